What follows belongs to an exercise in optimizing a design on an open flow for small area; a production flow would make more cautious choices.
Only simulation tests tie the RTL to the original design; equivalence was not proved.
Order is by start time. A run may have started before the one above it ended, and the first run may already hold edits.
Not every run is shown, and edits may drop behaviour that the tests do not exercise.
The clock cells of runs 7 and 8 come from the design's own scripts or RTL, not from TritonCTS.
The clock port is modelled as an ideal driver, which makes a skipped or thinned clock tree look cheaper than it is; a real chip needs a root buffer or a tree.
Power figures rest on the tool's default switching activity, not on a simulated workload.

<file path="run.sh">
#!/bin/bash
# synth_recipe.tcl (not shown) runs the flow's synth.tcl, then flattens the netlist and writes it again
# the make line also repeats each setting of config.mk as NAME=value (left out here)
make -C /OpenROAD-flow-scripts/flow DESIGN_CONFIG=/design/flow/config.mk WORK_HOME=/design/flow/orfs CLKGATE_MAP_FILE= SYNTH_SCRIPT=/design/flow/synth_recipe.tcl finish
</file>
<file path="constraint.sdc">
create_clock -name core_clock -period 8.0 [get_ports {clk}]
set_input_delay 1.6000 -clock core_clock [delete_from_list [all_inputs] [get_ports {clk}]]
set_output_delay 1.6000 -clock core_clock [all_outputs]
set_load 0.01 [all_outputs]
</file>
<file path="design.v">
module reg_file #(
  parameter int DATA_W = 32,
  parameter int ADDR_W = 5
) (
  input  logic              clk,
  input  logic              rst,
  input  logic              we_i,
  input  logic [ADDR_W-1:0] waddr_i,
  input  logic [DATA_W-1:0] wdata_i,
  input  logic              re1_i,
  input  logic [ADDR_W-1:0] raddr1_i,
  output logic [DATA_W-1:0] rdata1_o,
  input  logic              re2_i,
  input  logic [ADDR_W-1:0] raddr2_i,
  output logic [DATA_W-1:0] rdata2_o
);
  logic [DATA_W-1:0] r_regs [2**ADDR_W];
  logic              w_hit1, w_hit2;
  always_ff @(posedge clk or negedge rst)
    if (!rst)
      for (int i = 0; i < 2**ADDR_W; i++) r_regs[i] <= '0;
    else if (we_i && waddr_i != '0)
      r_regs[waddr_i] <= wdata_i;
  assign w_hit1 = we_i && waddr_i != '0 && raddr1_i == waddr_i;
  assign w_hit2 = we_i && waddr_i != '0 && raddr2_i == waddr_i;
  assign rdata1_o = (!rst || !re1_i || raddr1_i == '0) ? '0 :
                    w_hit1 ? wdata_i : r_regs[raddr1_i];
  assign rdata2_o = (!rst || !re2_i || raddr2_i == '0) ? '0 :
                    w_hit2 ? wdata_i : r_regs[raddr2_i];
endmodule
</file>
<file path="config.mk">
export PLATFORM = sky130hd
export DESIGN_NAME = reg_file
export DESIGN_NICKNAME = reg_file
export VERILOG_FILES = /design/flow/design.v
export SDC_FILE = /design/flow/constraint.sdc
export NUM_CORES = 4
export LEC_CHECK = 0
export CAP_MARGIN = 20
export CORE_MARGIN = 2
export CORE_UTILIZATION = 35
export SLEW_MARGIN = 20
</file>
==> metrics.md, run 1 <==
| Metric | Value |
|---|---|
| Mapped Avg Cell Area | `11.8 um2` |
| Cts bufs inserted | `108` |
| Buffers added on ports | `115` |
| Post-synth EDFFs | `0` |
| Layout cell share with drive strength beyond 1 | `35.6%` |
| Clk Latency, worst-skew pair | `0.73 ns` |
| Synth Register Bits | `992` |
| Worst EP arrival | `6.03 ns` |
| Iteration-0 DRC count of the detailed router | `9426` |
| Status | `no timing/DRC/antenna violations` |
| Worst EP required | `6.40 ns` |
| Fillers | `13251` |
| Hold slack | `0.531 ns` |
| R2R setup slack | `7.07 ns` |
| Worst setup path category | `in -> out` |
| Critical Path Fanout Max | `17` |
| Most flop-heavy register | `r_regs` |
| Worst reg2reg startpoint | `r_regs[2][18]` |
| Dpl ws | `0.612 ns` |
| Slowest-stage cell, CP | `clkdlybuf4s50_1` |
| Vias after detailed routing | `45780` |
| Most common cell after layout, fill and taps aside | `dfrtp_1` |
| HP Start | `r_regs[11][7]` |
| CTS Sinks | `992` |
| Minimum clock period | `7.63 ns` |
| Die H | `382 um` |
| Routability cong. | `0.995` |
| Pre-Repair DR Iteration Count | `10` |
| CTS root buffer | `clkbuf_16` |
| Area Growth Syn to Fin | `16.9%` |
| Sequential area share after synthesis | `49.6%` |
| CP startpoint kind | `input port` |
| Total wire length | `263 mm` |
| Nets@finish | `4361` |
| Worst vdd ir | `199 uV` |
| CP top delay family | `buffers and inverters` |
| Asr flop ratio synth | `100%` |
| FMAX | `131 MHz` |
| Overall Power | `14.3 mW` |
| CP Buf/Inv Count | `5` |
| Fin Setup TNS | `0 ns` |
| Worst min-delay path class | `reg -> reg` |
| Final WS setup | `0.370 ns` |
| Drt via density | `7.27` |
| Max reg flops | `992` |
| Mapped Cells | `4226` |
| Clock Tree Buf Depth | `3` |
| Final hold vios | `0` |
| CTS tree | `done` |
| Full die area | `146000 um2` |
| Row count | `138` |
| Reg-to-reg endpoint | `r_regs[2][18]` |
| Pleak | `24.5 nW` |
| Hold Path Stages | `1` |
| Clock slew at reported path FFs | `0.06 ns` |
| RSZ-0062 raised after global routing | `no` |
| Crit. End Element | `primary output` |
| Final-report max-slew violation count | `0` |
| Worst-Margin Slew | `1.23 ns` |
| Leading register cell type out of synthesis | `dfrtp_1` |
| Initial antenna violation count | `17` |
| Pwr dens | `244 nW/um2` |
| Vias in the first global route | `43401` |
| Worst path cell trace | `clkdlybuf4s50_1 -> nand3_1 -> nor2_4 -> buf_4 -> buf_4 -> a22oi_1 -> nand4_1 -> nor4_1 -> buf_4 -> a21oi_1 -> clkdlybuf4s50_1` |
| Starting Density | `35.3%` |
| Final ANT Viol Nets | `0` |
| First-pass GRT wire length | `357 mm` |
| Largest regs | `r_regs: 992 flops` |
| Hold Buf Count CTS | `0` |
| All-Layer GR Usage | `34.8%` |
| PostCTS Resize Cnt | `0` |
| Post-CTS Setup Bufs | `0` |
| Post-Route Skew | `0 ns` |
| Worst Hold End | `r_regs[11][7]` |
| Most frequent cells in the layout | `992 x dfrtp_1, 985 x mux2_2, 623 x a22oi_1` |
| I/O pins | `116` |
| Drt wl/cell | `41.7 um` |
| Die outline width | `382 um` |
| Synthesized cell area | `50100 um2` |
| Setup-failing EPs final | `0` |
| Max-Cap Viols | `0` |
| Crit path largest cell delay | `1.10 ns` |
| Yosys warns | `2` |
| Post-DP HPWL | `160 mm` |
| CORE AREA | `142000 um2` |
| Grt ovf | `0` |
| DR DRC count | `0` |
| Largest net degree at the start of global routing | `160` |
| FF-to-FF path depth | `1` |
| Most common cell on crit path | `buf_4` |
| H-tree depth | `3` |
| Fin crit share | `95.4%` |
| Rel. slew slack | `17.7%` |
| Synth cell types | `65` |
==> stage by stage <==
stage	instance area [um2]	instances	util, %
6_report	58500	6301	41.3
5_1_grt	58500	6293	41.3
4_1_cts	58400	6284	41.2
3_5_place_dp	54800	6085	38.6
3_3_place_gp	54700	6083	38.6
2_1_floorplan	50100	4226	-
==> worst max path at each step <==
stage	start	to	slack, ns	cells after the start
final	raddr2_i[0]	rdata2_o[7]	0.37	11
after global routing	raddr2_i[0]	rdata2_o[19]	0.34	11
after global placement	raddr2_i[1]	rdata2_o[19]	0.11	11
after detailed placement	raddr2_i[1]	rdata2_o[26]	0.61	10
after CTS	raddr2_i[1]	rdata2_o[26]	0.59	10
after floorplan	raddr1_i[3]	rdata1_o[27]	3.17	9
==> routing by layer <==
metal | vias to the layer above | global-route usage, % | wire (um)
met5 | - | 0.661 | 203
met3 | 1469 | 15.3 | 41100
met2 | 4670 | 47.1 | 103000
met4 | 12 | 22.7 | 21800
li1 | 16595 | - | -
met1 | 23034 | 44.7 | 96000
==> synthesized netlist by cell type (3+ instances only) <==
master	n	area share [%]
dfrtp_1	992	50
mux2_2	985	22
a22oi_1	623	9.3
clkbuf_1	198	1.5
buf_2	165	1.6
nand4_1	144	1.8
a221oi_1	142	2.5
a22o_1	131	2.3
nand2_1	121	0.91
nand3_1	96	0.96
nor2_1	86	0.64
a21oi_1	81	0.81
o21ai_0	78	0.78
buf_1	46	0.34
nor3_1	43	0.43
nor4_1	43	0.54
buf_4	31	0.46
a31oi_1	21	0.26
nand2b_1	15	0.19
inv_1	14	0.10
mux2i_1	14	0.28
and3_1	11	0.14
nor2b_1	11	0.14
nand3b_1	10	0.15
nor2_2	10	0.12
nor2_4	9	0.20
xnor2_1	8	0.14
or3_1	7	0.087
a32oi_1	6	0.10
mux2_1	6	0.13
nor3b_1	6	0.090
o21ai_1	6	0.060
a222oi_1	5	0.10
nand4b_1	5	0.087
o22ai_1	4	0.050
or2_2	4	0.050
or3b_1	4	0.070
a2111oi_0	3	0.052
and2_1	3	0.037
o31ai_1	3	0.045
or4_1	3	0.045
==> where the power goes <==
part	switching (mW)	internal, mW	total [mW]
combinational	0.974	1.02	1.99
sequential	1.04	6.00	7.04
clock	2.23	3.00	5.23
==> final cells by class <==
class | instances | area (um2) | share of cell area (%)
Antenna cell | 13 | 32.5 | 0.0556
Clock buffer | 160 | 3170 | 5.42
Clock inverter | 39 | 468 | 0.799
Inverter | 14 | 52.6 | 0.0898
Multi-Input combinational cell | 2778 | 23700 | 40.6
Sequential cell | 992 | 24800 | 42.4
Tap cell | 1890 | 2360 | 4.04
Timing Repair Buffer | 415 | 3880 | 6.63
==> kinds of logic after synthesis <==
group / count (synthesis) / share of synthesized area (%)
AO/OA/AOI/OAI: 1117 / 16.6
multiplexers: 1005 / 22.6
flip-flops: 992 / 49.6
AND/OR/NAND/NOR: 646 / 6.96
buffers and inverters: 456 / 4.09
XOR/XNOR: 10 / 0.175
==> run 2, diff against run 1 <==
==> design.v (replaced) <==
module reg_file_aoi3 (
  input  logic [2:0] a_i,
  input  logic [2:0] b_i,
  output logic       y_o
);
  assign y_o = !(|(a_i & b_i));
endmodule
module reg_file_rbit (
  input  logic [32:0] sel_i,
  input  logic [32:0] data_i,
  output logic        y_o
);
  logic [10:0] n;
  for (genvar g = 0; g < 11; g++) begin : g_aoi
    reg_file_aoi3 u_aoi (.a_i(sel_i[3*g +: 3]), .b_i(data_i[3*g +: 3]), .y_o(n[g]));
  end
  assign y_o = !(&n);
endmodule
module reg_file #(
  parameter int DATA_W = 32,
  parameter int ADDR_W = 5
) (
  input  logic              clk,
  input  logic              rst,
  input  logic              we_i,
  input  logic [ADDR_W-1:0] waddr_i,
  input  logic [DATA_W-1:0] wdata_i,
  input  logic              re1_i,
  input  logic [ADDR_W-1:0] raddr1_i,
  output logic [DATA_W-1:0] rdata1_o,
  input  logic              re2_i,
  input  logic [ADDR_W-1:0] raddr2_i,
  output logic [DATA_W-1:0] rdata2_o
);
  localparam int N = 2**ADDR_W;
  logic [N-1:1][DATA_W-1:0] r_data;
  logic [N-1:1]             r_valid;
  logic [N-1:1]             w_sel;
  logic [N-1:0]             s1, s2;
  always_comb
    for (int i = 1; i < N; i++) w_sel[i] = we_i && waddr_i == ADDR_W'(i);
  always_ff @(posedge clk or negedge rst)
    if (!rst) r_valid <= '0;
    else      r_valid <= r_valid | w_sel;
  always_ff @(posedge clk)
    for (int i = 1; i < N; i++)
      if (w_sel[i]) r_data[i] <= wdata_i;
  always_comb begin
    s1[0] = rst && re1_i && we_i && waddr_i != '0 && raddr1_i == waddr_i;
    s2[0] = rst && re2_i && we_i && waddr_i != '0 && raddr2_i == waddr_i;
    for (int i = 1; i < N; i++) begin
      s1[i] = rst && re1_i && raddr1_i == ADDR_W'(i) && r_valid[i] && !w_sel[i];
      s2[i] = rst && re2_i && raddr2_i == ADDR_W'(i) && r_valid[i] && !w_sel[i];
    end
  end
  for (genvar b = 0; b < DATA_W; b++) begin : g_bit
    logic [N-1:0] d;
    assign d[0] = wdata_i[b];
    for (genvar i = 1; i < N; i++) begin : g_d
      assign d[i] = r_data[i][b];
    end
    reg_file_rbit u_rd1 (.sel_i({1'b0, s1}), .data_i({1'b0, d}), .y_o(rdata1_o[b]));
    reg_file_rbit u_rd2 (.sel_i({1'b0, s2}), .data_i({1'b0, d}), .y_o(rdata2_o[b]));
  end
endmodule
--- a/config.mk
+++ b/config.mk
@@ -9,3 +9,4 @@
 export CORE_MARGIN = 2
 export CORE_UTILIZATION = 35
 export SLEW_MARGIN = 20
+export SYNTH_HIERARCHICAL = 1
==> metrics.md, run 2 <==
| Metric | Value |
|---|---|
| R2R setup slack | `7.19 ns (+0.12 ns)` |
| Final ANT Viol Nets | `0 (unchanged)` |
| First-pass GRT wire length | `229 mm (-36%)` |
| NetSw | `2.46 mW (-42%)` |
| Drt wl/cell | `38.9 um (-6.6%)` |
| Largest regs | `r_data: 992 flops, r_valid: 31 flops` |
| RSZ-0062 raised after global routing | `no` |
| Worst setup path category | `in -> out` |
| Largest cells by area after synthesis | `edfxtp_1 74%, a222oi_1 17%, nand4_1 2.0%, dfrtp_1 1.9%, or3_1 1.0%` |
| Synth Register Bits | `1023 (+3.1%)` |
| CTS tree | `done` |
| Asr flop ratio synth | `3.03% (-97 points)` |
| Design area | `48900 um2 (-17%)` |
| Largest net degree at the start of global routing | `38 (-76%)` |
| Starting Density | `35.3% (about the same)` |
| Post-DP HPWL | `93.1 mm (-42%)` |
| Int Power | `8.86 mW (-12%)` |
| Clock Tree Buf Depth | `3 (unchanged)` |
| Fin crit share | `90.2% (-5.2 points)` |
| H-tree depth | `3 (unchanged)` |
| Clk Latency, worst-skew pair | `0.68 ns (-0.05 ns)` |
| Die H | `344 um (-10%)` |
| CP startpoint kind | `input port` |
| Vias in the first global route | `31456 (-28%)` |
| Yosys warns | `7 (+5)` |
| Post-Route Skew | `0 ns (unchanged)` |
| Most frequent cells in the layout | `992 x edfxtp_1, 704 x a222oi_1, 148 x buf_4` |
| Rel. slew slack | `18.8% (+1.1 points)` |
| Placed Instance Area | `45500 um2 (-17%)` |
| Layout Utilization | `42.7% (+1.4 points)` |
| Critical Path Fanout Max | `32 (+15)` |
| Commonest cells in the netlist | `992 x edfxtp_1, 704 x a222oi_1, 132 x nand4_1` |
| Fin Setup TNS | `0 ns (unchanged)` |
| Synthesized cell area | `40500 um2 (-19%)` |
| Minimum clock period | `7.21 ns (-0.416 ns)` |
| Worst min-delay path class | `reg -> reg` |
| Worst path cell trace | `clkdlybuf4s50_1 -> nand4bb_1 -> o21ai_1 -> nor3_2 -> buf_4 -> a222oi_1 -> nand4_1 -> or3_1 -> clkdlybuf4s50_1` |
| CTS Sinks | `1023 (+3.1%)` |
| Logic pwr share | `4.4% (-9.6 points)` |
| Layout cell share with drive strength beyond 1 | `15.5% (-20 points)` |
| Max-Cap Viols | `0 (unchanged)` |
| Worst vdd ir | `161 uV (-19%)` |
| Pwr dens | `232 nW/um2 (-4.9%)` |
| Final-report max-slew violation count | `0 (unchanged)` |
| Worst EP required | `6.40 ns (about the same)` |
| Initial antenna violation count | `21 (+4)` |
| Crit. End Element | `primary output` |
| Vias after detailed routing | `31367 (-31%)` |
| Worst EP arrival | `5.61 ns (-0.42 ns)` |
| Sequential area share after synthesis | `75.5% (+26 points)` |
| Synth top area share | `73.6% (+24 points)` |
| Nets@finish | `2742 (-37%)` |
| Overall Power | `11.3 mW (-21%)` |
| Crit path largest cell delay | `0.76 ns (-0.34 ns)` |
| Die outline width | `344 um (-10%)` |
| Final hold vios | `0 (unchanged)` |
| DR DRC count | `0 (unchanged)` |
| CP Buf/Inv Count | `3 (-2)` |
| Grt ovf | `0 (unchanged)` |
| Post-synth EDFFs | `992 (+992)` |
| Most common cell on crit path | `clkdlybuf4s50_1` |
| Row count | `124 (-10%)` |
| Most common cell after layout, fill and taps aside | `edfxtp_1` |
| Drt via density | `7.31 (+0.61%)` |
| Mapped Avg Cell Area | `18.3 um2 (+54%)` |
| Synth cell types | `36 (-45%)` |
| Clock power frac | `42.4% (+5.7 points)` |
| All-Layer GR Usage | `27.4% (-7.4 points)` |
| Clock slew at reported path FFs | `0.06 ns (about the same)` |
| Iteration-0 DRC count of the detailed router | `8070 (-14%)` |
| I/O pins | `116 (unchanged)` |
| Fillers | `10022 (-24%)` |
| Top cell type by total area after synthesis | `edfxtp_1` |
| Area Growth Syn to Fin | `20.8%` |
| Full die area | `118000 um2 (-19%)` |
| FMAX | `139 MHz (+5.8%)` |
| Total wire length | `167 mm (-36%)` |
| PostCTS Resize Cnt | `0 (unchanged)` |
| Switching Share | `21.7% (-8.0 points)` |
| Most flop-heavy register | `r_data` |
| Max reg flops | `992 (unchanged)` |
| Flop pwr share | `53.2% (+3.8 points)` |
| Setup-failing EPs final | `0 (unchanged)` |
| Pre-Repair DR Iteration Count | `13 (+3)` |
| Pleak | `15.2 nW (-38%)` |
| Routability cong. | `0.878 (-12%)` |
| Cts bufs inserted | `99 (-8.3%)` |
| Hold Buf Count CTS | `0 (unchanged)` |
| Mapped Cells | `2217 (-48%)` |
| CTS root buffer | `clkbuf_16` |
| CORE AREA | `115000 um2 (-19%)` |
| Post-CTS Setup Bufs | `0 (unchanged)` |
| Status | `no timing/DRC/antenna violations` |
| Top-count cell post-synth | `edfxtp_1` |
| Leading register cell type out of synthesis | `edfxtp_1` |
| CP top delay family | `simple AND/OR/NAND/NOR gates` |
| Slowest-stage cell, CP | `nand4bb_1` |
| Buffers added on ports | `115 (unchanged)` |
| Worst-Margin Slew | `1.22 ns (-0.00959 ns)` |
-- run 2: area by class of cell --
| type | count | area, um2 | share of cell area, % |
|---|---|---|---|
| Clock inverter | 70 | 734 | 1.50 |
| Antenna cell | 5 | 12.5 | 0.0256 |
| Sequential cell | 1023 | 30600 | 62.5 |
| Tap cell | 1512 | 1890 | 3.87 |
| Timing Repair Buffer | 264 | 2260 | 4.62 |
| Clock buffer | 115 | 2590 | 5.30 |
| Multi-Input combinational cell | 1302 | 10800 | 22.1 |
-- run 2: logic make-up after synthesis --
group | after synthesis | share of synthesized area [%]
xor gates and xnor gates | 10 | 0.216
AOI/OAI and AO/OA | 736 | 17.8
buffers and inverters | 19 | 0.266
DFF | 1023 | 75.5
other | 1 | 0.00927
and+or+nand+nor | 428 | 6.12
-- run 2: stage by stage --
step / cells / hold WS [ns] / setup WS, ns
finish: 4291 / 0.464 / 0.786
global route: 4290 / 0.483 / 0.661
CTS: 4285 / 0.462 / 0.841
detailed placement: 4100 / 0.445 / 0.860
global placement: 4100 / 0.442 / 0.821
floorplan: 2344 / 0.426 / 1.39
-- run 2: layer usage --
layer  share of wire, %  vias to the layer above  GRT usage, %
met1                 34                    15590          34.5
met2                 44                     3138          41.3
met5              0.081                        -             0
met4                6.7                       22          16.4
met3                 16                      677          8.81
li1                   -                    11940             -
-- run 2: path summary, 6_finish.rpt --
check | start | to | cells after the start
worst max-delay path | waddr_i[1] | rdata1_o[9] | 9
worst min-delay path | r_valid[2] | r_valid[2] | 1
worst max register to register | r_valid[13] | r_valid[13] | 1
worst min register to register | r_valid[2] | r_valid[2] | 1
max in group asynchronous | rst | r_valid[18] | 2
min in group asynchronous | rst | r_valid[10] | 2
-- run 2: power by group through the flow --
stage          clock network (mW)  logic, mW  registers (mW)
2_1_floorplan                   0      0.194            6.12
3_3_place_gp                    0      0.474            6.13
3_5_place_dp                    0      0.487            6.13
4_1_cts                      4.82      0.489            6.02
5_1_grt                      5.02      0.526            6.03
6_report                     4.80      0.500            6.02
-- run 2: Yosys stat by module (local to each module, per instance) --
module / copies in the design / cells / flip-flops and latches / cell area [um2]
reg_file_aoi3: 704 / 1 / 0 / 10.0
reg_file_rbit: 64 / 4 / 0 / 23.8
reg_file: 1 / 1257 / 1023 / 31900
==> run 3, diff against run 2 <==
==> config.mk (replaced) <==
export PLATFORM = sky130hd
export DESIGN_NAME = reg_file
export DESIGN_NICKNAME = reg_file
export VERILOG_FILES = /design/flow/design.v
export SDC_FILE = /design/flow/constraint.sdc
export NUM_CORES = 4
export LEC_CHECK = 0
export CAP_MARGIN = 0
export CORE_MARGIN = 2
export CORE_UTILIZATION = 55
export CTS_BUF_LIST = sky130_fd_sc_hd__clkbuf_4 sky130_fd_sc_hd__clkbuf_8
export SLEW_MARGIN = 0
export SYNTH_HIERARCHICAL = 1
==> metrics.md, run 3 <==
| Metric | Value |
|---|---|
| Met1 wire length | `55.8 mm (-0.38%)` |
| Worst min-delay path class | `reg -> reg` |
| CP startpoint kind | `input port` |
| CP Buf/Inv Count | `3 (unchanged)` |
| Initial antenna violation count | `4 (-81%)` |
| Worst vdd ir | `176 uV (+9.4%)` |
| Status | `no timing/DRC/antenna violations` |
| Minimum clock period | `7.51 ns (+0.295 ns)` |
| Vias in the first global route | `31279 (-0.56%)` |
| Grt ovf | `0 (unchanged)` |
| Pwr dens | `228 nW/um2 (-1.7%)` |
| Fin crit share | `93.9% (+3.7 points)` |
| Total wire length | `168 mm (+0.69%)` |
| Clock Tree Buf Depth | `3 (unchanged)` |
| Yosys warns | `7 (unchanged)` |
| RSZ-0062 raised after global routing | `no` |
| Post-DP HPWL | `86.5 mm (-7.1%)` |
| DR WL met2 | `70.1 mm (-4.3%)` |
| Nets@finish | `2798 (+2.0%)` |
| Fraction of synthesized area in multiplexers | `0% (unchanged)` |
| Rel. slew slack | `7.17% (-12 points)` |
| Drt via density | `8.40 (+15%)` |
| Met3 wire len | `30.5 mm (+15%)` |
| Fillers | `5121 (-49%)` |
| Reg-to-reg endpoint | `r_valid[6]` |
| Full die area | `75800 um2 (-36%)` |
| Row count | `99 (-20%)` |
| Worst-Margin Slew | `1.38 ns (+0.169 ns)` |
| Synth top area share | `73.6% (unchanged)` |
| Placed Instance Area | `44900 um2 (-1.5%)` |
| Overall Power | `10.9 mW (-3.4%)` |
| Fin Setup TNS | `0 ns (unchanged)` |
| Synth cell types | `36 (unchanged)` |
| Die outline width | `275 um (-20%)` |
| Asr flop ratio synth | `3.03% (unchanged)` |
| Final ANT Viol Nets | `0 (unchanged)` |
| Leading register cell type out of synthesis | `edfxtp_1` |
| Worst reg2reg startpoint | `r_valid[6]` |
| Setup-failing EPs final | `0 (unchanged)` |
| FMAX | `133 MHz (-3.9%)` |
| Commonest cells in the netlist | `992 x edfxtp_1, 704 x a222oi_1, 132 x nand4_1` |
| Largest cells by area after synthesis | `edfxtp_1 74%, a222oi_1 17%, nand4_1 2.0%, dfrtp_1 1.9%, or3_1 1.0%` |
| Largest regs | `r_data: 992 flops, r_valid: 31 flops` |
| All-Layer GR Usage | `44.1% (+17 points)` |
| Starting Density | `55.6% (+20 points)` |
| Mapped Cells | `2217 (unchanged)` |
| Max reg flops | `992 (unchanged)` |
| Top cell type by total area after synthesis | `edfxtp_1` |
| H-tree depth | `4 (+1)` |
| Area Growth Syn to Fin | `18.7%` |
| CP Depth | `9 (unchanged)` |
| Slowest-stage cell, CP | `clkdlybuf4s50_1` |
| Top-count cell post-synth | `edfxtp_1` |
| Hold Buf Count CTS | `0 (unchanged)` |
| Worst EP required | `6.40 ns (about the same)` |
| Largest family of logic cells by synthesized area | `compound AO/OA/AOI/OAI gates` |
| Mapped Avg Cell Area | `18.3 um2 (unchanged)` |
| Max-Cap Viols | `0 (unchanged)` |
| CTS root buffer | `clkbuf_8` |
| Vias after detailed routing | `32233 (+2.8%)` |
| Most flop-heavy register | `r_data` |
| Synth Register Bits | `1023 (unchanged)` |
| Most common cell on crit path | `clkdlybuf4s50_1` |
| Post-synthesis simple-gate area fraction | `6.12% (unchanged)` |
| Pre-Repair DR Iteration Count | `12 (-1)` |
| Compound-Gate Fraction of Synth Area | `17.8% (unchanged)` |
| PostCTS Resize Cnt | `0 (unchanged)` |
| XOR/XNOR share of the synthesized area | `0.216% (unchanged)` |
| Die H | `275 um (-20%)` |
| CP top delay family | `buffers and inverters` |
| Worst setup path category | `in -> out` |
| Post-CTS Setup Bufs | `0 (unchanged)` |
| Critical Path Fanout Max | `21 (-34%)` |
| Pleak | `15.2 nW (+0.13%)` |
| CTS Sinks | `1023 (unchanged)` |
| Cts bufs inserted | `162 (+64%)` |
| Iteration-0 DRC count of the detailed router | `8527 (+5.7%)` |
| Synthesized cell area | `40500 um2 (unchanged)` |
| CP endpoint | `rdata2_o[25]` |
| Crit path largest cell delay | `0.77 ns (about the same)` |
| Drt wl/cell | `43.9 um (+13%)` |
| Largest net degree at the start of global routing | `34 (-11%)` |
| Worst EP arrival | `5.91 ns (+0.30 ns)` |
| Post-synthesis adder-cell area fraction | `0% (unchanged)` |
| Worst path cell trace | `clkdlybuf4s50_1 -> nand4b_1 -> o21ai_1 -> nor3_2 -> buf_4 -> a222oi_1 -> nand4_1 -> or3_1 -> clkdlybuf4s50_1` |
| FF-to-FF path depth | `1 (unchanged)` |
| Design area | `48000 um2 (-1.7%)` |
| Clock slew at reported path FFs | `0.05 ns (about the same)` |
| CTS tree | `done` |
| First-pass GRT wire length | `229 mm (-0.27%)` |
| DR DRC count | `0 (unchanged)` |
| Layout cell share with drive strength beyond 1 | `18.2% (+2.8 points)` |
| Worst Setup SP | `waddr_i[4]` |
| Max Used Layer | `met5` |
| Buffers added on ports | `115 (unchanged)` |
| Routability cong. | `0.926 (+5.5%)` |
| Most common cell after layout, fill and taps aside | `edfxtp_1` |
| CORE AREA | `72800 um2 (-36%)` |
| Most frequent cells in the layout | `992 x edfxtp_1, 704 x a222oi_1, 167 x clkbuf_8` |
| Post-Route Skew | `0 ns (unchanged)` |
| Post-synth EDFFs | `992 (unchanged)` |
| R2R setup slack | `7.16 ns (-0.03 ns)` |
| Final-report max-slew violation count | `0 (unchanged)` |
| Final hold vios | `0 (unchanged)` |
| Crit. End Element | `primary output` |
| Clk Latency, worst-skew pair | `0.84 ns (+0.16 ns)` |
| Sequential area share after synthesis | `75.5% (unchanged)` |
| I/O pins | `116 (unchanged)` |
[run 3: changes by cell type in the layout (fill, tap and decap cells not counted), sizes merged]
cell	previous run	this run
buf	153	143
bufinv	12	2
clkbuf	115	231
clkdlybuf4s50	111	114
clkinvlp	6	4
inv	4	5
[run 3: per-layer routing]
layer	track usage, %	vias to the layer above
met3	18.1	745
met5	1.07	-
met4	26.8	2
met2	61.9	3565
li1	-	12062
met1	57.5	15859
[run 3: cell families after synthesis]
kind of cell    Yosys count
simple gates            428
compound gates          736
buf+inv                  19
other cells               1
flops                  1023
xor+xnor                 10
[run 3: area by class of cell]
class	count	area (um2)	share of cell area, %
Sequential cell	1023	30600	63.6
Multi-Input combinational cell	1302	10800	22.5
Clock buffer	231	2780	5.78
Timing Repair Buffer	257	2290	4.76
Tap cell	959	1200	2.50
Clock inverter	59	387	0.805
Antenna cell	5	12.5	0.0260
[run 3: modules after synthesis (local to each module, per instance)]
module / flip-flops and latches / cell area (um2) / times used
reg_file: 1023 / 31900 / 1
reg_file_rbit: 0 / 23.8 / 64
reg_file_aoi3: 0 / 10.0 / 704
[run 3: report_power, final]
group	leakage (nW)	switching [mW]	total, mW	internal [mW]
clock	1.68	2.09	4.40	2.31
combinational	4.23	0.340	0.510	0.170
sequential	9.29	0.0471	6.03	5.98
[run 3: stage by stage]
step / utilization (%) / hold slack, ns / instances / setup WS (ns)
2_1_floorplan: - / 0.426 / 2344 / 1.39
3_3_place_gp: 61.6 / 0.445 / 3541 / 0.742
3_5_place_dp: 61.6 / 0.447 / 3541 / 0.691
4_1_cts: 65.9 / 0.460 / 3831 / 0.641
5_1_grt: 65.9 / 0.472 / 3832 / 0.466
6_report: 66.0 / 0.459 / 3836 / 0.491
[run 3: how the worst min path moves through the flow]
| stage | slack, ns | start | depth (start not counted) | endpoint |
|---|---|---|---|---|
| after floorplan | 0.43 | r_valid[10] | 1 | r_valid[10] |
| after global routing | 0.47 | r_valid[2] | 1 | r_valid[2] |
| final | 0.46 | r_valid[25] | 1 | r_valid[25] |
| after global placement | 0.44 | r_valid[10] | 1 | r_valid[10] |
| after CTS | 0.46 | r_valid[25] | 1 | r_valid[25] |
| after detailed placement | 0.45 | r_valid[2] | 1 | r_valid[2] |
==> run 4, diff against run 3 <==
==> flow/run.sh (new file) <==
#!/bin/bash
# The standard layout (standard.sh, standard synthesis unchanged), with:
#  - the port buffers made with the smallest buffer instead of the default delay cell;
#  - clock tree synthesis without dummy loads.
set -euo pipefail
export BUFFER_PORTS_ARGS="-buffer_cell sky130_fd_sc_hd__buf_1"
export CTS_ARGS="-sink_clustering_enable -repair_clock_nets -dont_use_dummy_load -buf_list {sky130_fd_sc_hd__clkbuf_4 sky130_fd_sc_hd__clkbuf_8}"
bash standard.sh finish > standard.log 2>&1
==> standard.sh (new file) <==
#!/bin/bash
# synth_recipe.tcl (not shown) runs the flow's synth.tcl, then flattens the netlist and writes it again
# the make line also repeats each setting of config.mk as NAME=value (left out here)
make -C /OpenROAD-flow-scripts/flow DESIGN_CONFIG=/design/flow/config.mk WORK_HOME=/design/flow/orfs CLKGATE_MAP_FILE= SYNTH_SCRIPT=/design/flow/synth_recipe.tcl "${@:-finish}"
removed: run.sh
==> metrics.md, run 4 <==
| Metric | Value |
|---|---|
| Status | `no timing/DRC/antenna violations` |
| Cts bufs inserted | `164 (+1.2%)` |
| Die outline width | `275 um (unchanged)` |
| Clock slew at reported path FFs | `0.03 ns (-0.02 ns)` |
| Placed Instance Area | `44200 um2 (-1.6%)` |
| Post-DP HPWL | `88.0 mm (+1.7%)` |
| Largest regs | `r_data: 992 flops, r_valid: 31 flops` |
| Most common cell after layout, fill and taps aside | `edfxtp_1` |
| Max reg flops | `992 (unchanged)` |
| Reg area | `30600 um2 (unchanged)` |
| Layout cell share with drive strength beyond 1 | `16.0% (-2.3 points)` |
| Nets@finish | `2810 (+0.43%)` |
| Setup-failing EPs final | `0 (unchanged)` |
| Worst min-delay path class | `reg -> reg` |
| Final hold vios | `0 (unchanged)` |
| Final-report max-slew violation count | `0 (unchanged)` |
| Full die area | `75800 um2 (unchanged)` |
| Worst Setup SP | `waddr_i[4]` |
| Yosys warns | `7 (unchanged)` |
| Crit. End Element | `primary output` |
| Fin Setup TNS | `0 ns (unchanged)` |
| Drt via density | `8.58 (+2.1%)` |
| Commonest cells in the netlist | `992 x edfxtp_1, 704 x a222oi_1, 132 x nand4_1` |
| FMAX | `145 MHz (+8.5%)` |
| Multi-input logic area | `10800 um2 (about the same)` |
| Worst-Margin Slew | `1.09 ns (-0.296 ns)` |
| Die H | `275 um (unchanged)` |
| DR DRC count | `0 (unchanged)` |
| Minimum clock period | `6.92 ns (-0.590 ns)` |
| Hold Buf Count CTS | `0 (unchanged)` |
| Leading register cell type out of synthesis | `edfxtp_1` |
| CP endpoint | `rdata2_o[16]` |
| Clock Tree Buf Depth | `3 (unchanged)` |
| Reg-to-reg endpoint | `r_valid[5]` |
| CORE AREA | `72800 um2 (unchanged)` |
| Area Growth Syn to Fin | `14.8%` |
| FF-to-FF path depth | `1 (unchanged)` |
| Synth top area share | `73.6% (unchanged)` |
| CTS tree | `done` |
| Top cell type by total area after synthesis | `edfxtp_1` |
| Final ANT Viol Nets | `0 (unchanged)` |
| Synth Register Bits | `1023 (unchanged)` |
| Largest net degree at the start of global routing | `34 (unchanged)` |
| Drt wl/cell | `45.3 um (+3.3%)` |
| Post-synth EDFFs | `992 (unchanged)` |
| Mapped Cells | `2217 (unchanged)` |
| PostCTS Resize Cnt | `0 (unchanged)` |
| Initial antenna violation count | `12 (+8)` |
| Synthesized cell area | `40500 um2 (unchanged)` |
| Final WS setup | `1.08 ns (+0.590 ns)` |
| Pwr dens | `218 nW/um2 (-4.2%)` |
| Most frequent cells in the layout | `992 x edfxtp_1, 704 x a222oi_1, 164 x clkbuf_8` |
| Hold Path Stages | `1 (unchanged)` |
| Routability cong. | `0.944 (+1.9%)` |
| Worst vdd ir | `219 uV (+24%)` |
| R2R setup slack | `7.19 ns (+0.03 ns)` |
| I/O pins | `116 (unchanged)` |
| Sequential area share after synthesis | `75.5% (unchanged)` |
| Design area | `46400 um2 (-3.4%)` |
| Worst setup path category | `in -> out` |
| Largest cells by area after synthesis | `edfxtp_1 74%, a222oi_1 17%, nand4_1 2.0%, dfrtp_1 1.9%, or3_1 1.0%` |
| CTS root buffer | `clkbuf_8` |
| First-pass GRT wire length | `229 mm (+0.21%)` |
| Pre-Repair DR Iteration Count | `12 (unchanged)` |
| All-Layer GR Usage | `44.3% (+0.17 points)` |
| Top-count cell post-synth | `edfxtp_1` |
| H-tree depth | `4 (unchanged)` |
| Critical Path Fanout Max | `15 (-29%)` |
| Worst EP arrival | `5.32 ns (-0.59 ns)` |
| Fin crit share | `86.5% (-7.4 points)` |
| Vias in the first global route | `31044 (-0.75%)` |
| Worst EP required | `6.40 ns (about the same)` |
| Pleak | `14.5 nW (-4.9%)` |
| Row count | `99 (unchanged)` |
| Grt ovf | `0 (unchanged)` |
| Mapped Avg Cell Area | `18.3 um2 (unchanged)` |
| Most flop-heavy register | `r_data` |
| RSZ-0062 raised after global routing | `no` |
| Post-CTS Setup Bufs | `0 (unchanged)` |
| Post-Route Skew | `0 ns (unchanged)` |
| Asr flop ratio synth | `3.03% (unchanged)` |
| Fillers | `5281 (+3.1%)` |
| Max-Cap Viols | `0 (unchanged)` |
| Buffers added on ports | `115 (unchanged)` |
| Synth cell types | `36 (unchanged)` |
| Worst reg2reg startpoint | `r_valid[5]` |
| Rel. slew slack | `27.4% (+20 points)` |
| Vias after detailed routing | `31946 (-0.89%)` |
| Clk Latency, worst-skew pair | `0.76 ns (-0.08 ns)` |
| Dpl ws | `1.25 ns (+0.562 ns)` |
| Starting Density | `55.6% (unchanged)` |
| Total wire length | `169 mm (+0.24%)` |
| Iteration-0 DRC count of the detailed router | `8621 (+1.1%)` |
| CP startpoint kind | `input port` |
| CTS Sinks | `1023 (unchanged)` |
==> run 4: changes by cell type in the layout (fill, tap and decap cells not counted), sizes merged <==
cell,previous run,this run
buf,143,266
bufinv,2,0
clkbuf,231,165
clkinv,48,0
diode,5,7
inv,5,0
clkdlybuf4s50,114,0
clkinvlp,4,0
==> run 4: through the flow <==
stage	hold slack [ns]	std cells	util (%)	total power, mW
floorplan	0.426	2344	-	6.31
global placement	0.441	3551	60.6	6.56
detailed placement	0.445	3551	60.6	6.58
CTS	0.458	3715	63.7	10.1
global route	0.472	3716	63.7	10.4
finish	0.461	3722	63.8	10.1
==> run 4: final cells by class <==
type	count	share of cell area (%)
Tap cell	959	2.58
Multi-Input combinational cell	1302	23.3
Sequential cell	1023	65.8
Antenna cell	7	0.0377
Timing Repair Buffer	267	3.39
Clock buffer	164	4.86
==> run 4: report_power, final <==
| part | total (mW) | leakage (nW) | switching, mW | internal [mW] |
|---|---|---|---|---|
| clock | 3.64 | 1.18 | 1.84 | 1.80 |
| combinational | 0.466 | 3.98 | 0.342 | 0.124 |
| sequential | 6.03 | 9.29 | 0.0473 | 5.98 |
==> run 4: worst min-delay path by stage <==
stage                            from           to
after floorplan           r_valid[10]  r_valid[10]
after global placement     r_valid[2]   r_valid[2]
after detailed placement   r_valid[2]   r_valid[2]
after CTS                 r_valid[17]  r_valid[17]
final                     r_valid[17]  r_valid[17]
after global routing      r_valid[17]  r_valid[17]
==> run 4: kinds of logic (layout without fill, tap and decap cells) <==
group	after synthesis	count (layout)	synth area share, %
XOR/XNOR	10	10	0.216
buffers and inverters	19	431	0.266
flip-flops	1023	1023	75.5
AND/OR/NAND/NOR	428	428	6.12
AO/OA/AOI/OAI	736	736	17.8
other	1	135	0.00927
==> run 4: worst max-delay path, stage by stage <==
cell and delay, ns:
buf_1 0.36, nand4bb_1 0.69, o21ai_0 0.68, nor3_2 0.16
buf_4 0.27, a222oi_1 0.37, nand4_1 0.46, or3_1 0.55
buf_1 0.16
==> run 4: modules after synthesis, one instance, submodules excluded <==
| module | area, um2 | cells |
|---|---|---|
| reg_file | 31900 | 1257 |
| reg_file_aoi3 | 10.0 | 1 |
| reg_file_rbit | 23.8 | 4 |
==> run 4: layer usage <==
metal  GRT usage [%]  part of all wire [%]
met5           0.188                 0.016
met4            30.3                   7.7
met3            18.1                    17
met2            63.4                    43
met1            55.2                    32
==> run 5, diff against run 4 <==
==> flow/run.sh (replaced) <==
#!/bin/bash
# The standard layout (standard.sh, standard synthesis unchanged), with:
#  - the port buffers made with the smallest buffer instead of the default delay cell;
#  - clock tree synthesis without dummy loads, with larger sink clusters on clkbuf_8.
set -euo pipefail
export BUFFER_PORTS_ARGS="-buffer_cell sky130_fd_sc_hd__buf_1"
export CTS_ARGS="-sink_clustering_enable -repair_clock_nets -dont_use_dummy_load -buf_list {sky130_fd_sc_hd__clkbuf_8} -sink_clustering_size 20 -sink_clustering_max_diameter 45"
bash standard.sh finish > standard.log 2>&1
==> metrics.md, run 5 <==
| Metric | Value |
|---|---|
| Hold Path Stages | `1 (unchanged)` |
| Final WS setup | `1.05 ns (-0.0322 ns)` |
| Dpl ws | `1.25 ns (unchanged)` |
| RSZ-0062 raised after global routing | `no` |
| Die outline width | `275 um (unchanged)` |
| Fin crit share | `86.9% (+0.40 points)` |
| Buffers added on ports | `115 (unchanged)` |
| Top-count cell post-synth | `edfxtp_1` |
| Vias after detailed routing | `31758 (-0.59%)` |
| Post-Route Skew | `0 ns (unchanged)` |
| Sequential area share after synthesis | `75.5% (unchanged)` |
| Yosys warns | `7 (unchanged)` |
| Hold slack | `0.461 ns (-0.000405 ns)` |
| Die H | `275 um (unchanged)` |
| HP Start | `r_valid[17]` |
| Setup-failing EPs final | `0 (unchanged)` |
| R2R setup slack | `7.18 ns (about the same)` |
| Crit. End Element | `primary output` |
| Synth Register Bits | `1023 (unchanged)` |
| Area Growth Syn to Fin | `13.0%` |
| First-pass GRT wire length | `228 mm (-0.39%)` |
| Largest cells by area after synthesis | `edfxtp_1 74%, a222oi_1 17%, nand4_1 2.0%, dfrtp_1 1.9%, or3_1 1.0%` |
| Clock Tree Buf Depth | `3 (unchanged)` |
| Mapped Avg Cell Area | `18.3 um2 (unchanged)` |
| Drt via density | `8.66 (+0.85%)` |
| Fin Setup TNS | `0 ns (unchanged)` |
| Status | `no timing/DRC/antenna violations` |
| Max-Cap Viols | `0 (unchanged)` |
| I/O pins | `116 (unchanged)` |
| CTS Sinks | `1023 (unchanged)` |
| Worst Hold End | `r_valid[17]` |
| Worst EP arrival | `5.35 ns (+0.03 ns)` |
| Commonest cells in the netlist | `992 x edfxtp_1, 704 x a222oi_1, 132 x nand4_1` |
| Post-synth EDFFs | `992 (unchanged)` |
| Placed Instances | `3551 (unchanged)` |
| Worst path cell trace | `buf_1 -> nand4b_1 -> o21ai_0 -> nor3_2 -> buf_4 -> a222oi_1 -> nand4_1 -> or3_1 -> buf_1` |
| Clock slew at reported path FFs | `0.04 ns (about the same)` |
| Leading register cell type out of synthesis | `edfxtp_1` |
| Final hold vios | `0 (unchanged)` |
| Row count | `99 (unchanged)` |
| Crit path largest cell delay | `0.66 ns (-0.03 ns)` |
| All-Layer GR Usage | `43.9% (-0.36 points)` |
| CP top delay family | `simple AND/OR/NAND/NOR gates` |
| Mapped Cells | `2217 (unchanged)` |
| Critical Path Fanout Max | `32 (+17)` |
| Minimum clock period | `6.95 ns (+0.0322 ns)` |
| Routability cong. | `0.944 (unchanged)` |
| Drt wl/cell | `45.8 um (+1.1%)` |
| Asr flop ratio synth | `3.03% (unchanged)` |
| Largest net degree at the start of global routing | `34 (unchanged)` |
| Cts bufs inserted | `113 (-31%)` |
| Iteration-0 DRC count of the detailed router | `8811 (+2.2%)` |
| CORE AREA | `72800 um2 (unchanged)` |
| Post-DP HPWL | `88.0 mm (unchanged)` |
| Starting Density | `55.6% (unchanged)` |
| Full die area | `75800 um2 (unchanged)` |
| Pre-Repair DR Iteration Count | `17 (+5)` |
| Final-report max-slew violation count | `0 (unchanged)` |
| Most frequent cells in the layout | `992 x edfxtp_1, 704 x a222oi_1, 152 x buf_4` |
| Largest regs | `r_data: 992 flops, r_valid: 31 flops` |
| Vias in the first global route | `30617 (-1.4%)` |
| Hold Buf Count CTS | `0 (unchanged)` |
| Most common cell after layout, fill and taps aside | `edfxtp_1` |
| Worst reg2reg startpoint | `r_valid[29]` |
| CP startpoint kind | `input port` |
| CP Buf/Inv Count | `3 (unchanged)` |
| Post-CTS Setup Bufs | `0 (unchanged)` |
| Max reg flops | `992 (unchanged)` |
| Pleak | `14.1 nW (-2.5%)` |
| FF-to-FF path depth | `1 (unchanged)` |
| Initial antenna violation count | `10 (-2)` |
| Most common cell on crit path | `buf_1` |
| Final ANT Viol Nets | `0 (unchanged)` |
| Clk Latency, worst-skew pair | `0.70 ns (-0.06 ns)` |
| Rel. slew slack | `28.4% (+1.1 points)` |
| Layout cell share with drive strength beyond 1 | `14.4% (-1.6 points)` |
| Worst-Margin Slew | `1.07 ns (-0.0158 ns)` |
| Worst min-delay path class | `reg -> reg` |
| Worst setup path category | `in -> out` |
| Nets@finish | `2759 (-1.8%)` |
| Pwr dens | `206 nW/um2 (-5.5%)` |
| PostCTS Resize Cnt | `0 (unchanged)` |
| Slowest-stage cell, CP | `nand4b_1` |
| DR DRC count | `0 (unchanged)` |
| Top cell type by total area after synthesis | `edfxtp_1` |
| H-tree depth | `3 (-1)` |
| Reg-to-reg endpoint | `r_valid[29]` |
| Worst vdd ir | `152 uV (-30%)` |
| FMAX | `144 MHz (-0.46%)` |
| CTS root buffer | `clkbuf_8` |
| Worst EP required | `6.40 ns (about the same)` |
| CTS tree | `done` |
| Synth top area share | `73.6% (unchanged)` |
| Synthesized cell area | `40500 um2 (unchanged)` |
| Grt ovf | `0 (unchanged)` |
| Total wire length | `168 mm (-0.35%)` |
| Most flop-heavy register | `r_data` |
| Final non-filler cell total | `3669 (-1.4%)` |
| Synth cell types | `36 (unchanged)` |
| Layout Utilization | `62.8% (-0.97 points)` |
-- run 5: cell counts after synthesis --
No cell type changed its count.
-- run 5: kinds of logic after synthesis --
group                     Yosys count  share of synthesized area [%]
other                               1                        0.00927
buffers and inverters              19                          0.266
and+or+nand+nor                   428                           6.12
AOI/OAI and AO/OA                 736                           17.8
DFF                              1023                           75.5
xor gates and xnor gates           10                          0.216
-- run 5: modules after synthesis (local to each module, per instance) --
module,flops+latches,area [um2],cells
reg_file,1023,31900,1257
reg_file_aoi3,0,10.0,1
reg_file_rbit,0,23.8,4
-- run 5: where the power goes --
part / switching, mW / internal [mW] / total (mW)
clock: 1.70 / 1.24 / 2.94
combinational: 0.342 / 0.124 / 0.466
sequential: 0.0472 / 5.97 / 6.02
total: 2.08 / 7.34 / 9.42
-- run 5: per-stage QoR --
stage	instance area [um2]	power, mW
finish	45700	9.42
global route	45700	9.64
CTS	45700	9.40
detailed placement	44200	6.58
global placement	44200	6.56
floorplan	40900	6.31
-- run 5: routing by layer --
| layer | track usage, % | vias up | wire length, um |
|---|---|---|---|
| met5 | 0 | - | 26 |
| met4 | 30.2 | 4 | 13300 |
| met3 | 16.4 | 773 | 29700 |
| met2 | 63.3 | 3591 | 71600 |
| met1 | 55.5 | 15538 | 53500 |
| li1 | - | 11852 | - |
-- run 5: worst max-delay path by stage --
| stage | slack, ns | start | endpoint | depth (start not counted) |
|---|---|---|---|---|
| 6_report | 1.05 | waddr_i[1] | rdata2_o[9] | 9 |
| 2_1_floorplan | 1.39 | waddr_i[4] | rdata1_o[0] | 7 |
| 4_1_cts | 1.25 | waddr_i[4] | rdata2_o[16] | 9 |
| 3_3_place_gp | 1.29 | waddr_i[4] | rdata2_o[16] | 9 |
| 5_1_grt | 1.03 | waddr_i[0] | rdata2_o[9] | 9 |
| 3_5_place_dp | 1.25 | waddr_i[4] | rdata2_o[16] | 9 |
-- run 5: cell type report --
cell class	instances	area [um2]
Sequential cell	1023	30600
Fill cell	5316	27100
Multi-Input combinational cell	1302	10800
Timing Repair Buffer	267	1570
Clock buffer	113	1560
Tap cell	959	1200
Antenna cell	5	12.5
==> run 6, diff against run 5 <==
--- a/design.v
+++ b/design.v
@@ -15,6 +15,45 @@
     reg_file_aoi3 u_aoi (.a_i(sel_i[3*g +: 3]), .b_i(data_i[3*g +: 3]), .y_o(n[g]));
   end
   assign y_o = !(&n);
+endmodule
+module reg_file_and3 (
+  input  logic a_i,
+  input  logic b_i,
+  input  logic c_i,
+  output logic y_o
+);
+  assign y_o = a_i & b_i & c_i;
+endmodule
+module reg_file_wdec (
+  input  logic        we_i,
+  input  logic [4:0]  waddr_i,
+  output logic [31:1] w_sel_o
+);
+  logic [3:0] lo_n;
+  logic [7:0] hi_n;
+  always_comb begin
+    for (int j = 0; j < 4; j++) lo_n[j] = !(we_i && waddr_i[1:0] == 2'(j));
+    for (int k = 0; k < 8; k++) hi_n[k] = !(waddr_i[4:2] == 3'(k));
+  end
+  for (genvar i = 1; i < 32; i++) begin : g_sel
+    assign w_sel_o[i] = !(lo_n[i % 4] || hi_n[i / 4]);
+  end
+endmodule
+module reg_file_rdec (
+  input  logic       rst_i,
+  input  logic       we_i,
+  input  logic [4:0] waddr_i,
+  input  logic       re_i,
+  input  logic [4:0] raddr_i,
+  output logic       hit_o,
+  output logic [3:0] lo_o,
+  output logic [7:0] hi_o
+);
+  always_comb begin
+    hit_o = rst_i && re_i && we_i && waddr_i != '0 && raddr_i == waddr_i;
+    for (int j = 0; j < 4; j++) lo_o[j] = re_i && !hit_o && raddr_i[1:0] == 2'(j);
+    for (int k = 0; k < 8; k++) hi_o[k] = raddr_i[4:2] == 3'(k);
+  end
 endmodule
 module reg_file #(
   parameter int DATA_W = 32,
@@ -37,21 +76,22 @@
   logic [N-1:1]             r_valid;
   logic [N-1:1]             w_sel;
   logic [N-1:0]             s1, s2;
-  always_comb
-    for (int i = 1; i < N; i++) w_sel[i] = we_i && waddr_i == ADDR_W'(i);
+  logic [3:0]               r1_lo, r2_lo;
+  logic [7:0]               r1_hi, r2_hi;
+  reg_file_wdec u_wdec (.we_i(we_i), .waddr_i(waddr_i), .w_sel_o(w_sel));
   always_ff @(posedge clk or negedge rst)
     if (!rst) r_valid <= '0;
     else      r_valid <= r_valid | w_sel;
   always_ff @(posedge clk)
     for (int i = 1; i < N; i++)
       if (w_sel[i]) r_data[i] <= wdata_i;
-  always_comb begin
-    s1[0] = rst && re1_i && we_i && waddr_i != '0 && raddr1_i == waddr_i;
-    s2[0] = rst && re2_i && we_i && waddr_i != '0 && raddr2_i == waddr_i;
-    for (int i = 1; i < N; i++) begin
-      s1[i] = rst && re1_i && raddr1_i == ADDR_W'(i) && r_valid[i] && !w_sel[i];
-      s2[i] = rst && re2_i && raddr2_i == ADDR_W'(i) && r_valid[i] && !w_sel[i];
-    end
+  reg_file_rdec u_rdec1 (.rst_i(rst), .we_i(we_i), .waddr_i(waddr_i), .re_i(re1_i),
+                         .raddr_i(raddr1_i), .hit_o(s1[0]), .lo_o(r1_lo), .hi_o(r1_hi));
+  reg_file_rdec u_rdec2 (.rst_i(rst), .we_i(we_i), .waddr_i(waddr_i), .re_i(re2_i),
+                         .raddr_i(raddr2_i), .hit_o(s2[0]), .lo_o(r2_lo), .hi_o(r2_hi));
+  for (genvar i = 1; i < N; i++) begin : g_sel
+    reg_file_and3 u_s1 (.a_i(r1_lo[i % 4]), .b_i(r1_hi[i / 4]), .c_i(r_valid[i]), .y_o(s1[i]));
+    reg_file_and3 u_s2 (.a_i(r2_lo[i % 4]), .b_i(r2_hi[i / 4]), .c_i(r_valid[i]), .y_o(s2[i]));
   end
   for (genvar b = 0; b < DATA_W; b++) begin : g_bit
     logic [N-1:0] d;
==> flow/run.sh (replaced) <==
#!/bin/bash
# The standard layout (standard.sh, standard synthesis unchanged), with:
#  - the port buffers made with the smallest buffer instead of the default delay cell;
#  - a plain three-level clock tree (flow/manual_cts.tcl) in place of clock tree synthesis.
set -euo pipefail
export BUFFER_PORTS_ARGS="-buffer_cell sky130_fd_sc_hd__buf_1"
export PRE_CTS_TCL="$PWD/flow/manual_cts.tcl"
export MCT_LEAF=sky130_fd_sc_hd__clkbuf_16
export MCT_LEAF_SINKS=26
export MCT_LEAVES_PER_MID=6
bash standard.sh finish > standard.log 2>&1
==> flow/manual_cts.tcl (new file) <==
# Sourced before clock tree synthesis (PRE_CTS_TCL). Replaces clock_tree_synthesis with a
# plain buffered clock tree: the flip-flops are split into compact groups of about
# LEAF_SINKS by recursive bisection of their placement; each group gets one leaf buffer at
# its centre, the leaves are driven by a few mid buffers, and the mid buffers by one root
# buffer, which is the only cell the clock port drives.

set mct_leaf_master  [expr {[info exists ::env(MCT_LEAF)] ? $::env(MCT_LEAF) : "sky130_fd_sc_hd__clkbuf_8"}]
set mct_mid_master   sky130_fd_sc_hd__clkbuf_16
set mct_root_master  sky130_fd_sc_hd__clkbuf_16
set mct_leaf_sinks   [expr {[info exists ::env(MCT_LEAF_SINKS)] ? $::env(MCT_LEAF_SINKS) : 20}]
set mct_leaves_per_mid [expr {[info exists ::env(MCT_LEAVES_PER_MID)] ? $::env(MCT_LEAVES_PER_MID) : 12}]

# split items (lists {x y payload}) into n spatially compact groups of near-equal size
proc mct_split {items n} {
  if {$n <= 1 || [llength $items] <= 1} { return [list $items] }
  set xs [lmap it $items {lindex $it 0}]
  set ys [lmap it $items {lindex $it 1}]
  set xs [lsort -integer $xs]; set ys [lsort -integer $ys]
  set dx [expr {[lindex $xs end] - [lindex $xs 0]}]
  set dy [expr {[lindex $ys end] - [lindex $ys 0]}]
  set axis [expr {$dx >= $dy ? 0 : 1}]
  set sorted [lsort -integer -index $axis $items]
  set n1 [expr {$n / 2}]
  set n2 [expr {$n - $n1}]
  set k [expr {int(round([llength $items] * double($n1) / $n))}]
  set a [lrange $sorted 0 [expr {$k - 1}]]
  set b [lrange $sorted $k end]
  return [concat [mct_split $a $n1] [mct_split $b $n2]]
}

proc mct_centre {items} {
  set sx 0; set sy 0
  foreach it $items { set sx [expr {$sx + [lindex $it 0]}]; set sy [expr {$sy + [lindex $it 1]}] }
  set n [llength $items]
  return [list [expr {$sx / $n}] [expr {$sy / $n}]]
}

proc mct_place_inst {block master_name name xy} {
  set db [ord::get_db]
  set master [$db findMaster $master_name]
  set inst [odb::dbInst_create $block $master $name]
  set w [$master getWidth]; set h [$master getHeight]
  $inst setLocation [expr {[lindex $xy 0] - $w / 2}] [expr {[lindex $xy 1] - $h / 2}]
  $inst setPlacementStatus PLACED
  return $inst
}

proc mct_new_net {block name} {
  set net [odb::dbNet_create $block $name]
  $net setSigType CLOCK
  return $net
}

proc clock_tree_synthesis {args} {
  global mct_leaf_master mct_mid_master mct_root_master mct_leaf_sinks mct_leaves_per_mid
  set block [ord::get_db_block]
  set clk_net [$block findNet clk]
  set sinks {}
  foreach it [$clk_net getITerms] {
    set xy [$it getAvgXY]
    lappend sinks [list [lindex $xy 1] [lindex $xy 2] $it]
  }
  set n_sinks [llength $sinks]
  set n_leaves [expr {($n_sinks + $mct_leaf_sinks - 1) / $mct_leaf_sinks}]
  set n_mids [expr {($n_leaves + $mct_leaves_per_mid - 1) / $mct_leaves_per_mid}]
  puts "manual clock tree: $n_sinks sinks, $n_leaves leaf buffers, $n_mids mid buffers"

  # leaves
  set leaves {}
  set i 0
  foreach group [mct_split $sinks $n_leaves] {
    set c [mct_centre $group]
    set inst [mct_place_inst $block $mct_leaf_master "clkt_leaf_$i" $c]
    set net [mct_new_net $block "clkt_leaf_net_$i"]
    foreach s $group {
      set it [lindex $s 2]
      $it disconnect
      $it connect $net
    }
    [$inst findITerm X] connect $net
    lappend leaves [list [lindex $c 0] [lindex $c 1] $inst]
    incr i
  }

  # mids
  set mids {}
  set i 0
  foreach group [mct_split $leaves $n_mids] {
    set c [mct_centre $group]
    set inst [mct_place_inst $block $mct_mid_master "clkt_mid_$i" $c]
    set net [mct_new_net $block "clkt_mid_net_$i"]
    foreach l $group { [[lindex $l 2] findITerm A] connect $net }
    [$inst findITerm X] connect $net
    lappend mids [list [lindex $c 0] [lindex $c 1] $inst]
    incr i
  }

  # root, at the centre of the mids; the clock port drives only the root
  set c [mct_centre $mids]
  set root [mct_place_inst $block $mct_root_master "clkt_root" $c]
  set net [mct_new_net $block "clkt_root_net"]
  foreach m $mids { [[lindex $m 2] findITerm A] connect $net }
  [$root findITerm X] connect $net
  [$root findITerm A] connect $clk_net
  set_propagated_clock [all_clocks]
}
--- a/config.mk
+++ b/config.mk
@@ -7,7 +7,6 @@
 export LEC_CHECK = 0
 export CAP_MARGIN = 0
 export CORE_MARGIN = 2
-export CORE_UTILIZATION = 55
-export CTS_BUF_LIST = sky130_fd_sc_hd__clkbuf_4 sky130_fd_sc_hd__clkbuf_8
+export CORE_UTILIZATION = 60
 export SLEW_MARGIN = 0
 export SYNTH_HIERARCHICAL = 1
==> metrics.md, run 6 <==
| Metric | Value |
|---|---|
| Mapped Cells | `2185 (-1.4%)` |
| Top-count cell post-synth | `edfxtp_1` |
| Post-synth EDFFs | `992 (unchanged)` |
| Fraction of synthesized area in multiplexers | `0% (unchanged)` |
| Synth Register Bits | `1023 (unchanged)` |
| Mapped Avg Cell Area | `18.5 um2 (+1.3%)` |
| Post-synthesis simple-gate area fraction | `6.35% (+0.23 points)` |
| Commonest cells in the netlist | `992 x edfxtp_1, 704 x a222oi_1, 129 x nand4_1` |
| Die outline width | `263 um (-4.3%)` |
| Top cell type by total area after synthesis | `edfxtp_1` |
| Leading register cell type out of synthesis | `edfxtp_1` |
| Row count | `95 (-4.0%)` |
| Synth top area share | `73.7% (+0.13 points)` |
| Synth cell types | `28 (-22%)` |
| Buffers added on ports | `115 (unchanged)` |
| Status | `aborted with a tool error` |
| Die H | `263 um (-4.3%)` |
| Compound-Gate Fraction of Synth Area | `17.6% (-0.25 points)` |
| Largest cells by area after synthesis | `edfxtp_1 74%, a222oi_1 17%, nand4_1 2.0%, dfrtp_1 1.9%, and3_1 0.99%` |
| Stop Error | `Error: cts.tcl, 36 can't read "mct_leaf_sinks": no such variable` |
| Sequential area share after synthesis | `75.7% (+0.13 points)` |
| Asr flop ratio synth | `3.03% (unchanged)` |
| Fail Step | `4_1_cts` |
| Post-DP HPWL | `81.1 mm (-7.8%)` |
| I/O pins | `116 (unchanged)` |
| Starting Density | `60.4% (+4.8 points)` |
| Yosys warns | `9 (+2)` |
| Post-synthesis adder-cell area fraction | `0% (unchanged)` |
| Largest family of logic cells by synthesized area | `compound AO/OA/AOI/OAI gates` |
| XOR/XNOR share of the synthesized area | `0.217% (+0.00038 points)` |
| Synthesized cell area | `40400 um2 (-0.17%)` |
| Routability cong. | `0.924 (-2.1%)` |
==> run 6: cell count changes after synthesis, sizes merged, moves of 4 or more <==
| cell | previous run | this run |
|---|---|---|
| and3 | 1 | 64 |
| nor3 | 63 | 2 |
| o21ai | 31 | 0 |
| buf | 15 | 6 |
| xnor2 | 9 | 0 |
| xor2 | 1 | 10 |
| a21oi | 0 | 6 |
| nor3b | 0 | 6 |
| a211oi | 0 | 4 |
| nor2 | 33 | 37 |
==> run 6: worst max path at each step <==
stage,to,start,cells after the start
floorplan,rdata1_o[0],raddr1_i[4],8
global placement,rdata2_o[14],raddr2_i[4],10
detailed placement,rdata2_o[23],raddr2_i[4],9
==> run 6: per-stage QoR <==
stage | instances | utilization, % | cell area [um2] | hold WS, ns | worst slack [ns]
floorplan | 2312 | - | 40900 | 0.439 | 2.60
global placement | 3368 | 64.6 | 43200 | 0.460 | 1.37
detailed placement | 3368 | 64.6 | 43200 | 0.465 | 1.36
==> run 6: power groups by stage <==
stage	registers, mW	clock network [mW]	logic (mW)
3_5_place_dp	6.14	0	0.460
2_1_floorplan	6.12	0	0.207
3_3_place_gp	6.14	0	0.448
==> run 6: kinds of logic after synthesis <==
family	count (synthesis)
buf+inv	9
compound gates	714
simple gates	428
xor+xnor	10
other cells	1
flops	1023
==> run 6: Yosys stat by module, one instance, submodules excluded <==
module / flops+latches / copies in the design
reg_file_wdec: 0 / 1
reg_file_aoi3: 0 / 704
reg_file_rdec: 0 / 2
reg_file: 1023 / 1
reg_file_and3: 0 / 62
reg_file_rbit: 0 / 64
==> run 7, diff against run 6 <==
--- a/flow/manual_cts.tcl
+++ b/flow/manual_cts.tcl
@@ -4,11 +4,11 @@
 # its centre, the leaves are driven by a few mid buffers, and the mid buffers by one root
 # buffer, which is the only cell the clock port drives.
 
-set mct_leaf_master  [expr {[info exists ::env(MCT_LEAF)] ? $::env(MCT_LEAF) : "sky130_fd_sc_hd__clkbuf_8"}]
-set mct_mid_master   sky130_fd_sc_hd__clkbuf_16
-set mct_root_master  sky130_fd_sc_hd__clkbuf_16
-set mct_leaf_sinks   [expr {[info exists ::env(MCT_LEAF_SINKS)] ? $::env(MCT_LEAF_SINKS) : 20}]
-set mct_leaves_per_mid [expr {[info exists ::env(MCT_LEAVES_PER_MID)] ? $::env(MCT_LEAVES_PER_MID) : 12}]
+set ::mct_leaf_master  [expr {[info exists ::env(MCT_LEAF)] ? $::env(MCT_LEAF) : "sky130_fd_sc_hd__clkbuf_8"}]
+set ::mct_mid_master   sky130_fd_sc_hd__clkbuf_16
+set ::mct_root_master  sky130_fd_sc_hd__clkbuf_16
+set ::mct_leaf_sinks   [expr {[info exists ::env(MCT_LEAF_SINKS)] ? $::env(MCT_LEAF_SINKS) : 20}]
+set ::mct_leaves_per_mid [expr {[info exists ::env(MCT_LEAVES_PER_MID)] ? $::env(MCT_LEAVES_PER_MID) : 12}]
 
 # split items (lists {x y payload}) into n spatially compact groups of near-equal size
 proc mct_split {items n} {
==> metrics.md, run 7 <==
| Metric | Value |
|---|---|
| Fillers | `4556` |
| Max reg flops | `992` |
| Top-count cell post-synth | `edfxtp_1` |
| I/O pins | `116 (unchanged)` |
| Worst min-delay path class | `reg -> reg` |
| FF-to-FF path depth | `1` |
| Max-Cap Viols | `2` |
| Total wire length | `152 mm` |
| HP Start | `r_valid[27]` |
| Most frequent cells in the layout | `992 x edfxtp_1, 704 x a222oi_1, 129 x nand4_1` |
| All-Layer GR Usage | `42.5%` |
| Top cell type by total area after synthesis | `edfxtp_1` |
| CP top delay family | `compound AO/OA/AOI/OAI gates` |
| RSZ-0062 raised after global routing | `no` |
| Clock slew at reported path FFs | `0.11 ns` |
| Vias after detailed routing | `30184` |
| Met3 wire len | `25.7 mm` |
| Worst Hold End | `r_valid[27]` |
| Met1 wire length | `47.5 mm` |
| Nets@finish | `2597` |
| Vias in the first global route | `29134` |
| FMAX | `141 MHz` |
| Area Growth Syn to Fin | `9.98%` |
| Routability cong. | `0.924 (unchanged)` |
| Max Used Layer | `met5` |
| Most common cell after layout, fill and taps aside | `edfxtp_1` |
| Drt via density | `8.83` |
| Worst-Margin Slew | `1.53 ns` |
| Worst path cell trace | `clkbuf_2 -> nand3_1 -> a211oi_1 -> a211oi_1 -> and3_2 -> buf_4 -> a222oi_1 -> nand3_1 -> or3_1 -> buf_1` |
| Fin Setup TNS | `0 ns` |
| Layout Utilization | `66.4%` |
| Sequential area share after synthesis | `75.7% (unchanged)` |
| Pleak | `13.7 nW` |
| Iteration-0 DRC count of the detailed router | `8846` |
| Yosys warns | `9 (unchanged)` |
| Starting Density | `60.4% (unchanged)` |
| Minimum clock period | `7.08 ns` |
| Final ANT Viol Nets | `0` |
| PostCTS Resize Cnt | `0` |
| Largest regs | `r_data: 992 flops, r_valid: 31 flops` |
| Reg-to-reg endpoint | `r_valid[31]` |
| Post-CTS Setup Bufs | `0` |
| Post-DP HPWL | `81.1 mm (unchanged)` |
| Asr flop ratio synth | `3.03% (unchanged)` |
| Final hold vios | `0` |
| Critical Path Fanout Max | `19` |
| Post-synth EDFFs | `992 (unchanged)` |
| Rel. slew slack | `-2.15%` |
| Mapped Cells | `2185 (unchanged)` |
| DR WL met2 | `66.7 mm` |
| Synth cell types | `28 (unchanged)` |
| Largest cells by area after synthesis | `edfxtp_1 74%, a222oi_1 17%, nand4_1 2.0%, dfrtp_1 1.9%, and3_1 0.99%` |
| Initial antenna violation count | `7` |
| Die outline width | `263 um (unchanged)` |
| Hold Buf Count CTS | `0` |
| Status | `complete, but fails checks` |
| Worst EP required | `6.40 ns` |
| Synthesized cell area | `40400 um2 (unchanged)` |
| Mapped Avg Cell Area | `18.5 um2 (unchanged)` |
| Post-Route Skew | `0 ns` |
| CP Buf/Inv Count | `3` |
| First-pass GRT wire length | `208 mm` |
| DR DRC count | `0` |
| Pwr dens | `206 nW/um2` |
| Violated checks | `max-capacitance violations, max-slew violations` |
| Crit path largest cell delay | `1.01 ns` |
| Hold Path Stages | `1` |
| Most flop-heavy register | `r_data` |
| Row count | `95 (unchanged)` |
| Drt wl/cell | `44.5 um` |
| Clk Latency, worst-skew pair | `0.64 ns` |
| Synth Register Bits | `1023 (unchanged)` |
| Full die area | `69400 um2` |
| Worst reg2reg startpoint | `r_valid[31]` |
| Crit. End Element | `primary output` |
| Commonest cells in the netlist | `992 x edfxtp_1, 704 x a222oi_1, 129 x nand4_1` |
| CP startpoint kind | `input port` |
| CORE AREA | `66900 um2` |
| Worst EP arrival | `5.48 ns` |
| Leading register cell type out of synthesis | `edfxtp_1` |
| Worst vdd ir | `254 uV` |
| Grt ovf | `0` |
| Pre-Repair DR Iteration Count | `14` |
| Die H | `263 um (unchanged)` |
| Buffers added on ports | `115 (unchanged)` |
| Synth top area share | `73.7% (unchanged)` |
| Setup-failing EPs final | `0` |
| Slowest-stage cell, CP | `a222oi_1` |
| Worst setup path category | `in -> out` |
| Fin crit share | `88.5%` |
| Layout cell share with drive strength beyond 1 | `8.89%` |
| R2R setup slack | `7.23 ns` |
| Largest net degree at the start of global routing | `34` |
| Final-report max-slew violation count | `66` |
[run 7: logic make-up (layout without fill, tap and decap cells)]
kind of cell           count (synthesis)  in the layout  synth area share [%]
flip-flops                          1023           1023                  75.7
AO/OA/AOI/OAI                        714            714                  17.6
other                                  1            129               0.00928
XOR/XNOR                              10             10                 0.217
AND/OR/NAND/NOR                      428            428                  6.35
buffers and inverters                  9            240                 0.158
[run 7: worst max-delay path by stage]
| stage | slack [ns] | depth (start not counted) | to | start |
|---|---|---|---|---|
| after floorplan | 2.60 | 8 | rdata1_o[0] | raddr1_i[4] |
| after global placement | 1.37 | 10 | rdata2_o[14] | raddr2_i[4] |
| after detailed placement | 1.36 | 9 | rdata2_o[23] | raddr2_i[4] |
| after CTS | 1.36 | 9 | rdata2_o[23] | raddr2_i[4] |
| after global routing | 0.81 | 10 | rdata2_o[21] | rst |
| final | 0.92 | 10 | rdata2_o[21] | rst |
[run 7: layer usage]
| metal | global-route usage (%) | vias to the layer above |
|---|---|---|
| li1 | - | 11492 |
| met5 | 0 | - |
| met4 | 27.7 | 10 |
| met3 | 13.6 | 667 |
| met1 | 53.5 | 14774 |
| met2 | 64.1 | 3241 |
[run 7: cell type report]
cell class | count | area [um2] | share of cell area, %
Multi-Input combinational cell | 1280 | 10600 | 23.8
Sequential cell | 1023 | 30600 | 68.8
Antenna cell | 1 | 2.50 | 0.00563
Timing Repair Buffer | 192 | 1010 | 2.28
Tap cell | 873 | 1090 | 2.46
Buffer | 48 | 1200 | 2.70
[run 7: stage by stage]
step	worst slack [ns]	instances	power [mW]	hold slack, ns	cell area, um2
final	0.917	3417	9.16	0.490	44400
after CTS	1.36	3416	9.13	0.489	44400
after detailed placement	1.36	3368	6.60	0.465	43200
after global placement	1.37	3368	6.59	0.460	43200
after floorplan	2.60	2312	6.33	0.439	40900
after global routing	0.814	3416	9.37	0.522	44400
[run 7: per-module statistics from Yosys, one instance, submodules excluded]
module	times used	flip-flops and latches
reg_file_rbit	64	0
reg_file_aoi3	704	0
reg_file_wdec	1	0
reg_file_and3	62	0
reg_file_rdec	2	0
reg_file	1	1023
[run 7: report_power, final]
group / internal [mW] / leakage [nW] / switching (mW)
Clock: 1.08 / 0.592 / 1.57
Combinational: 0.133 / 3.86 / 0.347
Sequential: 5.97 / 9.29 / 0.0599
==> run 8, diff against run 7 <==
--- a/flow/run.sh
+++ b/flow/run.sh
@@ -6,6 +6,7 @@
 export BUFFER_PORTS_ARGS="-buffer_cell sky130_fd_sc_hd__buf_1"
 export PRE_CTS_TCL="$PWD/flow/manual_cts.tcl"
 export MCT_LEAF=sky130_fd_sc_hd__clkbuf_16
-export MCT_LEAF_SINKS=26
+export MCT_LEAF_SINKS=28
 export MCT_LEAVES_PER_MID=6
+export MCT_MID=sky130_fd_sc_hd__clkbuf_8
 bash standard.sh finish > standard.log 2>&1
--- a/flow/manual_cts.tcl
+++ b/flow/manual_cts.tcl
@@ -5,7 +5,7 @@
 # buffer, which is the only cell the clock port drives.
 
 set ::mct_leaf_master  [expr {[info exists ::env(MCT_LEAF)] ? $::env(MCT_LEAF) : "sky130_fd_sc_hd__clkbuf_8"}]
-set ::mct_mid_master   sky130_fd_sc_hd__clkbuf_16
+set ::mct_mid_master   [expr {[info exists ::env(MCT_MID)] ? $::env(MCT_MID) : "sky130_fd_sc_hd__clkbuf_16"}]
 set ::mct_root_master  sky130_fd_sc_hd__clkbuf_16
 set ::mct_leaf_sinks   [expr {[info exists ::env(MCT_LEAF_SINKS)] ? $::env(MCT_LEAF_SINKS) : 20}]
 set ::mct_leaves_per_mid [expr {[info exists ::env(MCT_LEAVES_PER_MID)] ? $::env(MCT_LEAVES_PER_MID) : 12}]
--- a/config.mk
+++ b/config.mk
@@ -5,8 +5,8 @@
 export SDC_FILE = /design/flow/constraint.sdc
 export NUM_CORES = 4
 export LEC_CHECK = 0
-export CAP_MARGIN = 0
+export CAP_MARGIN = 10
 export CORE_MARGIN = 2
 export CORE_UTILIZATION = 60
-export SLEW_MARGIN = 0
+export SLEW_MARGIN = 10
 export SYNTH_HIERARCHICAL = 1
==> metrics.md, run 8 <==
| Metric | Value |
|---|---|
| Sequential area share after synthesis | `75.7% (unchanged)` |
| Layout cell share with drive strength beyond 1 | `8.93% (+0.046 points)` |
| CP endpoint | `rdata2_o[21]` |
| Most frequent cells in the layout | `992 x edfxtp_1, 704 x a222oi_1, 129 x nand4_1` |
| Int Power | `7.04 mW (-2.0%)` |
| Post-synth EDFFs | `992 (unchanged)` |
| Starting Density | `60.4% (unchanged)` |
| Most flop-heavy register | `r_data` |
| FMAX | `141 MHz (-0.16%)` |
| Worst vdd ir | `262 uV (+3.2%)` |
| Max-Cap Viols | `0 (-2)` |
| Vias after detailed routing | `29982 (-0.67%)` |
| Initial antenna violation count | `5 (-2)` |
| Commonest cells in the netlist | `992 x edfxtp_1, 704 x a222oi_1, 129 x nand4_1` |
| CORE AREA | `66900 um2 (unchanged)` |
| Switching Share | `21.7% (+0.14 points)` |
| Pleak | `13.7 nW (-0.41%)` |
| Clock slew at reported path FFs | `0.11 ns (about the same)` |
| Area Growth Syn to Fin | `9.66%` |
| Final ANT Viol Nets | `0 (unchanged)` |
| CP startpoint kind | `input port` |
| Final hold vios | `0 (unchanged)` |
| Hold Path Stages | `1 (unchanged)` |
| Status | `no timing/DRC/antenna violations` |
| Top-count cell post-synth | `edfxtp_1` |
| Leading register cell type out of synthesis | `edfxtp_1` |
| Worst Setup SP | `rst` |
| Worst reg2reg startpoint | `r_valid[29]` |
| Post-Route Skew | `0 ns (unchanged)` |
| Asr flop ratio synth | `3.03% (unchanged)` |
| Die H | `263 um (unchanged)` |
| Largest net degree at the start of global routing | `34 (unchanged)` |
| All-Layer GR Usage | `42.5% (-0.047 points)` |
| Fillers | `4590 (+0.75%)` |
| ANT cells | `0 (-1)` |
| Worst EP arrival | `5.49 ns (about the same)` |
| PostCTS Resize Cnt | `0 (unchanged)` |
| Final WS setup | `0.905 ns (-0.0115 ns)` |
| Largest regs | `r_data: 992 flops, r_valid: 31 flops` |
| RSZ-0062 raised after global routing | `no` |
| Final non-filler cell total | `3414 (-0.088%)` |
| Clk Latency, worst-skew pair | `0.66 ns (+0.02 ns)` |
| Largest cells by area after synthesis | `edfxtp_1 74%, a222oi_1 17%, nand4_1 2.0%, dfrtp_1 1.9%, and3_1 0.99%` |
| Top cell type by total area after synthesis | `edfxtp_1` |
| Setup-failing EPs final | `0 (unchanged)` |
| Row count | `95 (unchanged)` |
| DR DRC count | `0 (unchanged)` |
| Critical Path Fanout Max | `19 (unchanged)` |
| Iteration-0 DRC count of the detailed router | `8704 (-1.6%)` |
| Nets@finish | `2595 (-0.077%)` |
| Dpl ws | `1.36 ns (unchanged)` |
| Full die area | `69400 um2 (unchanged)` |
| Grt ovf | `0 (unchanged)` |
| Fin Setup TNS | `0 ns (unchanged)` |
| Worst EP required | `6.40 ns (about the same)` |
| Placed Instances | `3368 (unchanged)` |
| Clock power frac | `27.6% (-1.4 points)` |
| Worst setup path category | `in -> out` |
| R2R setup slack | `7.23 ns (about the same)` |
| NetSw | `1.95 mW (-1.2%)` |
| Reg-to-reg endpoint | `r_valid[29]` |
| Yosys warns | `9 (unchanged)` |
| FF-to-FF path depth | `1 (unchanged)` |
| Synth cell types | `28 (unchanged)` |
| Pre-Repair DR Iteration Count | `14 (unchanged)` |
| Mapped Cells | `2185 (unchanged)` |
| Die outline width | `263 um (unchanged)` |
| Mapped Avg Cell Area | `18.5 um2 (unchanged)` |
| Vias in the first global route | `29212 (+0.27%)` |
| I/O pins | `116 (unchanged)` |
| Fin crit share | `88.7% (+0.14 points)` |
| Hold Buf Count CTS | `0 (unchanged)` |
| Drt wl/cell | `44.4 um (-0.28%)` |
| Minimum clock period | `7.09 ns (+0.0115 ns)` |
| Synth Register Bits | `1023 (unchanged)` |
| Flop pwr share | `67.0% (+1.2 points)` |
| Total wire length | `151 mm (-0.37%)` |
| First-pass GRT wire length | `208 mm (about the same)` |
| Pwr dens | `203 nW/um2 (-1.5%)` |
| Synth top area share | `73.7% (unchanged)` |
| Most common cell after layout, fill and taps aside | `edfxtp_1` |
| Buffers added on ports | `115 (unchanged)` |
| Routability cong. | `0.924 (unchanged)` |
| Post-DP HPWL | `81.1 mm (unchanged)` |
| Worst min-delay path class | `reg -> reg` |
| Worst-Margin Slew | `1.48 ns (-0.0488 ns)` |
| Crit. End Element | `primary output` |
| Rel. slew slack | `1.11% (+3.3 points)` |
| Drt via density | `8.78 (-0.58%)` |
| Logic pwr share | `5.3% (about the same)` |
| Final-report max-slew violation count | `0 (-100%)` |
| Max reg flops | `992 (unchanged)` |
| Synthesized cell area | `40400 um2 (unchanged)` |
| Post-CTS Setup Bufs | `0 (unchanged)` |
run 8: cell count changes in the layout (fill, tap and decap cells not counted), sizes merged:
| cell | delta |
|---|---|
| buf | -2 |
| diode | -1 |
run 8: logic make-up (layout without fill, tap and decap cells):
logic type	Yosys count	in the layout	share of synthesized area (%)
other cells	1	128	0.00928
xor+xnor	10	10	0.217
flops	1023	1023	75.7
buf+inv	9	238	0.158
simple gates	428	428	6.35
compound gates	714	714	17.6
run 8: final cells by class:
| class | count | area [um2] | share of cell area [%] |
|---|---|---|---|
| plain buffers | 45 | 1050 | 2.36 |
| multi-input cells | 1280 | 10600 | 23.8 |
| flip-flops and latches | 1023 | 30600 | 69.0 |
| well taps | 873 | 1090 | 2.47 |
| repair buffers | 193 | 1030 | 2.34 |
run 8: per-module statistics from Yosys (local to each module, per instance):
module | area, um2 | flops+latches
reg_file | 30800 | 1023
reg_file_wdec | 226 | 0
reg_file_rdec | 224 | 0
reg_file_rbit | 23.8 | 0
reg_file_aoi3 | 10.0 | 0
reg_file_and3 | 6.26 | 0
run 8: per-stage QoR:
stage / utilization [%] / hold WS [ns] / power, mW / instance area (um2)
floorplan: - / 0.439 / 6.33 / 40900
global placement: 64.6 / 0.460 / 6.59 / 43200
detailed placement: 64.6 / 0.465 / 6.60 / 43200
CTS: 66.2 / 0.491 / 8.96 / 44300
global route: 66.2 / 0.523 / 9.19 / 44300
finish: 66.2 / 0.495 / 8.99 / 44300
run 8: worst min-delay path by stage:
| stage | startpoint | to | slack (ns) |
|---|---|---|---|
| floorplan | r_valid[10] | r_valid[10] | 0.44 |
| global placement | r_valid[27] | r_valid[27] | 0.46 |
| detailed placement | r_valid[27] | r_valid[27] | 0.47 |
| CTS | r_valid[27] | r_valid[27] | 0.49 |
| global route | r_valid[8] | r_valid[8] | 0.52 |
| finish | r_valid[27] | r_valid[27] | 0.49 |
run 8: power groups by stage:
stage | clock network [mW] | logic (mW) | registers, mW
after floorplan | 0 | 0.207 | 6.12
after global placement | 0 | 0.448 | 6.14
after detailed placement | 0 | 0.460 | 6.14
after CTS | 2.48 | 0.461 | 6.02
after global routing | 2.66 | 0.499 | 6.03
final | 2.48 | 0.480 | 6.03
run 8: per-layer routing:
metal / GRT usage (%) / wire length [um] / vias up / share of wire (%)
li1: - / - / 11472 / -
met1: 53.3 / 46700 / 14701 / 31
met2: 63.8 / 66600 / 3101 / 44
met3: 13.8 / 26000 / 700 / 17
met4: 28.0 / 12100 / 8 / 8.0
met5: 0.554 / 90 / - / 0.059
run 8: worst max-delay path, stage by stage:
cell      delay [ns]
clkbuf_2        0.36
nand3_1         0.15
a211oi_1        0.44
a211oi_1        0.33
and3_2          0.54
buf_4           0.41
a222oi_1        0.96
nand3_1         0.14
or3_1           0.38
buf_1           0.18

-- re-timing with driven ports --
No port has a modelled driver above. Below, the same layouts with a new extraction and two added sets of constraints. Step 1: set_driving_cell puts a clkbuf_16 on clk and a buf_2 on each other input, an assumption about the parent block. Step 2 moves the port delays by t, midway between the first and last clock arrival at a register: inputs arrive t later, outputs are due t later. That takes back most of the time a late clock gives input paths. a / b / c = no drivers / after step 1 / after step 2; a / b = the first two.
| run | shift t [ns] | setup WS [ns] | worst setup path after step 2 | worst register clock-pin slew, ns | worst slew at a driven data input, ns |
|---|---|---|---|---|---|
| run 1 | 0.806 | 0.370 / 0.333 / 0.333 | input to output | 0.07 / 0.07 | 0.16 |
| run 2 | 0.761 | 0.786 / 0.725 / 0.725 | input to output | 0.07 / 0.07 | 0.21 |
| run 3 | 0.888 | 0.491 / 0.468 / 0.468 | input to output | 0.07 / 0.07 | 0.14 |
| run 4 | 0.851 | 1.081 / 1.055 / 1.055 | input to output | 0.07 / 0.07 | 0.08 |
| run 5 | 0.793 | 1.049 / 1.022 / 1.022 | input to output | 0.10 / 0.10 | 0.07 |
| run 7 | 0.699 | 0.917 / 0.887 / 0.887 | input to output | 0.11 / 0.11 | 0.07 |
| run 8 | 0.738 | 0.905 / 0.876 / 0.876 | input to output | 0.11 / 0.11 | 0.07 |
The setup slack of run 2, which loses most, moves by -0.061 ns with the drivers and by -0.061 ns with both steps.
